This is an optimization exercise on Yosys and OpenROAD, whose aim is small area, not a production implementation. RTL that was checked went through simulation tests only; none was proved equivalent to the original. The runs stand in the order in which they began. Some may have run side by side, so a run need not build on the results above it, and the first need not be the original design. Some runs may be left out. An edit can pass the tests and still lose a function that they never use. The RTL of runs 3 and 6 was laid out without a check of its function. Power is estimated from default activity; no workload was simulated. No driver is modelled on the clock port, so clocking that relies on it looks cheaper here than on a real chip.

[flow/run.sh]
#!/bin/bash
# synth_recipe.tcl (not shown) runs the flow's synth.tcl, then flattens the netlist and writes it again
# the make line also repeats each setting of config.mk as NAME=value (left out here)
make -C /OpenROAD-flow-scripts/flow DESIGN_CONFIG=/design/flow/config.mk WORK_HOME=/design/flow/orfs CLKGATE_MAP_FILE= SYNTH_SCRIPT=/design/flow/synth_recipe.tcl finish
[flow/config.mk]
export PLATFORM = sky130hd
export DESIGN_NAME = data_mem_subsystem
export DESIGN_NICKNAME = data_mem_subsystem
export VERILOG_FILES = /design/flow/design.v
export SDC_FILE = /design/flow/constraint.sdc
export NUM_CORES = 4
export LEC_CHECK = 0
export CAP_MARGIN = 20
export CORE_MARGIN = 2
export CORE_UTILIZATION = 40
export SLEW_MARGIN = 20
[flow/constraint.sdc]
create_clock -name core_clock -period 10.0 [get_ports {clock}]
set_input_delay 2.0000 -clock core_clock [delete_from_list [all_inputs] [get_ports {clock}]]
set_output_delay 2.0000 -clock core_clock [all_outputs]
set_load 0.01 [all_outputs]
[flow/design.v]
module data_mem_subsystem #(
    parameter int MEM_LATENCY = 5    
) (
    input  logic       clock,
    input  logic       reset,
    input  logic       read,
    input  logic       write,
    input  logic [7:0] address,
    input  logic [7:0] writedata,
    output logic [7:0] readdata,
    output logic       busywait
);
    localparam int CW = $clog2(MEM_LATENCY + 1);
    typedef enum logic [1:0] {IDLE, WB, FETCH, UPDATE} state_t;
    logic [7:0]        valid_q;
    logic [7:0]        dirty_q;
    logic [7:0][2:0]   tag_q;
    logic [7:0][31:0]  data_q;
    logic [63:0][31:0] mem_q;
    state_t      state_q, state_d;
    logic [CW-1:0] cnt_q;
    logic [5:0]  mem_addr_q;      
    logic [2:0]  tag;
    logic [2:0]  idx;
    logic [1:0]  off;
    logic        cur_valid;
    logic        cur_dirty;
    logic [2:0]  cur_tag;
    logic [31:0] cur_data;
    logic [31:0] merged;
    logic        req;
    logic        hit;
    assign tag = address[7:5];
    assign idx = address[4:2];
    assign off = address[1:0];
    assign cur_valid = valid_q[idx];
    assign cur_dirty = dirty_q[idx];
    assign cur_tag   = tag_q[idx];
    assign cur_data  = data_q[idx];
    assign req = read | write;
    assign hit = cur_valid && (cur_tag == tag);
    always_comb begin
        merged = cur_data;
        merged[{off, 3'b000} +: 8] = writedata;
    end
    assign busywait = req & ~((state_q == IDLE) & hit);
    assign readdata = read ? cur_data[{off, 3'b000} +: 8] : 8'h00;
    always_comb begin
        state_d = state_q;
        unique case (state_q)
            IDLE:   if (req && !hit) state_d = cur_dirty ? WB : FETCH;
            WB:     if (cnt_q == CW'(MEM_LATENCY - 1)) state_d = FETCH;
            FETCH:  if (cnt_q == CW'(MEM_LATENCY - 2)) state_d = UPDATE;
            UPDATE: state_d = IDLE;
            default: state_d = IDLE;
        endcase
    end
    always_ff @(posedge clock or posedge reset) begin
        if (reset) begin
            state_q    <= IDLE;
            cnt_q      <= '0;
            mem_addr_q <= '0;
            valid_q    <= '0;
            dirty_q    <= '0;
            tag_q      <= '0;
            data_q     <= '0;
            mem_q      <= '0;
        end else begin
            state_q <= state_d;
            cnt_q   <= (state_d != state_q || state_q == IDLE) ? '0 : cnt_q + 1'b1;
            if (state_q == IDLE && state_d == WB)
                mem_addr_q <= {cur_tag, idx};
            if (state_d == FETCH && state_q != FETCH)
                mem_addr_q <= address[7:2];
            if (state_q == WB && state_d == FETCH)
                mem_q[mem_addr_q] <= cur_data;
            if (state_q == UPDATE) begin
                valid_q[idx] <= 1'b1;
                dirty_q[idx] <= 1'b0;
                tag_q[idx]   <= tag;
                data_q[idx]  <= mem_q[mem_addr_q];
            end
            if (state_q == IDLE && write && hit) begin
                data_q[idx]  <= merged;
                dirty_q[idx] <= 1'b1;
            end
        end
    end
endmodule
==> results of run 1 <==
==> kinds of logic after synthesis <==
kind of cell / after synthesis
AO/OA/AOI/OAI: 2762
multiplexers: 743
adder cells (fa/ha/maj): 17
flip-flops: 2355
XOR/XNOR: 2
buffers and inverters: 990
AND/OR/NAND/NOR: 2895
==> synth_stat cells (all sizes together), types with 30 or more instances <==
| master | n | area, µm² |
|---|---|---|
| o21ai | 889 | 4450 |
| nand2b | 46 | 288 |
| o22ai | 77 | 482 |
| nand2 | 1070 | 4020 |
| dfrtp | 2355 | 58900 |
| mux2i | 155 | 1550 |
| o221ai | 81 | 709 |
| a21oi | 1332 | 6680 |
| nand3 | 83 | 415 |
| inv | 30 | 113 |
| a211o | 53 | 464 |
| buf | 356 | 1940 |
| nor2 | 1498 | 5630 |
| a211oi | 35 | 263 |
| mux4 | 579 | 13000 |
| a221o | 194 | 1940 |
| nor3 | 81 | 773 |
| clkbuf | 599 | 2250 |
==> cell type report <==
class | instances | share of cell area
Antenna cell | 4 | 0.0000854
Clock buffer | 346 | 0.0583
Clock inverter | 82 | 0.0102
Inverter | 35 | 0.00119
Multi-Input combinational cell | 6419 | 0.370
Sequential cell | 2355 | 0.503
Tap cell | 3515 | 0.0375
Timing Repair Buffer | 249 | 0.0194
==> flip-flops by register name (all words and copies together), names as in the netlist <==
name and flops:
dirty_q 8, data_q 256, mem_q 2048, mem_addr_q 6, tag_q 24, cnt_q 3, valid_q 8, state_q 2
==> per-stage QoR <==
| stage | power, W | cells | util |
|---|---|---|---|
| final | 0.0292 | 13005 | 0.446 |
| after global routing | 0.0301 | 13002 | 0.446 |
| after CTS | 0.0291 | 12999 | 0.446 |
| after detailed placement | 0.0200 | 12571 | 0.415 |
| after global placement | 0.0199 | 12564 | 0.415 |
| after floorplan | 0.0165 | 9764 | - |
==> critical path, delay by kind of cell <==
kind / cells / cell delay, ns
AND/OR/NAND/NOR: 1 / 0.07
buffers and inverters: 4 / 2.64
multiplexers: 2 / 0.84
==> power by group through the flow <==
| stage | clock network [W] | logic, W | registers (W) |
|---|---|---|---|
| 3_5_place_dp | 0 | 0.00900 | 0.0110 |
| 4_1_cts | 0.00931 | 0.00901 | 0.0108 |
| 3_3_place_gp | 0 | 0.00888 | 0.0110 |
| 2_1_floorplan | 0 | 0.00575 | 0.0108 |
| 5_1_grt | 0.00968 | 0.00951 | 0.0109 |
| 6_report | 0.00917 | 0.00916 | 0.0108 |
==> path summary, 6_finish.rpt <==
check                         startpoint          end  slack (ns)
max                           address[4]  readdata[6]        2.40
min                           valid_q[6]   valid_q[6]        0.46
max reg2reg                mem_addr_q[2]   data_q[46]        4.78
min reg2reg                   valid_q[6]   valid_q[6]        0.46
max in group asynchronous          reset    mem_q[64]        5.87
min in group asynchronous          reset  mem_q[1757]        1.60
==> metal layers <==
metal  up-vias  wire length (µm)  share of wire  GRT usage
li1      33641                 -              -          -
met1     39680            142000           0.41      0.349
met2      3635            155000           0.44      0.393
met3       882             32700          0.094     0.0590
met4        12             18800          0.054      0.123
met5         -                69        0.00020          0
==> run summary, run 1 <==
sw frac=0.378; Hold Path Cell Cnt=1; crit share post-route=0.760; Final setup viols=0; mux share of post-synthesis cell area=0.139; P_int=0.0181 W; worst-path maximum fanout=66; initial antenna violation count=10; Critical Path RT=8.00 ns; Clk pwr share=0.314; Avg Cell Area, Syn=10.8 µm²; Die ar.=269000 µm²; Mapped Area=106000 µm²; hold buffers post-CTS=0; share of layout cells above drive strength 1=0.142; Nets=9329; std cell rows=188; cell count of the worst reg-to-reg path=9; critical-path cell list=clkdlybuf4s50_1, inv_4, mux2i_4, buf_4, mux4_2, nor2b_1, clkdlybuf4s50_1; Initial Util=0.403; post-DP HPWL=202000 µm; Pre-Repair DR Iteration Count=6; RD Place Congestion=0.931; simple logic cell fraction of the synthesized area=0.112; Tightest Pin Transition=1.28 ns; CTS clk-pin slew, worst paths=0.06 ns; Reg power frac=0.372; Post-DP Area=109000 µm²; RSZ-0062 raised after global routing=false; worst skew pair latency=0.92 ns; area delta synth->final=10.6%; crit path setup slack, layout=2.40 ns; Tmin final=7.60 ns; Slew Viols, Final=0; combinational power share=0.314; Top FF cell, synth=dfrtp_1; Synth warnings=1; CP max-delay cell=buf_4; WS Path Type=in -> out; EDFF count, synth=0; largest net degree at the start of global routing=197; NetSw=0.0110 W; CP max stage delay=0.74 ns; fraction of the mapped netlist area in adder cells=0.00201; crit path DAT=5.60 ns; Seq cells post-synth=2355; main combinational cell family by area after synthesis=compound AO/OA/AOI/OAI gates; vias in the first global route=77.5k; XOR/XNOR share of the synthesized area=0.000165; Sum Neg Setup Slack=0 ns; antenna viol nets, final=0; Vias=77.9k; multi-input logic area=43400 µm²; Synth Instances=9764; critical path launch point type=primary input; Achievable Freq=0.132 GHz; HP Class=reg -> reg; core area=263000 µm²; # H-tree levels=4; vias per cell=5.99; total CTS buffers=232; # DRC=0; clk buf depth=3; Post-Route WL=348000 µm; Async S/R FF share, synth=1.00; GRT Total Usage=0.258; Ports=29; DR WL/cell=26.8 µm; die height=519 µm; Finished Cell Area=117000 µm²; most common cell after layout, fill and taps aside=dfrtp_1; MaxCap Viol Count=0; drt initial violations=8300; most frequent cells in the layout=dfrtp_1, nor2_1, a21oi_1, nand2_1, o21ai_0; CTS tree=done; I/O Buffers=28; register area=58900 µm²; pwr/cell area=249 nW/µm²; post-synth cell types=75; GRT overflow=0; VDD IR max=0.210 mV; Compound-Gate Fraction of Synth Area=0.149; CTS Root Cell=clkbuf_16; CTS resizes=0; register area share after synthesis=0.557; Clock Skews=0.0418 ns; # fillers=24.1k; dpl ws=2.42 ns; status=no timing/DRC/antenna violations; Critical Path Most Common Cell=clkdlybuf4s50_1; slew margin rel.=0.145; leakage power=45.3 nW; CP Capture Type=output port; Hold WS=0.461 ns; Clock Sinks=2355; Die Wd=519 µm; final hold violations=0; Mapped Nets=9801; first-pass GRT wire length=520000 µm; Post-CTS Setup Repair Bufs=0
==> inputs of run 2 (changes only) <==
==> flow/design.v (replaced) <==
module data_mem_subsystem #(
    parameter int MEM_LATENCY = 5    
) (
    input  logic       clock,
    input  logic       reset,
    input  logic       read,
    input  logic       write,
    input  logic [7:0] address,
    input  logic [7:0] writedata,
    output logic [7:0] readdata,
    output logic       busywait
);
    localparam int NR = 11;       
    localparam int RL = 6;        
    logic [7:0]        valid_q;
    logic [7:0]        dirty_q;
    logic [7:0][2:0]   tag_q;
    logic [7:0][31:0]  data_q;
    logic        busy_q;          
    logic [3:0]  cnt_q;           
    logic        pwb_q;           
    logic        pfill_q;         
    logic [NR-1:0][RL-1:0][31:0] ring_q;
    logic [2:0]  ph6_q;           
    logic [1:0]  ph4_q;           
    logic        clr_q;           
    logic [2:0]  tag, idx;
    logic [1:0]  off;
    logic        req, cur_valid, cur_dirty, hit, miss;
    logic [2:0]  cur_tag;
    logic [31:0] cur_data;
    assign tag = address[7:5];
    assign idx = address[4:2];
    assign off = address[1:0];
    assign req = read | write;
    assign cur_valid = valid_q[idx];
    assign cur_dirty = dirty_q[idx];
    assign cur_tag   = tag_q[idx];
    assign cur_data  = data_q[idx];
    assign hit  = cur_valid & (cur_tag == tag);
    assign miss = req & ~busy_q & ~hit;
    assign busywait = req & (busy_q | ~hit);
    assign readdata = read ? cur_data[{off, 3'b000} +: 8] : 8'h00;
    logic [5:0] vw, nw;
    assign vw = {cur_tag, idx};
    assign nw = {tag, idx};
    logic [5:0] vq, vm, nq, nm;
    assign vq = vw / 6;
    assign vm = vw % 6;
    assign nq = nw / 6;
    assign nm = nw % 6;
    logic [3:0] vr, nr;
    logic [2:0] vs, ns;
    logic       v_at, n_at;
    assign vr = vq[3:0];
    assign vs = vm[2:0];
    assign nr = nq[3:0];
    assign ns = nm[2:0];
    assign v_at = (vr == NR - 1) ? (vs[1:0] == ph4_q) : (vs == ph6_q);
    assign n_at = (nr == NR - 1) ? (ns[1:0] == ph4_q) : (ns == ph6_q);
    logic wb_pend, fill_pend, wb_now, fill_now;
    assign wb_pend   = busy_q ? pwb_q   : (miss & cur_valid & cur_dirty);
    assign fill_pend = busy_q ? pfill_q : miss;
    assign wb_now    = wb_pend & v_at;
    assign fill_now  = fill_pend & (~wb_pend | wb_now) & n_at;
    logic [NR-1:0][31:0] tap;
    always_comb begin
        for (int r = 0; r < NR; r++)
            tap[r] = (r == NR - 1) ? ring_q[r][3] : ring_q[r][RL-1];
    end
    logic [31:0] fetch_word, wb_word;
    always_comb begin
        fetch_word = '0;
        for (int r = 0; r < NR; r++)
            if (nr == r) fetch_word = tap[r];
        if (clr_q) fetch_word = '0;
    end
    assign wb_word = clr_q ? 32'h0 : cur_data;
    always_ff @(posedge clock) begin
        for (int r = 0; r < NR; r++) begin
            for (int k = 1; k < RL; k++)
                ring_q[r][k] <= ring_q[r][k-1];
            if (clr_q || (wb_now && vr == r))
                ring_q[r][0] <= wb_word;
            else
                ring_q[r][0] <= tap[r];
        end
    end
    logic [31:0] merged;
    always_comb begin
        merged = cur_data;
        merged[{off, 3'b000} +: 8] = writedata;
    end
    always_ff @(posedge clock) begin
        if (fill_now)
            data_q[idx] <= fetch_word;
        else if (~busy_q & write & hit)
            data_q[idx] <= merged;
    end
    always_ff @(posedge clock or posedge reset) begin
        if (reset) begin
            busy_q  <= 1'b0;
            cnt_q   <= '0;
            pwb_q   <= 1'b0;
            pfill_q <= 1'b0;
            valid_q <= '0;
            dirty_q <= '0;
            tag_q   <= '0;
            ph6_q   <= '0;
            ph4_q   <= '0;
            clr_q   <= 1'b1;
        end else begin
            ph6_q <= (ph6_q == 3'd5) ? 3'd0 : ph6_q + 3'd1;
            ph4_q <= ph4_q + 2'd1;
            if (ph6_q == 3'd5) clr_q <= 1'b0;
            if (busy_q) begin
                cnt_q  <= cnt_q - 4'd1;
                if (cnt_q == 4'd0) busy_q <= 1'b0;
            end else if (miss) begin
                busy_q <= 1'b1;
                cnt_q  <= (cur_valid & cur_dirty) ? 2 * MEM_LATENCY - 1 : MEM_LATENCY - 1;
            end
            pwb_q   <= wb_pend & ~wb_now;
            pfill_q <= fill_pend & ~fill_now;
            if (fill_now) begin
                valid_q[idx] <= 1'b1;
                dirty_q[idx] <= 1'b0;
                tag_q[idx]   <= tag;
            end else if (~busy_q & write & hit) begin
                dirty_q[idx] <= 1'b1;
            end
        end
    end
endmodule
==> run 2 against run 1 <==
Compared with the run above: core utilization up 1.9 points; critical path type unchanged; highest routed layer is now met4; power down 33%; worst hold slack worse by 0.17 ns; flip-flop and latch count up 2; global-route usage down 7.0 points; synthesized cell count down 51%; die area down 37%; clock skew up 0.015 ns; first-iteration DRC count down 59%; maximum frequency down 6.8%; clock-buffer cell count down 30.
==> run summary, run 2 <==
Ports=29 (unchanged); Tightest Pin Transition=1.27 ns (-0.00276 ns); slew margin rel.=0.147 (+0.00222); RD Place Congestion=0.829 (-11%); Biggest register=ring_q; # H-tree levels=4 (unchanged); initial antenna violation count=6 (-4); HP Class=reg -> reg; CTS clk-pin slew, worst paths=0.06 ns (about the same); Mapped Area=66200 µm² (-38%); Initial Util=0.402 (-0.00102); Top FF cell, synth=dfxtp_1; GRT Total Usage=0.188 (-0.0701); crit path setup slack, layout=1.85 ns (-0.553 ns); drt initial violations=3403 (-59%); Mapped Nets=4857 (-50%); post-synth cell types=80 (+6.7%); critical-path cell list=clkdlybuf4s50_1, buf_4, inv_2, buf_4, mux2i_1, buf_4, mux4_2, nor2b_1, clkdlybuf4s50_1; antenna viol nets, final=0 (unchanged); Critical Path Most Common Cell=buf_4; I/O Buffers=28 (unchanged); Pre-Repair DR Iteration Count=5 (-1); final hold violations=0 (unchanged); number of flip-flops in the largest register=2048 (unchanged); CTS Root Cell=clkbuf_16; total CTS buffers=209 (-9.9%); crit share post-route=0.815 (+0.0553); Post-Route WL=160000 µm (-54%); status=no timing/DRC/antenna violations; Sum Neg Setup Slack=0 ns (unchanged); vias in the first global route=36.4k (-53%); Synth Instances=4820 (-51%); most frequent cells in the layout=dfxtp_1, nor2_1, nand2_1, edfxtp_1, a211oi_1; RSZ-0062 raised after global routing=false; Die ar.=169000 µm² (-37%); top cells by instance count after synthesis=dfxtp_1, nor2_1, nand2_1; GRT overflow=0 (unchanged); Clock Skews=0.0563 ns (+0.0145 ns); CP max stage delay=0.78 ns (+0.04 ns); CTS resizes=0 (unchanged); die height=411 µm (-21%); Post-CTS Setup Repair Bufs=0 (unchanged); crit path DAT=6.15 ns (+0.55 ns); Tmin final=8.15 ns (+0.553 ns); Seq cells post-synth=2357 (+0.085%); area leader, netlist=dfxtp_1; critical path's top delay family=buffers and inverters; worst-path maximum fanout=20 (-70%); pwr/cell area=255 nW/µm² (+2.4%); Critical Path RT=8.00 ns (about the same); Avg Cell Area, Syn=13.7 µm² (+27%); first-pass GRT wire length=238000 µm (-54%); WS Path Type=in -> out; largest net degree at the start of global routing=144 (-27%); synth top area cells=dfxtp_1, edfxtp_1, a211oi_1, mux4_2, nor2_1; count leader, synth=dfxtp_1; Async S/R FF share, synth=0.0225 (-0.978); CTS tree=done; DR WL/cell=22.0 µm (-18%); Slew Viols, Final=0 (unchanged); worst skew pair latency=0.84 ns (-0.08 ns); share of layout cells above drive strength 1=0.135 (-0.00688); vias per cell=5.11 (-15%); hold buffers post-CTS=0 (unchanged); post-DP HPWL=93300 µm (-54%); area delta synth->final=15.6%; CP Capture Type=output port; Final setup viols=0 (unchanged); std cell rows=149 (-21%); VDD IR max=0.196 mV (-6.5%); Clock Sinks=2357 (+0.085%); top flop regs=ring_q x2048, data_q x256, tag_q x24; EDFF count, synth=256 (+256); Vias=37.2k (-52%); Achievable Freq=0.123 GHz (-6.8%); Synth warnings=1 (unchanged); core area=165000 µm² (-37%); most common cell after layout, fill and taps aside=dfxtp_1; clk buf depth=3 (unchanged); # DRC=0 (unchanged); area share of the largest cell type after synthesis=0.620 (+0.0630); critical path launch point type=primary input; dpl ws=1.32 ns (-1.09 ns); Buf/Inv on CP=6 (+2); register area share after synthesis=0.756 (+0.199); Die Wd=411 µm (-21%); MaxCap Viol Count=0 (unchanged); Nets=4941 (-47%); CP max-delay cell=clkdlybuf4s50_1; leakage power=28.7 nW (-37%)
run 2: cell count changes after synthesis, moves of 588 or more:
| cell | previous run | this run |
|---|---|---|
| dfrtp_1 | 2355 | 52 |
| dfxtp_1 | 0 | 2048 |
| a21oi_1 | 1329 | 91 |
| nor2_1 | 1494 | 449 |
| nand2_1 | 1069 | 339 |
| o21ai_0 | 802 | 214 |
run 2: routing by layer:
layer	vias up	track usage	routed length, µm
met3	305	0.0406	11800
met2	1408	0.287	70700
li1	17087	-	-
met1	18385	0.263	72600
met4	0	0.0662	5100
met5	-	0	0
run 2: cells by family after synthesis:
group           after synthesis  synth area share
simple gates                894            0.0569
xor+xnor                     12           0.00170
compound gates              963             0.109
flops                      2357             0.756
buf+inv                     340            0.0218
mux                         237            0.0518
fa+ha+maj                    17           0.00321
run 2: stage by stage:
| stage | hold WS (ns) | instance area [µm²] | instances | total power (W) | util |
|---|---|---|---|---|---|
| after floorplan | 0.310 | 66200 | 4820 | 0.0109 | - |
| after global placement | 0.310 | 69200 | 6882 | 0.0114 | 0.420 |
| after detailed placement | 0.312 | 69200 | 6882 | 0.0114 | 0.420 |
| after CTS | 0.291 | 76500 | 7270 | 0.0196 | 0.465 |
| after global routing | 0.299 | 76500 | 7271 | 0.0201 | 0.465 |
| final | 0.288 | 76500 | 7271 | 0.0195 | 0.465 |
run 2: cell type report:
class / instances / area, µm²
Sequential cell: 2357 / 50000
Antenna cell: 1 / 2.50
Multi-Input combinational cell: 2123 / 14900
Clock buffer: 316 / 6150
Fill cell: 14323 / 88100
Inverter: 56 / 210
Timing Repair Buffer: 157 / 1350
Clock inverter: 72 / 1150
Tap cell: 2189 / 2740
run 2: power by group:
part,internal [W],switching (W)
Combinational,0.000437,0.000882
Sequential,0.00979,0.0000977
Clock,0.00481,0.00350
run 2: final timing paths:
| kind | end | slack, ns | from | cells past startpoint |
|---|---|---|---|---|
| min reg2reg | ring_q[285] | 0.29 | ring_q[253] | 0 |
| max in group asynchronous | cnt_q[1] | 7.80 | reset | 3 |
| min in group asynchronous | valid_q[3] | 1.73 | reset | 3 |
| max | readdata[3] | 1.85 | address[4] | 9 |
| max reg2reg | data_q[43] | 3.34 | tag_q[20] | 15 |
| min | ring_q[285] | 0.29 | ring_q[253] | 0 |
run 2: worst register-to-register path: cells and delay by family (launching register included):
family / cells / cell delay, ns
AND/OR/NAND/NOR: 2 / 0.49
AO/OA/AOI/OAI: 6 / 2.63
XOR/XNOR: 1 / 0.15
buffers and inverters: 2 / 0.66
multiplexers: 3 / 1.76
flip-flops: 1 / 0.39
adder cells (fa/ha/maj): 1 / 0.42
==> inputs of run 3 (changes only) <==
==> flow/design.v (replaced) <==
module data_mem_subsystem #(
    parameter int MEM_LATENCY = 5    
) (
    input  logic       clock,
    input  logic       reset,
    input  logic       read,
    input  logic       write,
    input  logic [7:0] address,
    input  logic [7:0] writedata,
    output logic [7:0] readdata,
    output logic       busywait
);
    localparam int RL = 7;        
    logic [7:0]        valid_q;
    logic [7:0]        dirty_q;
    logic [7:0][2:0]   tag_q;
    logic [7:0][31:0]  data_q;
    logic [7:0][RL-1:0][31:0] rd_q;    
    logic [7:0][RL-1:0][2:0]  rt_q;    
    logic [2:0]  ph_q;                 
    logic        clr_q;                
    logic        busy_q;               
    logic [3:0]  cnt_q;                
    logic        pfill_q;              
    logic [2:0]  tag, idx;
    logic [1:0]  off;
    logic        req, cur_valid, cur_dirty, hit;
    logic [2:0]  cur_tag;
    logic [31:0] cur_data;
    assign tag = address[7:5];
    assign idx = address[4:2];
    assign off = address[1:0];
    assign req = read | write;
    assign cur_valid = valid_q[idx];
    assign cur_dirty = dirty_q[idx];
    assign cur_tag   = tag_q[idx];
    assign cur_data  = data_q[idx];
    assign hit = cur_valid & (cur_tag == tag);
    logic [7:0][31:0] tap_d;
    logic [7:0][2:0]  tap_t;
    always_comb begin
        for (int i = 0; i < 8; i++) begin
            tap_d[i] = rd_q[i][RL-1];
            tap_t[i] = clr_q ? ph_q + 3'd1 : rt_q[i][RL-1];
        end
    end
    logic [7:0] sel, teq, hit_v, self_v, mt, fp_v, fl, swp, st_v;
    always_comb begin
        for (int i = 0; i < 8; i++) begin
            sel[i]    = (idx == i);
            teq[i]    = (tag_q[i] == tag);
            hit_v[i]  = valid_q[i] & teq[i];
            self_v[i] = ~valid_q[i] & teq[i];
            mt[i]     = (tap_t[i] == tag);
            fp_v[i]   = pfill_q | (~busy_q & req);
            fl[i]     = sel[i] & fp_v[i] & (self_v[i] | mt[i]);
            swp[i]    = sel[i] & fp_v[i] & ~self_v[i] & mt[i];
            st_v[i]   = sel[i] & write & ~busy_q & (hit_v[i] | pfill_q);
        end
    end
    logic start, fill_now, st;
    assign start    = ~busy_q & ~pfill_q & req & ~hit;
    assign fill_now = |fl;
    assign st       = |st_v;
    assign busywait = req & (busy_q | (~hit & ~pfill_q));
    always_ff @(posedge clock) begin
        for (int i = 0; i < 8; i++) begin
            for (int k = 1; k < RL; k++) begin
                rd_q[i][k] <= rd_q[i][k-1];
                rt_q[i][k] <= rt_q[i][k-1];
            end
            rd_q[i][0] <= (clr_q | swp[i]) ? data_q[i] : tap_d[i];
            rt_q[i][0] <= swp[i] ? tag_q[i] : tap_t[i];
        end
    end
    logic [7:0][3:0] hold, fsel, ssel;
    logic [7:0][31:0] data_d;
    always_comb begin
        for (int i = 0; i < 8; i++)
            for (int l = 0; l < 4; l++) begin
                ssel[i][l] = st_v[i] & (off == l);
                fsel[i][l] = swp[i] & ~clr_q & ~ssel[i][l];
                hold[i][l] = ~clr_q & ~fl[i] & ~ssel[i][l];
                data_d[i][l*8 +: 8] = ({8{hold[i][l]}} & data_q[i][l*8 +: 8]) |
                                      ({8{fsel[i][l]}} & tap_d[i][l*8 +: 8]) |
                                      ({8{ssel[i][l]}} & writedata);
            end
    end
    always_ff @(posedge clock) data_q <= data_d;
    logic [31:0] rword;
    assign rword = data_d[idx];
    assign readdata = read ? rword[{off, 3'b000} +: 8] : 8'h00;
    always_ff @(posedge clock or posedge reset) begin
        if (reset) begin
            busy_q  <= 1'b0;
            cnt_q   <= '0;
            pfill_q <= 1'b0;
            valid_q <= '0;
            dirty_q <= '0;
            tag_q   <= '0;
            ph_q    <= '0;
            clr_q   <= 1'b1;
        end else begin
            if (clr_q) begin
                ph_q <= ph_q + 3'd1;
                if (ph_q == 3'd6) clr_q <= 1'b0;
            end
            if (busy_q) begin
                cnt_q <= cnt_q - 4'd1;
                if (cnt_q == 4'd0) busy_q <= 1'b0;
            end else if (start) begin
                busy_q <= 1'b1;
                cnt_q  <= (cur_valid & cur_dirty) ? 2 * MEM_LATENCY - 1 : MEM_LATENCY - 1;
            end
            pfill_q <= (pfill_q | start) & ~fill_now;
            if (fill_now) begin
                valid_q[idx] <= 1'b1;
                tag_q[idx]   <= tag;
            end
            if (st)
                dirty_q[idx] <= 1'b1;
            else if (fill_now)
                dirty_q[idx] <= 1'b0;
        end
    end
endmodule
--- a/flow/config.mk
+++ b/flow/config.mk
@@ -9,3 +9,7 @@
 export CORE_MARGIN = 2
 export CORE_UTILIZATION = 40
+export CTS_BUF_LIST = sky130_fd_sc_hd__clkbuf_8
+export CTS_CLUSTER_DIAMETER = 50
+export CTS_CLUSTER_SIZE = 18
+export SETUP_SLACK_MARGIN = 0.3
 export SLEW_MARGIN = 20
==> run 3 against run 2 <==
Compared with the run above: register-to-register slack better by 1.8 ns; clock power down 44%; maximum frequency decreased by 15%; combinational power rose by 8%; via count down 8.7%.
==> run summary, run 3 <==
CP max stage delay=0.98 ns (+0.20 ns); GRT overflow=0 (unchanged); area leader, netlist=dfxtp_1; leakage power=26.4 nW (-7.9%); mux share of post-synthesis cell area=0.0570 (+0.00521); Achievable Freq=0.104 GHz (-15%); WS Path Type=in -> out; CTS tree=done; synth top area cells=dfxtp_1, mux2_2, dfrtp_1, nand2_1, nor2_1; top flop regs=rd_q x1792, data_q x256, rt_q x168; area share of the largest cell type after synthesis=0.739 (+0.119); # DRC=0 (unchanged); CP Capture Type=output port; multi-input logic area=13500 µm² (-9.3%); most frequent cells in the layout=dfxtp_1, nand2_1, mux2_2, nor2_1, clkbuf_8; simple logic cell fraction of the synthesized area=0.0677 (+0.0108); most common cell after layout, fill and taps aside=dfxtp_1; slew margin rel.=0.201 (+0.0534); pwr/cell area=241 nW/µm² (-5.7%); Pre-Repair DR Iteration Count=6 (+1); Slew Viols, Final=0 (unchanged); XOR/XNOR share of the synthesized area=0.00609 (+0.00438); Critical Path Most Common Cell=clkdlybuf4s50_1; share of layout cells above drive strength 1=0.170 (+0.0352); Critical Path RT=8.00 ns (about the same); CTS clk-pin slew, worst paths=0.10 ns (+0.04 ns); Final setup viols=0 (unchanged); DR WL/cell=24.4 µm (+11%); register area=45600 µm² (-8.8%); fraction of the mapped netlist area in adder cells=0.00229 (-0.000921); Async S/R FF share, synth=0.0221 (-0.000421); Die ar.=153000 µm² (-9.2%); area delta synth->final=10.6%; Tightest Pin Transition=1.19 ns (-0.0833 ns); drt initial violations=3732 (+9.7%); main combinational cell family by area after synthesis=compound AO/OA/AOI/OAI gates; total CTS buffers=164 (-22%); worst-path maximum fanout=18 (-10%); largest net degree at the start of global routing=51 (-65%); GRT Total Usage=0.210 (+0.0221); final hold violations=0 (unchanged); register area share after synthesis=0.760 (+0.00414); Avg Cell Area, Syn=13.8 µm² (+0.16%); die height=391 µm (-4.7%); Sum Neg Setup Slack=0 ns (unchanged); Biggest register=rd_q; initial antenna violation count=10 (+4); CP max-delay cell=clkdlybuf4s50_1; VDD IR max=0.153 mV (-22%); Mapped Nets=4396 (-9.5%); # H-tree levels=4 (unchanged); Initial Util=0.402 (about the same); Mapped Area=60000 µm² (-9.3%); vias per cell=5.13 (+0.29%); Vias=33.9k (-8.7%); MaxCap Viol Count=0 (unchanged); std cell rows=142 (-4.7%); core area=149000 µm² (-9.2%); status=no timing/DRC/antenna violations; Top FF cell, synth=dfxtp_1; Die Wd=391 µm (-4.7%); Final Util=0.444 (-0.0206); crit share post-route=0.965 (+0.149); first-pass GRT wire length=231000 µm (-2.8%); Ports=29 (unchanged); Tmin final=9.65 ns (+1.49 ns); I/O Buffers=28 (unchanged); HP Class=reg -> reg; Nets=4546 (-8.0%); worst skew pair latency=0.96 ns (+0.12 ns); post-DP HPWL=113000 µm (+21%); post-synth cell types=108 (+35%); CTS Root Cell=clkbuf_8; antenna viol nets, final=0 (unchanged); Clock Skews=0.0599 ns (+0.00359 ns); EDFF count, synth=0 (-100%); crit path DAT=7.65 ns (+1.50 ns); RD Place Congestion=1.01 (+22%); clk buf depth=3 (unchanged); # fillers=13.5k (-5.7%); Compound-Gate Fraction of Synth Area=0.0895 (-0.0193); top cells by instance count after synthesis=dfxtp_1, nand2_1, mux2_2; Final Power=0.0160 W (-18%); Seq cells post-synth=2266 (-3.9%); Synth Instances=4365 (-9.4%); critical path launch point type=primary input; Hold WS=0.304 ns (+0.0163 ns); critical-path cell list=clkdlybuf4s50_1, buf_12, xor2_1, o41a_1, nor3_4, nor2_1, nand2_1, a31o_2, nor4_1, nand3_1, nor4_2, clkdlybuf4s50_1; Clock Sinks=2266 (-3.9%); count leader, synth=dfxtp_1; number of flip-flops in the largest register=1792 (-13%); Synth warnings=1 (unchanged); hold buffers post-CTS=0 (unchanged); RSZ-0062 raised after global routing=false; vias in the first global route=32.5k (-11%); Post-Route WL=161000 µm (+0.62%); Post-CTS Setup Repair Bufs=0 (unchanged)
run 3: changes by cell type in the layout (fill, tap and decap cells not counted), moves of 73 or more:
cell,delta
o21ai_0,-156
clkbuf_16,-217
mux2i_1,-108
nor2_1,-222
a211oi_1,-226
edfxtp_1,-256
a22oi_1,+79
a22o_1,-119
clkbuf_8,+143
mux2_2,+238
dfxtp_1,+168
nand2_1,-73
run 3: path summary, 6_finish.rpt:
check,startpoint,end,slack (ns),cells past startpoint
worst max-delay path,address[6],readdata[0],0.35,12
worst min-delay path,rd_q[1230],rd_q[1262],0.30,0
worst max register to register,clr_q,register,5.11,10
worst min register to register,rd_q[1230],rd_q[1262],0.30,0
max in group asynchronous,reset,ph_q[2],7.93,3
min in group asynchronous,reset,busy_q,1.58,3
run 3: kinds of logic (layout without fill, tap and decap cells):
kind of cell / after synthesis / in the layout
compound gates: 715 / 715
xor+xnor: 40 / 40
fa+ha+maj: 11 / 11
buf+inv: 238 / 468
flops: 2266 / 2266
mux: 294 / 294
other cells: 0 / 5
simple gates: 801 / 801
run 3: routing by layer:
layer / GRT usage / vias up / share of wire
met5: 0 / - / 0.00029
met4: 0.0958 / 6 / 0.045
met3: 0.0533 / 368 / 0.087
met2: 0.308 / 1434 / 0.42
met1: 0.290 / 16653 / 0.44
li1: - / 15471 / -
run 3: what timing repair did:
| item | in CTS | in global routing |
|---|---|---|
| resized for setup | 1 | 5 |
| pin swaps | 0 | 0 |
| endpoints found under the setup margin | 1 | 2 |
run 3: critical path: cells and delay by family:
| family | cells | cell delay [ns] |
|---|---|---|
| xor gates and xnor gates | 1 | 0.23 |
| buffers and inverters | 3 | 1.90 |
| and+or+nand+nor | 6 | 2.61 |
| AOI/OAI and AO/OA | 2 | 0.88 |
run 3: area by class of cell:
cell class / count / area share
clock buffers: 178 / 0.0369
clock inverters: 68 / 0.00999
diodes: 5 / 0.000188
flip-flops and latches: 2266 / 0.687
well taps: 2016 / 0.0380
multi-input cells: 1861 / 0.204
repair buffers: 181 / 0.0218
inverters: 41 / 0.00232
run 3: power by group:
group | internal [W] | total (W) | leakage, nW | switching [W]
Combinational | 0.000509 | 0.00142 | 6.29 | 0.000914
Sequential | 0.00952 | 0.00986 | 18.5 | 0.000341
Clock | 0.00177 | 0.00468 | 1.60 | 0.00291
Total | 0.0118 | 0.0160 | 26.4 | 0.00416
run 3: through the flow:
stage | worst slack [ns] | instance area [µm²] | instances
6_report | 0.355 | 66400 | 6616
5_1_grt | 0.340 | 66400 | 6615
4_1_cts | 0.405 | 66300 | 6611
3_5_place_dp | 0.254 | 63200 | 6365
3_3_place_gp | 0.232 | 63200 | 6365
2_1_floorplan | 2.50 | 60000 | 4365
==> inputs of run 4 (changes only) <==
--- a/flow/design.v
+++ b/flow/design.v
@@ -45,23 +45,17 @@
         end
     end
-    logic [7:0] sel, teq, hit_v, self_v, mt, fp_v, fl, swp, st_v;
+    logic start, fill_pend, self_fill, fill_now, byp, st;
+    assign start     = ~busy_q & ~pfill_q & req & ~hit;
+    assign fill_pend = pfill_q | start;
+    assign self_fill = ~cur_valid & (cur_tag == tag);
+    assign fill_now  = fill_pend & (self_fill | (tap_t[idx] == tag));
+    assign byp = ~busy_q & pfill_q;
+    assign st  = write & ~busy_q & (hit | pfill_q);
+    assign busywait = req & (busy_q | (~hit & ~pfill_q));
+    logic [7:0] sw;                    
     always_comb begin
-        for (int i = 0; i < 8; i++) begin
-            sel[i]    = (idx == i);
-            teq[i]    = (tag_q[i] == tag);
-            hit_v[i]  = valid_q[i] & teq[i];
-            self_v[i] = ~valid_q[i] & teq[i];
-            mt[i]     = (tap_t[i] == tag);
-            fp_v[i]   = pfill_q | (~busy_q & req);
-            fl[i]     = sel[i] & fp_v[i] & (self_v[i] | mt[i]);
-            swp[i]    = sel[i] & fp_v[i] & ~self_v[i] & mt[i];
-            st_v[i]   = sel[i] & write & ~busy_q & (hit_v[i] | pfill_q);
-        end
+        for (int i = 0; i < 8; i++)
+            sw[i] = clr_q | (fill_now & ~self_fill & (idx == i));
     end
-    logic start, fill_now, st;
-    assign start    = ~busy_q & ~pfill_q & req & ~hit;
-    assign fill_now = |fl;
-    assign st       = |st_v;
-    assign busywait = req & (busy_q | (~hit & ~pfill_q));
     always_ff @(posedge clock) begin
         for (int i = 0; i < 8; i++) begin
@@ -70,15 +64,19 @@
                 rt_q[i][k] <= rt_q[i][k-1];
             end
-            rd_q[i][0] <= (clr_q | swp[i]) ? data_q[i] : tap_d[i];
-            rt_q[i][0] <= swp[i] ? tag_q[i] : tap_t[i];
+            rd_q[i][0] <= sw[i] ? data_q[i] : tap_d[i];
+            rt_q[i][0] <= (fill_now && !self_fill && idx == i) ? tag_q[i] : tap_t[i];
         end
     end
+    logic [3:0] st_l;                  
+    logic [7:0] fl;                    
     logic [7:0][3:0] hold, fsel, ssel;
     logic [7:0][31:0] data_d;
     always_comb begin
+        for (int l = 0; l < 4; l++) st_l[l] = st & (off == l);
+        for (int i = 0; i < 8; i++) fl[i] = fill_now & (idx == i);
         for (int i = 0; i < 8; i++)
             for (int l = 0; l < 4; l++) begin
-                ssel[i][l] = st_v[i] & (off == l);
-                fsel[i][l] = swp[i] & ~clr_q & ~ssel[i][l];
+                ssel[i][l] = st_l[l] & (idx == i);
+                fsel[i][l] = fl[i] & ~self_fill & ~clr_q & ~st_l[l];
                 hold[i][l] = ~clr_q & ~fl[i] & ~ssel[i][l];
                 data_d[i][l*8 +: 8] = ({8{hold[i][l]}} & data_q[i][l*8 +: 8]) |
@@ -113,5 +111,5 @@
                 cnt_q  <= (cur_valid & cur_dirty) ? 2 * MEM_LATENCY - 1 : MEM_LATENCY - 1;
             end
-            pfill_q <= (pfill_q | start) & ~fill_now;
+            pfill_q <= fill_pend & ~fill_now;
             if (fill_now) begin
                 valid_q[idx] <= 1'b1;
==> run 4 against run 3 <==
Compared with the run above: power decreased by 2.2%; synthesized cell count is 3.7% lower; die area decreased by 2.2%; synthesized area fell by 2.2%; non-clock buffer count up 4; clock skew increased by 0.0078 ns; register-to-register slack got worse by 0.26 ns; worst hold slack got worse by 0.011 ns; core utilization is 0.48 points higher; clock-buffer cell count is 3 higher; cell count fell by 3.4%; wire length decreased by 2.0%.
==> run summary, run 4 <==
GRT overflow=0 (unchanged); DR WL/cell=24.7 µm (+1.5%); Finished Cell Area=65400 µm² (-1.4%); core area=146000 µm² (-2.5%); post-synth cell types=96 (-11%); NetSw=0.00391 W (-6.1%); std cell rows=140 (-1.4%); Final Util=0.449 (+0.00479); Clock Sinks=2266 (unchanged); Async S/R FF share, synth=0.0221 (unchanged); Final setup viols=0 (unchanged); CTS clk-pin slew, worst paths=0.11 ns (about the same); drt initial violations=3404 (-8.8%); combinational power share=0.071 (-0.018); Achievable Freq=0.102 GHz (-1.5%); share of layout cells above drive strength 1=0.174 (+0.00335); area leader, netlist=dfxtp_1; total CTS buffers=169 (+3.0%); leakage power=25.9 nW (-1.9%); final hold violations=0 (unchanged); MaxCap Viol Count=0 (unchanged); vias per cell=5.17 (+0.89%); critical path launch point type=primary input; Critical Path RT=8.00 ns (about the same); # DRC=0 (unchanged); Initial Util=0.403 (+0.00105); most common cell after layout, fill and taps aside=dfxtp_1; Nets=4401 (-3.2%); multi-input logic area=12400 µm² (-8.3%); first-pass GRT wire length=225000 µm (-2.5%); top cells by instance count after synthesis=dfxtp_1, mux2_2, nand2_1; Mapped Nets=4234 (-3.7%); synth top area cells=dfxtp_1, mux2_2, dfrtp_1, a21oi_1, nand2_1; CP Capture Type=output port; area share of the largest cell type after synthesis=0.756 (+0.0167); CTS tree=done; I/O Buffers=28 (unchanged); largest net degree at the start of global routing=61 (+20%); Ports=29 (unchanged); register area share after synthesis=0.777 (+0.0172); RSZ-0062 raised after global routing=true; Tightest Pin Transition=1.10 ns (-0.0868 ns); slew margin rel.=0.264 (+0.0628); Seq cells post-synth=2266 (unchanged); Tmin final=9.80 ns (+0.152 ns); Clk pwr share=0.311 (+0.018); crit path DAT=7.80 ns (+0.15 ns); RD Place Congestion=0.955 (-5.6%); Post-DP Area=61900 µm² (-2.1%); number of flip-flops in the largest register=1792 (unchanged); status=no timing/DRC/antenna violations; register area=45600 µm² (about the same); Top FF cell, synth=dfxtp_1; Sum Neg Setup Slack=0 ns (unchanged); clk buf depth=3 (unchanged); Synth warnings=1 (unchanged); hold buffers post-CTS=0 (unchanged); Synth Instances=4203 (-3.7%); WS Path Type=in -> out; Clock Skews=0.0677 ns (+0.00780 ns); CTS Root Cell=clkbuf_8; sw frac=0.250 (-0.0105); reg2reg start=clr_q; Biggest register=rd_q; Pre-Repair DR Iteration Count=7 (+1); worst-path maximum fanout=20 (+2); HP Class=reg -> reg; post-DP HPWL=107000 µm (-5.2%); vias in the first global route=32.0k (-1.4%); P_int=0.0117 W (-0.83%); Vias=33.1k (-2.6%); Die ar.=150000 µm² (-2.2%); Mapped Area=58700 µm² (-2.2%); origin of the worst setup path=address[3]; Die Wd=387 µm (-1.1%); die height=387 µm (-1.1%); area delta synth->final=11.5%; crit share post-route=0.980 (+0.0152); worst skew pair latency=0.96 ns (about the same); dpl ws=0.0488 ns (-0.206 ns); GRT Total Usage=0.207 (-0.00264); Post-Route WL=158000 µm (-2.0%); antenna viol nets, final=0 (unchanged); count leader, synth=dfxtp_1; EDFF count, synth=0 (unchanged); most frequent cells in the layout=dfxtp_1, mux2_2, nand2_1, a21oi_1, clkbuf_8; Slew Viols, Final=0 (unchanged); Hold WS=0.294 ns (-0.0106 ns); top flop regs=rd_q x1792, data_q x256, rt_q x168; VDD IR max=0.144 mV (-5.7%); # fillers=13.1k (-3.2%); Avg Cell Area, Syn=14.0 µm² (+1.6%); # H-tree levels=4 (unchanged); HP Start=rd_q[179]; Reg power frac=0.617 (about the same); initial antenna violation count=13 (+3); pwr/cell area=239 nW/µm² (-0.81%); crit path setup slack, layout=0.203 ns (-0.152 ns)
[run 4: worst max-delay path, cell delays in order]
cell and delay, ns:
buf_2 0.43, buf_4 0.26, mux2_2 0.16, a2bb2o_1 0.29
or2_1 0.37, nor4_2 0.45, a21o_2 0.42, buf_4 0.27
and2_0 0.50, a21oi_1 0.08, o2bb2ai_1 0.23, mux2i_1 0.10
a221oi_1 0.58, o2111ai_2 0.40, a311oi_2 0.47, buf_4 0.22
clkdlybuf4s50_1 0.53
[run 4: cells by family (layout without fill, tap and decap cells)]
logic type / Yosys count / after routing / synth area share
adder cells (fa/ha/maj): 11 / 11 / 0.00234
XOR/XNOR: 6 / 6 / 0.000895
other: 0 / 5 / 0
AO/OA/AOI/OAI: 824 / 824 / 0.100
multiplexers: 289 / 289 / 0.0559
flip-flops: 2266 / 2266 / 0.777
AND/OR/NAND/NOR: 579 / 579 / 0.0471
buffers and inverters: 228 / 491 / 0.0162
[run 4: path summary, 6_finish.rpt]
check | endpoint | slack (ns) | cells after the start
max | readdata[0] | 0.20 | 17
min | rd_q[211] | 0.29 | 0
max reg2reg | rd_q[1573] | 4.85 | 11
min reg2reg | rd_q[211] | 0.29 | 0
max in group asynchronous | ph_q[1] | 7.90 | 3
min in group asynchronous | asynchronous set/reset pin | 1.59 | 3
[run 4: routing by layer]
metal	vias to the layer above	routed length, µm	part of all wire	GRT usage
li1	14840	-	-	-
met2	1677	64600	0.41	0.295
met3	489	14800	0.094	0.0535
met5	-	49	0.00031	0.00191
met4	8	8610	0.054	0.107
met1	16040	70000	0.44	0.289
[run 4: per-stage QoR]
step	std cells	power, W
2_1_floorplan	4203	0.0104
3_3_place_gp	6114	0.0109
3_5_place_dp	6114	0.0109
4_1_cts	6381	0.0157
5_1_grt	6385	0.0162
6_report	6388	0.0156
[run 4: cell type report]
cell class | count | share of cell area
antenna | 5 | 0.000191
tap | 1917 | 0.0366
clock inverter | 86 | 0.0134
multi-input combinational | 1709 | 0.189
inverter | 39 | 0.00224
sequential | 2266 | 0.697
clock buffer | 181 | 0.0381
timing repair buffer | 185 | 0.0230
[run 4: power by group through the flow]
stage / sequential [W] / clock (W) / combinational [W]
CTS: 0.00963 / 0.00500 / 0.00107
floorplan: 0.00974 / 0 / 0.000636
finish: 0.00964 / 0.00486 / 0.00111
detailed placement: 0.00984 / 0 / 0.00106
global route: 0.00968 / 0.00534 / 0.00116
global placement: 0.00984 / 0 / 0.00105
[run 4: repair_timing]
action	CTS	global route
gates cloned	0	0
pin swaps	1	2
resized for setup	6	18
setup endpoints to repair	3	7
setup buffers	0	2
==> inputs of run 5 (changes only) <==
==> flow/flow/run.sh (new file) <==
#!/bin/bash
# Own layout flow: the standard ORFS flow (standard.sh, unchanged synthesis),
# with two changes to how the layout is made:
#  - clock tree: larger sink clusters on clkbuf_16 and no dummy loads;
#  - port buffers: buf_2 instead of the delay cell buffer_ports picks itself.
# Every tool's full output goes to flow_make.log in the work folder (ORFS's own
# per-step logs stay under orfs/logs).
set -euo pipefail
export CTS_ARGS="-sink_clustering_enable -repair_clock_nets -dont_use_dummy_load -sink_clustering_size ${CTS_SIZE:-30} -sink_clustering_max_diameter ${CTS_DIAM:-70} -buf_list sky130_fd_sc_hd__clkbuf_16"
export BUFFER_PORTS_ARGS="-buffer_cell sky130_fd_sc_hd__buf_2"
bash standard.sh finish > flow_make.log 2>&1
==> flow/standard.sh (new file) <==
#!/bin/bash
# synth_recipe.tcl (not shown) runs the flow's synth.tcl, then flattens the netlist and writes it again
# the make line also repeats each setting of config.mk as NAME=value (left out here)
make -C /OpenROAD-flow-scripts/flow DESIGN_CONFIG=/design/flow/config.mk WORK_HOME=/design/flow/orfs CLKGATE_MAP_FILE= SYNTH_SCRIPT=/design/flow/synth_recipe.tcl "${@:-finish}"
--- a/flow/config.mk
+++ b/flow/config.mk
@@ -9,7 +9,4 @@
 export CORE_MARGIN = 2
 export CORE_UTILIZATION = 40
-export CTS_BUF_LIST = sky130_fd_sc_hd__clkbuf_8
-export CTS_CLUSTER_DIAMETER = 50
-export CTS_CLUSTER_SIZE = 18
 export SETUP_SLACK_MARGIN = 0.3
 export SLEW_MARGIN = 20
removed: flow/run.sh
==> run 5 against run 4 <==
Compared with the run above: via count decreased by 3.3%; worst hold slack lost 0.043 ns; highest routed layer unchanged; clock power is 9.1% lower; sequential power about the same.
==> run summary, run 5 <==
status=no timing/DRC/antenna violations; hold buffers post-CTS=0 (unchanged); final hold violations=0 (unchanged); leakage power=25.4 nW (-2.2%); Final Power=0.0151 W (-3.0%); die height=387 µm (unchanged); DR WL/cell=24.9 µm (+0.47%); Placed Cells=6094 (-0.33%); met1 GRT Util=0.280 (-0.00819); Clk pwr share=0.292 (-0.019); P_int=0.0116 W (-0.72%); MaxCap Viol Count=0 (unchanged); HP Class=reg -> reg; register area share after synthesis=0.777 (unchanged); top cells by instance count after synthesis=dfxtp_1, mux2_2, nand2_1; EDFF count, synth=0 (unchanged); # H-tree levels=3 (-1); largest net degree at the start of global routing=61 (unchanged); Post-DP Area=61600 µm² (-0.46%); Slew Viols, Final=0 (unchanged); grt met2 use=0.290 (-0.00548); CTS clk-pin slew, worst paths=0.10 ns (about the same); Critical Path RT=8.00 ns (about the same); Clock Skews=0.0970 ns (+0.0293 ns); Nets=4316 (-1.9%); synth top area cells=dfxtp_1, mux2_2, dfrtp_1, a21oi_1, nand2_1; Finished Cell Area=64300 µm² (-1.8%); Synth warnings=1 (unchanged); first-pass GRT wire length=219000 µm (-2.6%); area delta synth->final=9.48%; Ports=29 (unchanged); GRT Total Usage=0.202 (-0.00560); vias in the first global route=30.6k (-4.4%); slew margin rel.=0.239 (-0.0247); total CTS buffers=103 (-39%); CTS Root Cell=clkbuf_16; clk buf depth=3 (unchanged); Mapped Area=58700 µm² (unchanged); Reg2Reg Setup Slack=4.06 ns (-0.79 ns); global routing usage on met3=0.0498 (-0.00372); Post-Route WL=154000 µm (-2.4%); Finished Layout Cells=6205 (-2.9%); Async S/R FF share, synth=0.0221 (unchanged); Reg power frac=0.637 (+0.020); I/O Buffers=28 (unchanged); Synth Instances=4203 (unchanged); count leader, synth=dfxtp_1; Achievable Freq=0.104 GHz (+2.2%); CTS tree=done; Tmin final=9.58 ns (-0.215 ns); NetSw=0.00352 W (-10%); busiest grt layer=met2; most frequent cells in the layout=dfxtp_1, mux2_2, nand2_1, a21oi_1, o21ai_0; CP Capture Type=output port; Die ar.=150000 µm² (unchanged); pwr/cell area=236 nW/µm² (-1.3%); Clock Sinks=2266 (unchanged); area leader, netlist=dfxtp_1; Pre-Repair DR Iteration Count=5 (-2); critical path launch point type=primary input; area share of the largest cell type after synthesis=0.756 (unchanged); vias per cell=5.15 (-0.42%); Vias=32.0k (-3.3%); std cell rows=140 (unchanged); combinational power share=0.071 (about the same); RD Place Congestion=0.965 (+1.0%); crit path DAT=7.58 ns (-0.22 ns); Initial Util=0.403 (unchanged); most common cell after layout, fill and taps aside=dfxtp_1; core area=146000 µm² (unchanged); RSZ-0062 raised after global routing=true; number of flip-flops in the largest register=1792 (unchanged); VDD IR max=0.127 mV (-12%); Seq cells post-synth=2266 (unchanged); Avg Cell Area, Syn=14.0 µm² (unchanged); Tightest Pin Transition=1.14 ns (+0.0328 ns); Top FF cell, synth=dfxtp_1; post-synth cell types=96 (unchanged); worst-path maximum fanout=24 (+20%); Final Util=0.441 (-0.00806); Die Wd=387 µm (unchanged); post-DP HPWL=105000 µm (-1.6%); antenna viol nets, final=0 (unchanged); top flop regs=rd_q x1792, data_q x256, rt_q x168; Final setup viols=0 (unchanged); worst skew pair latency=0.77 ns (-0.19 ns); # DRC=0 (unchanged); Biggest register=rd_q; initial antenna violation count=13 (unchanged); sw frac=0.232 (-0.0180); WS Path Type=in -> out; GRT overflow=0 (unchanged); drt initial violations=3247 (-4.6%); Hold WS=0.250 ns (-0.0432 ns); crit share post-route=0.958 (-0.0215); Mapped Nets=4234 (unchanged); share of layout cells above drive strength 1=0.143 (-0.0302)
-- run 5: changes by cell type in the layout (fill, tap and decap cells not counted), moves of 7 or more --
cell,before,now
clkinv_2,14,0
clkinvlp_4,10,0
inv_6,9,0
buf_2,3,27
buf_4,152,135
inv_12,7,0
inv_8,10,0
inv_1,48,35
clkinv_8,9,0
clkinv_4,9,0
clkbuf_8,181,0
clkbuf_16,0,103
clkdlybuf4s50_1,25,0
-- run 5: final cells by class --
type                       count  area, µm²
antenna                        5       12.5
clock buffer                 103       2580
fill                       13057      81500
inverter                      39        146
multi-input combinational   1709      12300
sequential                  2266      45600
tap                         1917       2400
timing repair buffer         166       1240
-- run 5: metal layers --
metal	up-vias	share of wire
met1	15580	0.45
met5	-	0.00067
met4	16	0.053
li1	14602	-
met3	429	0.085
met2	1345	0.41
-- run 5: kinds of logic after synthesis --
logic type,share of synthesized area
multiplexers,0.0559
AND/OR/NAND/NOR,0.0471
XOR/XNOR,0.000895
adder cells (fa/ha/maj),0.00234
AO/OA/AOI/OAI,0.100
flip-flops,0.777
buffers and inverters,0.0162
-- run 5: path summary, 6_finish.rpt --
kind,from,endpoint,depth (start not counted)
min reg2reg,rd_q[151],rd_q[183],0
max in group asynchronous,reset,tag_q[17],3
min in group asynchronous,reset,cnt_q[2],3
min,rd_q[151],rd_q[183],0
max reg2reg,clr_q,rd_q[468],11
max,address[4],readdata[0],16
-- run 5: repair_timing --
action                                  4_1_cts  5_1_grt
gates resized for setup                       5        2
pin swaps                                     0        2
setup buffers                                 0        3
endpoints found under the setup margin        1        2
-- run 5: power by group through the flow --
stage,combinational (W),sequential [W],clock (W)
2_1_floorplan,0.000636,0.00974,0
3_3_place_gp,0.00102,0.00984,0
3_5_place_dp,0.00104,0.00984,0
4_1_cts,0.00104,0.00964,0.00454
5_1_grt,0.00113,0.00968,0.00486
6_report,0.00108,0.00964,0.00442
-- run 5: through the flow --
step,setup TNS [ns],setup slack [ns]
detailed placement,-0.109,-0.109
finish,0,0.418
global route,0,0.292
global placement,-0.0938,-0.0938
CTS,0,0.335
floorplan,0,2.41
-- run 5: critical path, cell delays in order --
cell and delay [ns]:
buf_2 0.51, or2_1 0.23, buf_4 0.19, o22ai_1 0.18, o21a_1 0.39, nor4_1 0.60, a21oi_2 0.26, o211a_1 0.29
a211oi_4 0.70, o2bb2ai_1 0.21, mux2i_1 0.15, a221oi_2 0.53, o2111ai_1 0.42, a311oi_2 0.56, buf_4 0.19, buf_2 0.12
==> inputs of run 6 (changes only) <==
--- a/flow/design.v
+++ b/flow/design.v
@@ -68,4 +68,5 @@
         end
     end
+    logic [7:0][31:0] datan_q;
     logic [3:0] st_l;                  
     logic [7:0] fl;                    
@@ -73,4 +74,5 @@
     logic [7:0][31:0] data_d;
     always_comb begin
+        data_q = ~datan_q;
         for (int l = 0; l < 4; l++) st_l[l] = st & (off == l);
         for (int i = 0; i < 8; i++) fl[i] = fill_now & (idx == i);
@@ -85,5 +87,5 @@
             end
     end
-    always_ff @(posedge clock) data_q <= data_d;
+    always_ff @(posedge clock) datan_q <= ~data_d;
     logic [31:0] rword;
     assign rword = data_d[idx];
==> flow/flow/run.sh (replaced) <==
#!/bin/bash
# Own layout flow: the standard ORFS flow (standard.sh) with these changes
# to how the layout is made:
#  - synthesis maps the combinational logic with an area-oriented ABC script
#    (flow/abc_area_map.script in place of ORFS's abc_speed.script); the rest of
#    the synthesis script, and so every register and its name, is unchanged;
#  - clock tree: larger sink clusters on clkbuf_16 and no dummy loads;
#  - port buffers: buf_2 instead of the delay cell buffer_ports picks itself.
# The make run's full output goes to flow_make.log in the work folder; ORFS's
# per-step logs stay under orfs/logs.
set -euo pipefail
W=$PWD
rm -rf "$W/scripts_abc"
cp -r "$FLOW_HOME/scripts" "$W/scripts_abc"
cp "$W/flow/abc_area_map.script" "$W/scripts_abc/abc_speed.script"
export SCRIPTS_DIR="$W/scripts_abc"
export CTS_ARGS="-sink_clustering_enable -repair_clock_nets -dont_use_dummy_load -sink_clustering_size 30 -sink_clustering_max_diameter 70 -buf_list sky130_fd_sc_hd__clkbuf_16"
export BUFFER_PORTS_ARGS="-buffer_cell sky130_fd_sc_hd__buf_2"
bash standard.sh finish > flow_make.log 2>&1
==> flow/flow/abc_area_map.script (new file) <==
strash
dch -f
amap
topo
==> run 6 against run 5 <==
Compared with the run above: sequential share of layout area increased by 3.7 points; clock power is 3% lower; worst setup slack improved by 0.063 ns; non-clock buffer count shrank 40; largest cell class unchanged; still clean on timing, DRC and antenna; clock-buffer cell count decreased by 4; highest routed layer unchanged; largest power group unchanged; clock skew is 0.00063 ns lower.
==> run summary, run 6 <==
slew margin rel.=0.287 (+0.0479); CTS Root Cell=clkbuf_16; synth top area cells=dfxtp_1, a221oi_1, nor2_1, a21oi_1, dfrtp_1; combinational power share=0.091 (+0.020); simple logic cell fraction of the synthesized area=0.0542 (+0.00719); count leader, synth=dfxtp_1; Sum Neg Setup Slack=0 ns (unchanged); sw frac=0.236 (+0.00379); Finished Cell Area=61100 µm² (-5.0%); dpl ws=0.335 ns (+0.444 ns); I/O Buffers=28 (unchanged); crit path DAT=7.52 ns (-0.06 ns); worst skew pair latency=0.74 ns (-0.03 ns); XOR/XNOR share of the synthesized area=0 (-0.000895); Seq cells post-synth=2266 (unchanged); register area=45600 µm² (about the same); Synth warnings=1 (unchanged); post-synth cell types=35 (-64%); die height=376 µm (-2.9%); area leader, netlist=dfxtp_1; HP Class=reg -> reg; std cell rows=136 (-2.9%); EDFF count, synth=0 (unchanged); Nets=4221 (-2.2%); top cells by instance count after synthesis=dfxtp_1, nor2_1, a21oi_1; vias in the first global route=28.1k (-8.0%); CTS clk-pin slew, worst paths=0.09 ns (about the same); register area share after synthesis=0.825 (+0.0477); Reg power frac=0.669 (+0.032); status=no timing/DRC/antenna violations; RD Place Congestion=0.853 (-12%); P_int=0.0136 W (+17%); CP Capture Type=output port; top flop regs=rd_q x1792, datan_q x256, rt_q x168; crit path setup slack, layout=0.482 ns (+0.0631 ns); # DRC=0 (unchanged); # H-tree levels=3 (unchanged); Synth Instances=3963 (-5.7%); pwr/cell area=292 nW/µm² (+24%); Tmin final=9.52 ns (-0.0631 ns); GRT Total Usage=0.161 (-0.0407); largest net degree at the start of global routing=121 (+98%); worst-path maximum fanout=14 (-42%); Critical Path RT=8.00 ns (about the same); Reg2Reg Setup Slack=4.78 ns (+0.72 ns); crit share post-route=0.952 (-0.00631); mux share of post-synthesis cell area=0 (-0.0559); Clock Sinks=2266 (unchanged); initial antenna violation count=4 (-9); most common cell after layout, fill and taps aside=dfxtp_1; Pre-Repair DR Iteration Count=7 (+2); Ports=29 (unchanged); core area=137000 µm² (-5.8%); post-DP HPWL=73700 µm (-30%); # fillers=12.1k (-7.0%); first-pass GRT wire length=173000 µm (-21%); VDD IR max=0.157 mV (+24%); CP max stage delay=0.52 ns (-0.18 ns); CTS tree=done; Post-Route WL=115000 µm (-25%); number of flip-flops in the largest register=1792 (unchanged); DR WL/cell=19.3 µm (-22%); vias per cell=4.99 (-3.2%); leakage power=24.0 nW (-5.3%); Clk pwr share=0.240 (-0.052); critical path launch point type=primary input; drt initial violations=2691 (-17%); total CTS buffers=99 (-3.9%); Slew Viols, Final=0 (unchanged); multi-input logic area=9600 µm² (-22%); Tightest Pin Transition=1.06 ns (-0.0748 ns); Die ar.=141000 µm² (-5.7%); GRT overflow=0 (unchanged); MaxCap Viol Count=0 (unchanged); Achievable Freq=0.105 GHz (+0.66%); Vias=29.8k (-6.7%); final hold violations=0 (unchanged); most frequent cells in the layout=dfxtp_1, nor2_1, a21oi_1, a221oi_1, clkbuf_16; Final setup viols=0 (unchanged); Clock Skews=0.0963 ns (-0.000625 ns); Initial Util=0.403 (about the same); Final Power=0.0178 W (+18%); main combinational cell family by area after synthesis=compound AO/OA/AOI/OAI gates; fraction of the mapped netlist area in adder cells=0.00249 (+0.000144); Biggest register=rd_q; RSZ-0062 raised after global routing=false; Top FF cell, synth=dfxtp_1; clk buf depth=3 (unchanged); Mapped Area=55300 µm² (-5.8%); Post-DP Area=58500 µm² (-5.0%); Final Util=0.445 (+0.00374); Async S/R FF share, synth=0.0221 (unchanged); area share of the largest cell type after synthesis=0.802 (+0.0464); share of layout cells above drive strength 1=0.0595 (-0.0839); WS Path Type=in -> out; area delta synth->final=10.4%; CP max-delay cell=nor2_1; Avg Cell Area, Syn=14.0 µm² (about the same); Critical Path Most Common Cell=nor2_1; Mapped Nets=3994 (-5.7%); antenna viol nets, final=0 (unchanged); Compound-Gate Fraction of Synth Area=0.115 (+0.0142); NetSw=0.00421 W (+20%); Die Wd=376 µm (-2.9%)
run 6: cell count changes after synthesis, moves of 53 or more:
cell / previous run / this run
nor2_1: 120 / 595
mux2_2: 262 / 0
a221oi_1: 12 / 261
nand2_1: 235 / 38
clkbuf_1: 139 / 0
o21ai_0: 137 / 41
a21oi_1: 203 / 282
o2bb2ai_1: 70 / 0
clkinv_1: 3 / 57
a22oi_1: 15 / 68
run 6: metrics by stage:
stage,hold slack [ns],cells
after detailed placement,0.312,5880
after global routing,0.252,5982
final,0.254,5983
after floorplan,0.310,3963
after CTS,0.254,5979
after global placement,0.310,5880
run 6: cell type report:
| class | count | share of cell area |
|---|---|---|
| Sequential cell | 2266 | 0.747 |
| Tap cell | 1794 | 0.0368 |
| Clock buffer | 99 | 0.0406 |
| Multi-Input combinational cell | 1640 | 0.157 |
| Antenna cell | 1 | 0.0000410 |
| Inverter | 57 | 0.00373 |
| Timing Repair Buffer | 126 | 0.0148 |
run 6: final timing paths:
check / startpoint / end / cells after the start
max: address[4] / readdata[0] / 25
max in group asynchronous: reset / tag_q[12] / 2
min in group asynchronous: reset / tag_q[0] / 2
max reg2reg: clr_q / rd_q[680] / 15
min: rd_q[1293] / rd_q[1325] / 0
min reg2reg: rd_q[1293] / rd_q[1325] / 0
run 6: power groups by stage:
| stage | Clock, W | Sequential [W] | Combinational [W] |
|---|---|---|---|
| final | 0.00428 | 0.0119 | 0.00162 |
| after global routing | 0.00475 | 0.0121 | 0.00181 |
| after CTS | 0.00442 | 0.0119 | 0.00162 |
| after detailed placement | 0 | 0.0121 | 0.00161 |
| after global placement | 0 | 0.0121 | 0.00158 |
| after floorplan | 0 | 0.0118 | 0.00111 |
run 6: kinds of logic (layout without fill, tap and decap cells):
group	Yosys count	in the layout
other	0	1
buffers and inverters	57	282
and+or+nand+nor	736	736
adders and majority gates	11	11
DFF	2266	2266
AOI/OAI and AO/OA	893	893
run 6: repair_timing:
| action | 4_1_cts | 5_1_grt |
|---|---|---|
| endpoints found under the setup margin | 0 | 8 |
| setup buffers | 0 | 3 |
| gates resized for setup | 0 | 21 |
| hold buffers | 0 | 0 |
run 6: metal layers:
layer | track usage | share of wire | up-vias
met5 | 0 | 0.00023 | -
met4 | 0.0650 | 0.035 | 4
met3 | 0.0268 | 0.058 | 207
met2 | 0.239 | 0.43 | 888
met1 | 0.232 | 0.48 | 14429
li1 | - | - | 14306
run 6: worst max-delay path: cells and delay by family:
family	cells	cell delay, ns
compound gates	10	2.27
buf+inv	6	1.32
simple gates	9	1.91
==> inputs of run 7 (changes only) <==
--- a/flow/design.v
+++ b/flow/design.v
@@ -45,12 +45,16 @@
         end
     end
-    logic start, fill_pend, self_fill, fill_now, byp, st;
+    logic start, fill_pend, self_fill, fill_now, st;
     assign start     = ~busy_q & ~pfill_q & req & ~hit;
     assign fill_pend = pfill_q | start;
     assign self_fill = ~cur_valid & (cur_tag == tag);
     assign fill_now  = fill_pend & (self_fill | (tap_t[idx] == tag));
-    assign byp = ~busy_q & pfill_q;
     assign st  = write & ~busy_q & (hit | pfill_q);
     assign busywait = req & (busy_q | (~hit & ~pfill_q));
+    logic [7:0] dirty_d;
+    always_comb begin
+        for (int i = 0; i < 8; i++)
+            dirty_d[i] = ((idx == i) & st) | (dirty_q[i] & ~((idx == i) & fill_now));
+    end
     logic [7:0] sw;                    
     always_comb begin
@@ -88,7 +92,10 @@
     end
     always_ff @(posedge clock) datan_q <= ~data_d;
-    logic [31:0] rword;
-    assign rword = data_d[idx];
-    assign readdata = read ? rword[{off, 3'b000} +: 8] : 8'h00;
+    always_comb begin
+        readdata = 8'h00;
+        for (int i = 0; i < 8; i++)
+            for (int l = 0; l < 4; l++)
+                readdata = readdata | ({8{read & (idx == i) & (off == l)}} & data_d[i][l*8 +: 8]);
+    end
     always_ff @(posedge clock or posedge reset) begin
         if (reset) begin
@@ -118,8 +125,5 @@
                 tag_q[idx]   <= tag;
             end
-            if (st)
-                dirty_q[idx] <= 1'b1;
-            else if (fill_now)
-                dirty_q[idx] <= 1'b0;
+            dirty_q <= dirty_d;
         end
     end
==> run 7 against run 6 <==
Compared with the run above: the layout now fails its checks (setup timing); first-iteration DRC count fell by 13%; clock power is essentially flat; worst hold slack improved by 0.017 ns; cell area is 3.0% higher; via count rose by 0.58%; synthesized area fell by 0.24%; global-route usage is 0.36 points lower; critical path depth grew 22; critical path type unchanged; largest cell class unchanged; highest routed layer is now met4.
==> run summary, run 7 <==
worst-path maximum fanout=8 (-6); Initial Util=0.402 (-0.000486); core area=137000 µm² (-0.12%); synth top area cells=dfxtp_1, nor2_1, a221oi_1, a21oi_1, dfrtp_1; WS Path Type=in -> out; leakage power=25.2 nW (+4.7%); Tightest Pin Transition=1.27 ns (+0.204 ns); area leader, netlist=dfxtp_1; Seq cells post-synth=2266 (unchanged); std cell rows=136 (unchanged); Die ar.=141000 µm² (-0.24%); vias in the first global route=28.2k (+0.10%); CP Capture Type=output port; Finished Layout Cells=6218 (+3.9%); Vias=30.0k (+0.58%); drt initial violations=2338 (-13%); Mapped Nets=4113 (+3.0%); I/O Buffers=28 (unchanged); Ports=29 (unchanged); VDD IR max=0.206 mV (+31%); post-synth cell types=33 (-5.7%); Clock Skews=0.0854 ns (-0.0109 ns); Avg Cell Area, Syn=13.5 µm² (-3.2%); clk buf depth=3 (unchanged); total CTS buffers=100 (+1.0%); MaxCap Viol Count=0 (unchanged); Clock Sinks=2266 (unchanged); Biggest register=rd_q; Final setup viols=8 (+8); Synth warnings=1 (unchanged); crit path DAT=8.47 ns (+0.95 ns); status=finished with violations; CTS Root Cell=clkbuf_16; slew margin rel.=0.155 (-0.131); area delta synth->final=14.0%; crit path setup slack, layout=-0.468 ns (-0.949 ns); critical path launch point type=primary input; cell count of the worst reg-to-reg path=19 (+4); die height=375 µm (-0.12%); CP max stage delay=0.31 ns (-0.21 ns); Slew Viols, Final=0 (unchanged); largest net degree at the start of global routing=65 (-46%); # H-tree levels=3 (unchanged); GRT overflow=0 (unchanged); area share of the largest cell type after synthesis=0.804 (+0.00196); Critical Path Most Common Cell=nor2_1; Synth Instances=4082 (+3.0%); layout check faults=setup timing; EDFF count, synth=0 (unchanged); register area=45600 µm² (unchanged); Top FF cell, synth=dfxtp_1; worst skew pair latency=0.75 ns (about the same); Async S/R FF share, synth=0.0221 (unchanged); first-pass GRT wire length=170000 µm (-2.1%); share of layout cells above drive strength 1=0.114 (+0.0549); count leader, synth=dfxtp_1; Post-Route WL=114000 µm (-1.2%); CTS tree=done; # fillers=12.3k (+0.92%); post-DP HPWL=73400 µm (-0.35%); initial antenna violation count=4 (unchanged); final hold violations=0 (unchanged); register area share after synthesis=0.827 (+0.00202); Tmin final=10.47 ns (+0.949 ns); Mapped Area=55200 µm² (-0.24%); CP max-delay cell=a221oi_4; Pre-Repair DR Iteration Count=5 (-2); Placed Cells=6091 (+3.6%); top cells by instance count after synthesis=dfxtp_1, nor2_1, a21oi_1; Die Wd=375 µm (-0.12%); crit share post-route=1.05 (+0.0949); RSZ-0062 raised after global routing=true; top flop regs=rd_q x1792, datan_q x256, rt_q x168; antenna viol nets, final=0 (unchanged); most frequent cells in the layout=dfxtp_1, nor2_1, a21oi_1, a221oi_1, buf_4; # DRC=0 (unchanged); CTS clk-pin slew, worst paths=0.11 ns (+0.02 ns); GRT Total Usage=0.157 (-0.00362); vias per cell=4.83 (-3.2%); multi-input logic area=10400 µm² (+8.7%); Nets=4456 (+5.6%); DR WL/cell=18.3 µm (-5.0%); Hold Path Cell Cnt=0 (unchanged); Critical Path RT=8.00 ns (about the same); pwr/cell area=293 nW/µm² (+0.55%); number of flip-flops in the largest register=1792 (unchanged); most common cell after layout, fill and taps aside=dfxtp_1; HP Class=reg -> reg; Achievable Freq=0.0955 GHz (-9.1%); Hold WS=0.271 ns (+0.0173 ns); RD Place Congestion=0.867 (+1.6%)
run 7: critical path: cells and delay by family:
| family | cells | cell delay [ns] |
|---|---|---|
| buf+inv | 6 | 0.84 |
| simple gates | 18 | 2.62 |
| compound gates | 23 | 2.98 |
run 7: path summary, 6_finish.rpt:
| check | start | end | slack [ns] |
|---|---|---|---|
| worst max-delay path | address[3] | readdata[3] | -0.47 |
| worst min-delay path | rd_q[554] | rd_q[586] | 0.27 |
| worst max register to register | ph_q[0] | rd_q[896] | 4.83 |
| worst min register to register | rd_q[554] | rd_q[586] | 0.27 |
| max in group asynchronous | reset | tag_q[13] | 8.00 |
| min in group asynchronous | reset | tag_q[21] | 1.46 |
run 7: through the flow:
stage | utilization | TNS [ns] | instance area (µm²) | power [W] | worst slack [ns]
CTS | 0.452 | -4.27 | 61900 | 0.0184 | -0.581
floorplan | - | 0 | 55200 | 0.0131 | 0.327
finish | 0.459 | -3.26 | 62900 | 0.0185 | -0.468
global route | 0.459 | -6.58 | 62900 | 0.0193 | -0.879
global placement | 0.431 | -6.64 | 59000 | 0.0140 | -1.01
detailed placement | 0.431 | -7.04 | 59000 | 0.0141 | -1.10
run 7: timing repair:
| action | CTS | global route |
|---|---|---|
| gates cloned | 1 | 1 |
| resized for setup | 94 | 190 |
| endpoints found under the hold margin | 0 | 0 |
| pin swaps | 44 | 134 |
| endpoints found under the setup margin | 8 | 8 |
| hold buffers | 0 | 0 |
| setup buffers | 3 | 21 |
run 7: logic make-up (layout without fill, tap and decap cells):
kind of cell | Yosys count | after routing | share of synthesized area
AO/OA/AOI/OAI | 786 | 786 | 0.0957
adder cells (fa/ha/maj) | 11 | 11 | 0.00249
buffers and inverters | 54 | 395 | 0.00367
flip-flops | 2266 | 2266 | 0.827
other | 0 | 1 | 0
AND/OR/NAND/NOR | 965 | 965 | 0.0713
run 7: layer usage:
layer	wire length, µm	GRT usage	vias to the layer above
li1	-	-	14613
met3	5960	0.0280	239
met4	3910	0.0624	0
met5	0	0	-
met2	49300	0.237	713
met1	54600	0.224	14443
run 7: final cells by class:
class | instances | share of cell area
Timing Repair Buffer | 241 | 0.0303
Inverter | 54 | 0.00338
Tap cell | 1794 | 0.0357
Antenna cell | 1 | 0.0000398
Sequential cell | 2266 | 0.725
Multi-Input combinational cell | 1762 | 0.166
Clock buffer | 100 | 0.0398
run 7: report_power, final:
group | internal, W | switching [W]
Sequential | 0.0112 | 0.000817
Clock | 0.00179 | 0.00253
Combinational | 0.000881 | 0.00122
==> inputs of run 8 (changes only) <==
--- a/flow/config.mk
+++ b/flow/config.mk
@@ -8,5 +8,5 @@
 export CAP_MARGIN = 20
 export CORE_MARGIN = 2
-export CORE_UTILIZATION = 40
+export CORE_UTILIZATION = 60
 export SETUP_SLACK_MARGIN = 0.3
 export SLEW_MARGIN = 20
==> run 8 against run 7 <==
Compared with the run above: clock skew shrank 0.038 ns; still fails the layout checks on setup timing; synthesized cell count did not move; register-to-register slack better by 0.08 ns; critical endpoint is now readdata[6].
==> run summary, run 8 <==
CTS tree=done; crit path DAT=8.30 ns (-0.17 ns); CTS Root Cell=clkbuf_16; Critical Path Most Common Cell=nor2_1; worst-path maximum fanout=8 (unchanged); final hold violations=0 (unchanged); met1 GRT Util=0.364 (+0.140); Final setup viols=8 (unchanged); Reg2Reg Setup Slack=4.91 ns (+0.08 ns); MaxCap Viol Count=0 (unchanged); CP max stage delay=0.28 ns (-0.03 ns); status=finished with violations; # H-tree levels=3 (unchanged); core area=91400 µm² (-33%); clk buf depth=3 (unchanged); Die ar.=94400 µm² (-33%); simple logic cell fraction of the synthesized area=0.0713 (unchanged); top flop regs=rd_q x1792, datan_q x256, rt_q x168; crit share post-route=1.03 (-0.0166); Hold Path Cell Cnt=0 (unchanged); Mapped Nets=4113 (unchanged); Synth Instances=4082 (unchanged); Synth warnings=1 (unchanged); Hold Path Sink=rd_q[316]; Vias=29.7k (-0.92%); total CTS buffers=89 (-11%); share of layout cells above drive strength 1=0.115 (+0.00106); slew margin rel.=0.338 (+0.183); HP Class=reg -> reg; post-DP HPWL=74400 µm (+1.4%); critical path launch point type=primary input; hold buffers post-CTS=0 (unchanged); RD Place Congestion=0.877 (+1.1%); Nets=4450 (-0.13%); XOR/XNOR share of the synthesized area=0 (unchanged); Worst R2R End=rd_q[912]; most common cell after layout, fill and taps aside=dfxtp_1; Clock Sinks=2266 (unchanged); Die Wd=307 µm (-18%); Ports=29 (unchanged); dpl ws=-1.08 ns (+0.0190 ns); RSZ-0062 raised after global routing=true; GRT Total Usage=0.240 (+0.0829); leakage power=25.0 nW (-0.42%); worst skew pair latency=0.69 ns (-0.06 ns); initial antenna violation count=3 (-1); crit path setup slack, layout=-0.302 ns (+0.166 ns); Achievable Freq=0.0971 GHz (+1.6%); HP Start=rd_q[284]; Tmin final=10.30 ns (-0.166 ns); area leader, netlist=dfxtp_1; most frequent cells in the layout=dfxtp_1, nor2_1, a21oi_1, a221oi_1, buf_4; Finished Layout Cells=5605 (-9.9%); Avg Cell Area, Syn=13.5 µm² (unchanged); Tightest Pin Transition=0.993 ns (-0.274 ns); fraction of the mapped netlist area in adder cells=0.00249 (unchanged); Critical Path RT=8.00 ns (about the same); Biggest register=rd_q; main combinational cell family by area after synthesis=compound AO/OA/AOI/OAI gates; Initial Util=0.604 (+0.201); CP max-delay cell=or2_4; pwr/cell area=297 nW/µm² (+1.1%); vias per cell=5.30 (+9.9%); busiest grt layer=met1; WS Path Type=in -> out; CP Capture Type=output port; Clock Skews=0.0473 ns (-0.0380 ns); synth top area cells=dfxtp_1, nor2_1, a221oi_1, a21oi_1, dfrtp_1; GRT overflow=0 (unchanged); post-synth cell types=33 (unchanged); grt met2 use=0.356 (+0.119); area delta synth->final=12.0%; largest net degree at the start of global routing=65 (unchanged); Slew Viols, Final=0 (unchanged); std cell rows=111 (-18%); Compound-Gate Fraction of Synth Area=0.0957 (unchanged); top cells by instance count after synthesis=dfxtp_1, nor2_1, a21oi_1; mux share of post-synthesis cell area=0 (unchanged); count leader, synth=dfxtp_1; die height=307 µm (-18%); number of flip-flops in the largest register=1792 (unchanged); Mapped Area=55200 µm² (unchanged); Post-Route WL=115000 µm (+0.59%); Placed Cells=5495 (-9.8%); Pre-Repair DR Iteration Count=5 (unchanged); first-pass GRT wire length=171000 µm (+0.75%); register area share after synthesis=0.827 (unchanged); I/O Buffers=28 (unchanged); EDFF count, synth=0 (unchanged); Seq cells post-synth=2266 (unchanged); Top FF cell, synth=dfxtp_1; vias in the first global route=28.0k (-0.63%); area share of the largest cell type after synthesis=0.804 (unchanged); reg2reg start=ph_q[0]; cell count of the worst reg-to-reg path=19 (unchanged); CTS clk-pin slew, worst paths=0.10 ns (about the same); Async S/R FF share, synth=0.0221 (unchanged); global routing usage on met3=0.0331 (+0.00515); layout check faults=setup timing; VDD IR max=0.188 mV (-8.6%); drt initial violations=2433 (+4.1%); antenna viol nets, final=0 (unchanged); # DRC=0 (unchanged); DR WL/cell=20.4 µm (+12%)
[run 8: report_power, final]
part           leakage, nW  total, W  switching [W]  internal (W)
sequential            19.0    0.0121       0.000826        0.0112
clock                 1.10   0.00407        0.00247       0.00161
combinational         4.91   0.00220        0.00126      0.000945
[run 8: cells by family after synthesis]
family / count (synthesis)
AO/OA/AOI/OAI: 786
adder cells (fa/ha/maj): 11
buffers and inverters: 54
flip-flops: 2266
AND/OR/NAND/NOR: 965
[run 8: timing repair]
action | CTS | global route
gates cloned | 0 | 0
pin swaps | 102 | 116
gates resized for setup | 187 | 93
setup endpoints to repair | 8 | 8
setup buffers | 9 | 10
[run 8: how the worst max path moves through the flow]
stage / start / slack (ns) / cells after the start / to
2_1_floorplan: address[2] / 0.33 / 41 / readdata[6]
6_report: address[3] / -0.30 / 47 / readdata[6]
3_3_place_gp: address[3] / -1.01 / 47 / readdata[1]
3_5_place_dp: address[2] / -1.08 / 45 / readdata[3]
4_1_cts: address[3] / -0.37 / 48 / readdata[4]
5_1_grt: address[3] / -0.69 / 42 / readdata[4]
[run 8: area by class of cell]
| cell class | count | area (µm²) |
|---|---|---|
| clock buffer | 89 | 2230 |
| tap | 1186 | 1480 |
| timing repair buffer | 246 | 1930 |
| sequential | 2266 | 45600 |
| inverter | 54 | 213 |
| antenna | 2 | 5.00 |
| fill | 6695 | 29600 |
| multi-input combinational | 1762 | 10300 |
[run 8: through the flow]
| stage | power, W | TNS [ns] | instance area, µm² | util | hold WS (ns) |
|---|---|---|---|---|---|
| 2_1_floorplan | 0.0131 | 0 | 55200 | - | 0.310 |
| 6_report | 0.0183 | -2.01 | 61800 | 0.676 | 0.288 |
| 3_3_place_gp | 0.0141 | -7.09 | 58400 | 0.639 | 0.309 |
| 3_5_place_dp | 0.0142 | -8.01 | 58400 | 0.639 | 0.312 |
| 5_1_grt | 0.0192 | -5.14 | 61800 | 0.676 | 0.288 |
| 4_1_cts | 0.0184 | -2.38 | 61300 | 0.671 | 0.282 |
[run 8: routing by layer]
layer  vias up  wire length, µm
met1     14155            55800
li1      14585                -
met5         -                0
met4         0             3490
met3       203             6440
met2       790            48800
[run 8: worst max-delay path, delay by kind of cell]
family	cells	cell delay, ns
and+or+nand+nor	22	3.11
AOI/OAI and AO/OA	21	2.67
buffers and inverters	4	0.50
==> inputs of run 9 (changes only) <==
==> flow/flow/abc_area_map.script (replaced) <==
strash
balance
dch -f
amap
topo
--- a/flow/config.mk
+++ b/flow/config.mk
@@ -8,5 +8,5 @@
 export CAP_MARGIN = 20
 export CORE_MARGIN = 2
-export CORE_UTILIZATION = 60
+export CORE_UTILIZATION = 40
 export SETUP_SLACK_MARGIN = 0.3
 export SLEW_MARGIN = 20
==> run 9 against run 8 <==
Compared with the run above: the run now finishes clean; register-to-register slack got worse by 0.44 ns; critical path depth fell by 23; global-route usage fell by 8.2 points; flip-flop and latch count did not move; power fell by 2.2%; largest power group unchanged.
==> run summary, run 9 <==
# H-tree levels=3 (unchanged); register area share after synthesis=0.833 (+0.00610); largest net degree at the start of global routing=65 (unchanged); most common cell after layout, fill and taps aside=dfxtp_1; CTS Root Cell=clkbuf_16; Die Wd=374 µm (+22%); top cells by instance count after synthesis=dfxtp_1, nor2_1, a21oi_1; vias in the first global route=27.1k (-3.2%); number of flip-flops in the largest register=1792 (unchanged); Vias=29.2k (-1.7%); die height=374 µm (+22%); register area=45600 µm² (unchanged); Initial Util=0.404 (-0.200); GRT overflow=0 (unchanged); leakage power=23.4 nW (-6.5%); DR WL/cell=19.3 µm (-5.6%); Clock Skews=0.0871 ns (+0.0398 ns); share of layout cells above drive strength 1=0.0544 (-0.0610); Slew Viols, Final=0 (unchanged); Mapped Area=54800 µm² (-0.73%); Achievable Freq=0.106 GHz (+9.0%); # DRC=0 (unchanged); post-DP HPWL=72800 µm (-2.2%); crit path DAT=7.45 ns (-0.85 ns); Nets=4168 (-6.3%); crit share post-route=0.945 (-0.0852); first-pass GRT wire length=169000 µm (-0.90%); Die ar.=140000 µm² (+48%); vias per cell=4.94 (-6.9%); RSZ-0062 raised after global routing=false; WS Path Type=in -> out; crit path setup slack, layout=0.550 ns (+0.852 ns); area share of the largest cell type after synthesis=0.810 (+0.00593); pwr/cell area=298 nW/µm² (+0.52%); initial antenna violation count=6 (+3); CTS clk-pin slew, worst paths=0.10 ns (about the same); Mapped Nets=3977 (-3.3%); Ports=29 (unchanged); # fillers=12.2k (+82%); most frequent cells in the layout=dfxtp_1, nor2_1, a21oi_1, a221oi_1, o22ai_1; Pre-Repair DR Iteration Count=7 (+2); antenna viol nets, final=0 (unchanged); RD Place Congestion=0.911 (+3.8%); critical path launch point type=primary input; Synth Instances=3946 (-3.3%); area leader, netlist=dfxtp_1; Avg Cell Area, Syn=13.9 µm² (+2.7%); worst-path maximum fanout=17 (+9); Setup crit end=readdata[7]; dpl ws=-0.00182 ns (+1.08 ns); Post-Route WL=114000 µm (-0.40%); top flop regs=rd_q x1792, datan_q x256, rt_q x168; Critical Path RT=8.00 ns (about the same); synth top area cells=dfxtp_1, nor2_1, a221oi_1, a21oi_1, dfrtp_1; origin of the worst setup path=address[4]; status=no timing/DRC/antenna violations; Clock Sinks=2266 (unchanged); Tightest Pin Transition=1.03 ns (+0.0415 ns); Synth warnings=1 (unchanged); cell count of the worst reg-to-reg path=15 (-4); I/O Buffers=28 (unchanged); worst skew pair latency=0.74 ns (+0.05 ns); post-synth cell types=32 (-3.0%); VDD IR max=0.155 mV (-18%); Worst R2R End=rd_q[1577]; MaxCap Viol Count=0 (unchanged); area delta synth->final=9.83%; HP Start=rd_q[1411]; Top FF cell, synth=dfxtp_1; CTS tree=done; slew margin rel.=0.311 (-0.0277); multi-input logic area=8940 µm² (-13%); CP Capture Type=output port; Reg2Reg Setup Slack=4.47 ns (-0.44 ns); clk buf depth=3 (unchanged); total CTS buffers=95 (+6.7%); Tmin final=9.45 ns (-0.852 ns); std cell rows=135 (+22%); Async S/R FF share, synth=0.0221 (unchanged); core area=136000 µm² (+48%); EDFF count, synth=0 (unchanged); reg2reg start=clr_q; count leader, synth=dfxtp_1; Biggest register=rd_q; Seq cells post-synth=2266 (unchanged); HP Class=reg -> reg; drt initial violations=2956 (+21%); Final setup viols=0 (-8); Final Util=0.443 (-0.233); final hold violations=0 (unchanged); GRT Total Usage=0.159 (-0.0815)
run 9: cell types whose count changed in the layout (fill, tap and decap cells not counted), sizes merged, moves of 36 or more:
cell / change
nor2: -184
buf: -152
o22ai: +141
o21ai: -94
clkinv: +36
run 9: how the worst min path moves through the flow:
stage,cells past startpoint,to,slack [ns]
after floorplan,0,rd_q[1000],0.31
after global placement,0,rd_q[717],0.31
after detailed placement,0,rd_q[1549],0.31
after CTS,0,rd_q[1119],0.27
after global routing,0,rd_q[1456],0.28
final,0,rd_q[1443],0.27
run 9: logic make-up (layout without fill, tap and decap cells):
logic type / Yosys count / after routing / synth area share
DFF: 2266 / 2266 / 0.833
AOI/OAI and AO/OA: 795 / 795 / 0.0982
and+or+nand+nor: 784 / 784 / 0.0602
buffers and inverters: 90 / 279 / 0.00617
adders and majority gates: 11 / 11 / 0.00251
other: 0 / 1 / 0
run 9: through the flow:
stage               std cells   TNS, ns  area [µm²]  power, W  hold slack [ns]
floorplan                3946         0       54800    0.0131            0.310
global placement         5818         0       57600    0.0138            0.309
detailed placement       5818  -0.00182       57600    0.0139            0.312
CTS                      5913         0       60000    0.0181            0.265
global route             5916         0       60100    0.0188            0.276
finish                   5917         0       60200    0.0179            0.270
run 9: per-layer routing:
| layer | wire [µm] | track usage |
|---|---|---|
| met5 | 74 | 0.00274 |
| met4 | 4140 | 0.0610 |
| met3 | 7250 | 0.0313 |
| met2 | 48600 | 0.235 |
| met1 | 54000 | 0.228 |
run 9: worst max-delay path, cell delays in order:
cell and delay [ns]:
buf_2 0.29, clkinv_1 0.24, o22ai_1 0.23, a22oi_1 0.12, o22ai_1 0.18, nor2_1 0.08
a211oi_1 0.24, o211ai_1 0.17, nor2b_1 0.19, nor2_1 0.05, nor2_1 0.12, nand2_1 0.30
nor2_1 0.24, clkinv_1 0.18, nor2_1 0.33, buf_4 0.26, or3_1 0.32, nor2_1 0.07
a221oi_1 0.42, o22ai_1 0.26, nor4_2 0.48, buf_4 0.23, nand4_1 0.20, buf_2 0.24
run 9: where the power goes:
part           total, W  switching, W  internal [W]
registers        0.0120      0.000794        0.0113
clock network   0.00422       0.00251       0.00170
logic           0.00167       0.00101      0.000664
total            0.0179       0.00431        0.0136
run 9: layout make-up:
cell class | count | area share
Timing Repair Buffer | 94 | 0.0107
Clock buffer | 95 | 0.0395
Inverter | 90 | 0.00578
Sequential cell | 2266 | 0.758
Tap cell | 1781 | 0.0370
Antenna cell | 1 | 0.0000416
Multi-Input combinational cell | 1590 | 0.149
run 9: repair_timing:
action                     in CTS  in global routing
setup endpoints to repair       8                  8
setup buffers                   0                  3
resized for setup               8                 20
hold buffers                    0                  0
==> inputs of run 10 (changes only) <==
--- a/flow/flow/run.sh
+++ b/flow/flow/run.sh
@@ -15,5 +15,5 @@
 cp "$W/flow/abc_area_map.script" "$W/scripts_abc/abc_speed.script"
 export SCRIPTS_DIR="$W/scripts_abc"
-export CTS_ARGS="-sink_clustering_enable -repair_clock_nets -dont_use_dummy_load -sink_clustering_size 30 -sink_clustering_max_diameter 70 -buf_list sky130_fd_sc_hd__clkbuf_16"
+export CTS_ARGS="-sink_clustering_enable -repair_clock_nets -dont_use_dummy_load -sink_clustering_size 34 -sink_clustering_max_diameter 60 -buf_list sky130_fd_sc_hd__clkbuf_16"
 export BUFFER_PORTS_ARGS="-buffer_cell sky130_fd_sc_hd__buf_2"
 bash standard.sh finish > flow_make.log 2>&1
==> run 10 against run 9 <==
Compared with the run above: critical path depth is 1 lower; highest routed layer unchanged; critical endpoint is now readdata[3]; worst setup slack worse by 0.036 ns; sequential share of layout area is 0.43 points lower; maximum frequency is 0.38% lower; synthesized area stayed put; clock power is 6.2% higher; worst hold slack worse by 0.014 ns; die area stayed put; power is 1.6% higher; largest power group unchanged.
==> run summary, run 10 <==
GRT Total Usage=0.159 (+0.000444); Finished Cell Area=60500 µm² (+0.57%); pwr/cell area=301 nW/µm² (+0.98%); critical-path cell list=buf_2, clkinv_1, o22ai_1, a22oi_1, o22ai_1, nor2_1, a211oi_1, o211ai_1, nor2b_1, nor2_1, nor2_1, nand2_1, nor2_1, clkinv_1, buf_4, nor2_1, or3_1, nor2_1, a221oi_1, o22ai_1, nor4_1, nand4_1, buf_2; Mapped Nets=3977 (unchanged); total CTS buffers=109 (+15%); area leader, netlist=dfxtp_1; Synth Instances=3946 (unchanged); critical path launch point type=primary input; Pre-Repair DR Iteration Count=6 (-1); die height=374 µm (unchanged); Top FF cell, synth=dfxtp_1; Metal-1 WL=53400 µm (-1.1%); Die ar.=140000 µm² (unchanged); Die Wd=374 µm (unchanged); CP max stage delay=0.62 ns (+0.14 ns); cell count of the worst reg-to-reg path=15 (unchanged); MaxCap Viol Count=0 (unchanged); count leader, synth=dfxtp_1; Critical Path RT=8.00 ns (about the same); Ports=29 (unchanged); status=no timing/DRC/antenna violations; Async S/R FF share, synth=0.0221 (unchanged); CTS tree=done; GRT overflow=0 (unchanged); Reg2Reg Setup Slack=4.55 ns (+0.08 ns); Final setup viols=0 (unchanged); Avg Cell Area, Syn=13.9 µm² (unchanged); worst-path maximum fanout=17 (unchanged); wire length on met2=49000 µm (+0.64%); Seq cells post-synth=2266 (unchanged); vias per cell=4.95 (+0.29%); I/O Buffers=28 (unchanged); Clock Skews=0.121 ns (+0.0340 ns); worst skew pair latency=0.76 ns (+0.02 ns); Biggest register=rd_q; crit path DAT=7.49 ns (+0.04 ns); RD Place Congestion=0.911 (unchanged); number of flip-flops in the largest register=1792 (unchanged); area delta synth->final=10.5%; antenna viol nets, final=0 (unchanged); Clock Sinks=2266 (unchanged); reg2reg start=clr_q; EDFF count, synth=0 (unchanged); most common cell after layout, fill and taps aside=dfxtp_1; clk buf depth=3 (unchanged); post-DP HPWL=72800 µm (unchanged); Tightest Pin Transition=0.998 ns (-0.0365 ns); CP max-delay cell=nor4_1; vias in the first global route=27.4k (+1.0%); Setup crit end=readdata[3]; metal3 WL=7720 µm (+6.5%); slew margin rel.=0.335 (+0.0243); crit share post-route=0.949 (+0.00361); first-pass GRT wire length=170000 µm (+0.31%); Post-Route WL=114000 µm (+0.33%); Critical Path Most Common Cell=nor2_1; VDD IR max=0.163 mV (+5.4%); Achievable Freq=0.105 GHz (-0.38%); CTS clk-pin slew, worst paths=0.12 ns (+0.02 ns); Slew Viols, Final=0 (unchanged); Post-DP Area=57600 µm² (unchanged); CTS Root Cell=clkbuf_16; top flop regs=rd_q x1792, datan_q x256, rt_q x168; most frequent cells in the layout=dfxtp_1, nor2_1, a21oi_1, a221oi_1, o22ai_1; leakage power=23.6 nW (+0.74%); RSZ-0062 raised after global routing=true; initial antenna violation count=5 (-1); # H-tree levels=3 (unchanged); WS Path Type=in -> out; Initial Util=0.404 (unchanged); drt initial violations=2917 (-1.3%); synth top area cells=dfxtp_1, nor2_1, a221oi_1, a21oi_1, dfrtp_1; CP Capture Type=output port; HP Class=reg -> reg; area share of the largest cell type after synthesis=0.810 (unchanged); Vias=29.4k (+0.53%); # DRC=0 (unchanged); DR WL/cell=19.3 µm (about the same); Max Used Layer=met5; largest net degree at the start of global routing=65 (unchanged); Hold Path Cell Cnt=0 (unchanged); top cells by instance count after synthesis=dfxtp_1, nor2_1, a21oi_1; Synth warnings=1 (unchanged); std cell rows=135 (unchanged); Nets=4182 (+0.34%); final hold violations=0 (unchanged); Tmin final=9.49 ns (+0.0361 ns); Worst R2R End=rd_q[1350]; Mapped Area=54800 µm² (unchanged); register area share after synthesis=0.833 (unchanged); Sum Neg Setup Slack=0 ns (unchanged); core area=136000 µm² (unchanged); post-synth cell types=32 (unchanged); share of layout cells above drive strength 1=0.0571 (+0.00271); origin of the worst setup path=address[4]
run 10: power by group:
| group | switching (W) | internal (W) |
|---|---|---|
| clock | 0.00255 | 0.00194 |
| sequential | 0.000798 | 0.0113 |
| combinational | 0.00101 | 0.000664 |
| total | 0.00436 | 0.0139 |
run 10: metal layers:
layer  GRT usage  up-vias
met3      0.0327      273
met1       0.226    14022
met4      0.0639        6
met5     0.00240        -
met2       0.237     1001
li1            -    14080
run 10: cells by family after synthesis:
group                      share of synthesized area
DFF                                            0.833
AOI/OAI and AO/OA                             0.0982
and+or+nand+nor                               0.0602
buffers and inverters                        0.00617
adders and majority gates                    0.00251
run 10: worst max-delay path, delay by kind of cell:
kind	cells	cell delay [ns]
AO/OA/AOI/OAI	7	1.50
buffers and inverters	5	1.14
AND/OR/NAND/NOR	11	2.83
run 10: how the worst min path moves through the flow:
| stage | startpoint | to | slack (ns) |
|---|---|---|---|
| 2_1_floorplan | rd_q[968] | rd_q[1000] | 0.31 |
| 3_3_place_gp | rd_q[685] | rd_q[717] | 0.31 |
| 3_5_place_dp | rd_q[1517] | rd_q[1549] | 0.31 |
| 4_1_cts | rd_q[1625] | rd_q[1657] | 0.26 |
| 5_1_grt | rd_q[1625] | rd_q[1657] | 0.26 |
| 6_report | rd_q[1625] | rd_q[1657] | 0.26 |
run 10: what timing repair did:
item / 4_1_cts / 5_1_grt
hold buffers: 0 / 0
gates resized for setup: 7 / 19
setup endpoints to repair: 8 / 8
setup buffers: 0 / 3
pin swaps: 0 / 0
run 10: area by class of cell:
class,count,area [µm²]
fillers,12187,75100
flip-flops and latches,2266,45600
multi-input cells,1590,8930
clock buffers,109,2730
well taps,1781,2230
repair buffers,94,643
inverters,90,348
diodes,1,2.50
run 10: per-stage QoR:
stage	setup slack, ns	total power (W)	instances	hold slack, ns	util
floorplan	1.65	0.0131	3946	0.310	-
global placement	0.00357	0.0138	5818	0.309	0.425
detailed placement	-0.00182	0.0139	5818	0.312	0.425
CTS	0.333	0.0183	5927	0.263	0.445
global route	0.240	0.0191	5930	0.256	0.446
finish	0.514	0.0182	5931	0.256	0.446
==> inputs of run 11 (changes only) <==
--- a/flow/flow/run.sh
+++ b/flow/flow/run.sh
@@ -15,5 +15,5 @@
 cp "$W/flow/abc_area_map.script" "$W/scripts_abc/abc_speed.script"
 export SCRIPTS_DIR="$W/scripts_abc"
-export CTS_ARGS="-sink_clustering_enable -repair_clock_nets -dont_use_dummy_load -sink_clustering_size 34 -sink_clustering_max_diameter 60 -buf_list sky130_fd_sc_hd__clkbuf_16"
+export CTS_ARGS="-sink_clustering_enable -repair_clock_nets -dont_use_dummy_load -sink_clustering_size 17 -sink_clustering_max_diameter 45 -buf_list sky130_fd_sc_hd__clkbuf_8"
 export BUFFER_PORTS_ARGS="-buffer_cell sky130_fd_sc_hd__buf_2"
 bash standard.sh finish > flow_make.log 2>&1
==> run 11 against run 10 <==
Compared with the run above: synthesized cell count unchanged; sequential share of layout area up 0.50 points; combinational power hardly changed; die area unchanged; maximum frequency rose by 0.31%; via count rose by 0.60%; flip-flop and latch count is the same; worst hold slack worse by 0.022 ns; global-route usage is 0.17 points higher; largest cell class unchanged; clock skew shrank 0.014 ns; worst setup slack better by 0.029 ns; critical path depth is 1 higher.
==> run summary, run 11 <==
pwr/cell area=296 nW/µm² (-1.7%); initial antenna violation count=7 (+2); register area share after synthesis=0.833 (unchanged); Tmin final=9.46 ns (-0.0293 ns); Reg2Reg Setup Slack=4.42 ns (-0.13 ns); HP Class=reg -> reg; reg2reg start=clr_q; Async S/R FF share, synth=0.0221 (unchanged); Hold WS=0.234 ns (-0.0219 ns); Slew Viols, Final=0 (unchanged); area delta synth->final=9.73%; Worst R2R End=rd_q[1587]; Critical Path RT=8.00 ns (about the same); vias in the first global route=27.8k (+1.4%); Ports=29 (unchanged); CTS clk-pin slew, worst paths=0.09 ns (-0.03 ns); first-pass GRT wire length=171000 µm (+0.71%); hold buffers post-CTS=0 (unchanged); drt initial violations=2779 (-4.7%); clk buf depth=3 (unchanged); synth top area cells=dfxtp_1, nor2_1, a221oi_1, a21oi_1, dfrtp_1; status=no timing/DRC/antenna violations; top cells by instance count after synthesis=dfxtp_1, nor2_1, a21oi_1; area share of the largest cell type after synthesis=0.810 (unchanged); Final Util=0.443 (-0.00293); Vias=29.6k (+0.60%); die height=374 µm (unchanged); most common cell after layout, fill and taps aside=dfxtp_1; Seq cells post-synth=2266 (unchanged); Top FF cell, synth=dfxtp_1; GRT overflow=0 (unchanged); critical path launch point type=primary input; Hold Path Cell Cnt=0 (unchanged); core area=136000 µm² (unchanged); Mapped Area=54800 µm² (unchanged); Die Wd=374 µm (unchanged); # H-tree levels=4 (+1); top flop regs=rd_q x1792, datan_q x256, rt_q x168; worst skew pair latency=0.90 ns (+0.14 ns); CP Capture Type=output port; crit path setup slack, layout=0.543 ns (+0.0293 ns); Achievable Freq=0.106 GHz (+0.31%); Synth warnings=1 (unchanged); Clock Skews=0.107 ns (-0.0137 ns); Post-Route WL=115000 µm (+0.51%); most frequent cells in the layout=dfxtp_1, nor2_1, a21oi_1, a221oi_1, o22ai_1; MaxCap Viol Count=0 (unchanged); count leader, synth=dfxtp_1; vias per cell=4.93 (-0.44%); Die ar.=140000 µm² (unchanged); VDD IR max=0.110 mV (-32%); largest net degree at the start of global routing=65 (unchanged); HP Start=rd_q[1623]; worst-path maximum fanout=17 (unchanged); crit path DAT=7.46 ns (-0.03 ns); GRT Total Usage=0.161 (+0.00171); Hold Path Sink=rd_q[1655]; I/O Buffers=28 (unchanged); total CTS buffers=170 (+56%); CTS Root Cell=clkbuf_8; antenna viol nets, final=0 (unchanged); RSZ-0062 raised after global routing=true; std cell rows=135 (unchanged); Nets=4243 (+1.5%); Pre-Repair DR Iteration Count=9 (+3); Biggest register=rd_q; Initial Util=0.404 (unchanged); Final Power=0.0178 W (-2.3%); slew margin rel.=0.332 (-0.00268); dpl ws=-0.00182 ns (unchanged); cell count of the worst reg-to-reg path=17 (+2); leakage power=23.5 nW (-0.52%); DR WL/cell=19.2 µm (-0.53%); crit share post-route=0.946 (-0.00293); share of layout cells above drive strength 1=0.0703 (+0.0132); area leader, netlist=dfxtp_1; post-synth cell types=32 (unchanged); RD Place Congestion=0.911 (unchanged); Clock Sinks=2266 (unchanged); final hold violations=0 (unchanged); number of flip-flops in the largest register=1792 (unchanged); EDFF count, synth=0 (unchanged); post-DP HPWL=72800 µm (unchanged); Tightest Pin Transition=1.00 ns (+0.00401 ns); WS Path Type=in -> out; Final setup viols=0 (unchanged); Synth Instances=3946 (unchanged); Mapped Nets=3977 (unchanged); CTS tree=done; Avg Cell Area, Syn=13.9 µm² (unchanged); # DRC=0 (unchanged)
[run 11: cell counts after synthesis]
No cell type changed its count.
[run 11: worst max-delay path by stage]
stage / from / endpoint / slack, ns / cells past startpoint
4_1_cts: address[4] / readdata[2] / 0.33 / 23
3_5_place_dp: address[4] / readdata[7] / -0.002 / 23
5_1_grt: address[4] / readdata[1] / 0.24 / 22
3_3_place_gp: address[4] / readdata[7] / 0.004 / 23
6_report: address[4] / readdata[1] / 0.54 / 24
2_1_floorplan: address[2] / readdata[6] / 1.65 / 17
[run 11: final cells by class]
| class | count | area [µm²] |
|---|---|---|
| fillers | 12222 | 75500 |
| flip-flops and latches | 2266 | 45600 |
| multi-input cells | 1590 | 8920 |
| clock buffers | 170 | 2340 |
| well taps | 1781 | 2230 |
| repair buffers | 94 | 643 |
| inverters | 90 | 348 |
| diodes | 2 | 5.00 |
[run 11: kinds of logic (layout without fill, tap and decap cells)]
logic type,count (synthesis),count (layout),share of synthesized area
adders and majority gates,11,11,0.00251
DFF,2266,2266,0.833
buffers and inverters,90,354,0.00617
other,0,2,0
AOI/OAI and AO/OA,795,795,0.0982
and+or+nand+nor,784,784,0.0602
[run 11: repair_timing]
item | 4_1_cts | 5_1_grt
gates resized for setup | 7 | 17
setup endpoints to repair | 8 | 8
pin swaps | 0 | 0
setup buffers | 0 | 3
gates cloned | 0 | 0
[run 11: report_power, final]
group | total (W) | switching (W) | internal, W
Combinational | 0.00167 | 0.00101 | 0.000664
Clock | 0.00407 | 0.00255 | 0.00152
Sequential | 0.0121 | 0.000795 | 0.0113
Total | 0.0178 | 0.00435 | 0.0134
[run 11: worst max-delay path, stage by stage]
cell and delay [ns]:
buf_2 0.29, clkinv_1 0.24, o22ai_1 0.23, a22oi_1 0.12
o22ai_1 0.18, nor2_1 0.08, a211oi_1 0.23, o211ai_1 0.18
nor2b_1 0.19, nor2_1 0.05, nor2_1 0.12, nand2_1 0.30
nor2_1 0.24, clkinv_1 0.16, nor2_1 0.29, buf_4 0.25
or3_1 0.32, nor2_1 0.07, a221oi_1 0.39, o22ai_1 0.27
nor4_1 0.51, buf_4 0.24, nand4_1 0.22, buf_2 0.25
[run 11: per-layer routing]
layer	vias to the layer above	share of wire	routed length (µm)	track usage
met5	-	0.00060	69	0.00240
met4	6	0.035	4060	0.0704
met3	309	0.071	8110	0.0360
met2	1070	0.42	48900	0.235
met1	14000	0.47	53900	0.228
li1	14174	-	-	-
[run 11: metrics by stage]
step           cell area (µm²)  cells   TNS, ns
6_report                 60100   5993         0
5_1_grt                  60100   5993         0
4_1_cts                  60000   5988         0
3_5_place_dp             57600   5818  -0.00182
3_3_place_gp             57600   5818         0
2_1_floorplan            54800   3946         0
==> inputs of run 12 (changes only) <==
--- a/flow/flow/run.sh
+++ b/flow/flow/run.sh
@@ -15,5 +15,5 @@
 cp "$W/flow/abc_area_map.script" "$W/scripts_abc/abc_speed.script"
 export SCRIPTS_DIR="$W/scripts_abc"
-export CTS_ARGS="-sink_clustering_enable -repair_clock_nets -dont_use_dummy_load -sink_clustering_size 17 -sink_clustering_max_diameter 45 -buf_list sky130_fd_sc_hd__clkbuf_8"
+export CTS_ARGS="-sink_clustering_enable -repair_clock_nets -dont_use_dummy_load -sink_clustering_size 21 -sink_clustering_max_diameter 55 -buf_list sky130_fd_sc_hd__clkbuf_8"
 export BUFFER_PORTS_ARGS="-buffer_cell sky130_fd_sc_hd__buf_2"
 bash standard.sh finish > flow_make.log 2>&1
==> run 12 against run 11 <==
Compared with the run above: non-clock buffer count unchanged; combinational power about the same; register-to-register slack hardly changed; critical path depth decreased by 1; core utilization decreased by 0.30 points; maximum frequency down 0.44%; die area stayed put; largest power group unchanged; sequential power about the same; highest routed layer unchanged; critical endpoint is now readdata[3]; cell count decreased by 0.47%; via count is 0.54% lower; flip-flop and latch count is the same; synthesized area unchanged.
==> run summary, run 12 <==
NetSw=0.00428 W (-1.5%); antenna viol nets, final=0 (unchanged); slew margin rel.=0.344 (+0.0123); Critical Path RT=8.00 ns (about the same); first-pass GRT wire length=170000 µm (-0.74%); sw frac=0.245 (+0.000849); critical path launch point type=primary input; cell count of the worst reg-to-reg path=17 (unchanged); Post-DP Area=57600 µm² (unchanged); Hold Path Cell Cnt=0 (unchanged); Biggest register=rd_q; register area=45600 µm² (unchanged); Finished Cell Area=59700 µm² (-0.68%); reg2reg start=clr_q; Worst R2R End=rd_q[1587]; Clk pwr share=0.214 (-0.015); Tmin final=9.50 ns (+0.0422 ns); critical path's top delay family=simple AND/OR/NAND/NOR gates; Pre-Repair DR Iteration Count=9 (unchanged); count leader, synth=dfxtp_1; Final Util=0.440 (-0.00300); CP Capture Type=output port; Reg2Reg Setup Slack=4.43 ns (about the same); vias per cell=4.93 (about the same); # H-tree levels=4 (unchanged); critical-path cell list=buf_2, clkinv_1, o22ai_1, a22oi_1, o22ai_1, nor2_1, a211oi_1, o211ai_1, nor2b_1, nor2_1, nor2_1, nand2_1, nor2_1, clkinv_1, nor2_1, buf_4, or3_1, nor2_1, a221oi_1, o22ai_1, nor4_1, nand4_1, buf_2; clk buf depth=3 (unchanged); Avg Cell Area, Syn=13.9 µm² (unchanged); status=no timing/DRC/antenna violations; die height=374 µm (unchanged); I/O Buffers=28 (unchanged); worst-path maximum fanout=17 (unchanged); Placed Cells=5818 (unchanged); VDD IR max=0.122 mV (+11%); MaxCap Viol Count=0 (unchanged); Synth Instances=3946 (unchanged); drt initial violations=2900 (+4.4%); Vias=29.4k (-0.54%); GRT Total Usage=0.160 (-0.000946); Die Wd=374 µm (unchanged); CP max-delay cell=nor4_1; Ports=29 (unchanged); Slew Viols, Final=0 (unchanged); Final setup viols=0 (unchanged); core area=136000 µm² (unchanged); post-DP HPWL=72800 µm (unchanged); multi-input logic area=8930 µm² (+0.14%); Post-Route WL=114000 µm (-0.47%); largest net degree at the start of global routing=65 (unchanged); combinational power share=0.096 (+0.002); share of layout cells above drive strength 1=0.0639 (-0.00642); most common cell after layout, fill and taps aside=dfxtp_1; number of flip-flops in the largest register=1792 (unchanged); top flop regs=rd_q x1792, datan_q x256, rt_q x168; Async S/R FF share, synth=0.0221 (unchanged); crit share post-route=0.950 (+0.00422); P_int=0.0132 W (-2.0%); Mapped Nets=3977 (unchanged); vias in the first global route=27.4k (-1.2%); GRT overflow=0 (unchanged); EDFF count, synth=0 (unchanged); Hold Path Sink=rd_q[971]; total CTS buffers=139 (-18%); Die ar.=140000 µm² (unchanged); CTS Root Cell=clkbuf_8; Seq cells post-synth=2266 (unchanged); RSZ-0062 raised after global routing=true; Synth warnings=1 (unchanged); CTS clk-pin slew, worst paths=0.11 ns (+0.02 ns); CP max stage delay=0.81 ns (+0.30 ns); Mapped Area=54800 µm² (unchanged); # fillers=12.3k (+0.51%); Reg power frac=0.690 (+0.013); CTS tree=done; Clock Skews=0.121 ns (+0.0139 ns); Clock Sinks=2266 (unchanged); origin of the worst setup path=address[4]; top cells by instance count after synthesis=dfxtp_1, nor2_1, a21oi_1; Initial Util=0.404 (unchanged); HP Start=rd_q[939]; std cell rows=135 (unchanged); Critical Path Most Common Cell=nor2_1; final hold violations=0 (unchanged); pwr/cell area=292 nW/µm² (-1.2%); register area share after synthesis=0.833 (unchanged); Buf/Inv on CP=5 (-1); area share of the largest cell type after synthesis=0.810 (unchanged); Finished Layout Cells=5965 (-0.47%); crit path DAT=7.50 ns (+0.04 ns); most frequent cells in the layout=dfxtp_1, nor2_1, a21oi_1, a221oi_1, o22ai_1; area delta synth->final=8.99%; synth top area cells=dfxtp_1, nor2_1, a221oi_1, a21oi_1, dfrtp_1; Achievable Freq=0.105 GHz (-0.44%); worst skew pair latency=0.87 ns (-0.03 ns); Tightest Pin Transition=0.983 ns (-0.0185 ns); initial antenna violation count=7 (unchanged); # DRC=0 (unchanged); Nets=4212 (-0.73%); RD Place Congestion=0.911 (unchanged); leakage power=23.3 nW (-0.91%); area leader, netlist=dfxtp_1; DR WL/cell=19.2 µm (about the same); Sum Neg Setup Slack=0 ns (unchanged); HP Class=reg -> reg; post-synth cell types=32 (unchanged); WS Path Type=in -> out; Top FF cell, synth=dfxtp_1
-- run 12: cell counts after synthesis --
No cell type changed its count.
-- run 12: routing by layer --
layer  GRT usage  part of all wire  up-vias
li1            -                 -    14101
met1       0.226              0.47    13979
met2       0.235              0.43     1038
met3      0.0361             0.068      276
met4      0.0650             0.034        6
met5     0.00240           0.00045        -
-- run 12: timing repair --
action,CTS,global route
gates resized for setup,7,19
setup buffers,0,3
endpoints found under the setup margin,8,8
hold buffers,0,0
-- run 12: area by class of cell --
type,instances,share of cell area
Antenna cell,5,0.000210
Clock buffer,139,0.0320
Inverter,90,0.00583
Multi-Input combinational cell,1590,0.150
Sequential cell,2266,0.764
Tap cell,1781,0.0373
Timing Repair Buffer,94,0.0108
-- run 12: metrics by stage --
step	total power [W]	hold WS (ns)	setup WS, ns
finish	0.0175	0.204	0.501
global route	0.0183	0.189	0.244
CTS	0.0176	0.185	0.333
detailed placement	0.0139	0.312	-0.00182
global placement	0.0138	0.309	0.00357
floorplan	0.0131	0.310	1.65
-- run 12: logic make-up after synthesis --
group,Yosys count,synth area share
simple gates,784,0.0602
fa+ha+maj,11,0.00251
buf+inv,90,0.00617
flops,2266,0.833
compound gates,795,0.0982
-- run 12: power groups by stage --
stage	logic [W]	clock network, W	registers, W
finish	0.00168	0.00374	0.0120
global route	0.00186	0.00421	0.0123
CTS	0.00166	0.00388	0.0121
detailed placement	0.00165	0	0.0122
global placement	0.00162	0	0.0122
floorplan	0.00113	0	0.0119
-- run 12: how the worst max path moves through the flow --
stage / end / slack [ns] / cells after the start
2_1_floorplan: readdata[6] / 1.65 / 17
3_3_place_gp: readdata[7] / 0.004 / 23
3_5_place_dp: readdata[7] / -0.002 / 23
4_1_cts: readdata[2] / 0.33 / 23
5_1_grt: readdata[1] / 0.24 / 22
6_report: readdata[3] / 0.50 / 23
-- run 12: worst reg2reg max path: cells and delay by family (launching register included) --
kind	cells	cell delay, ns
compound gates	9	1.49
buf+inv	1	0.18
flops	1	1.06
simple gates	7	2.71
==> inputs of run 13 (changes only) <==
--- a/flow/flow/run.sh
+++ b/flow/flow/run.sh
@@ -15,5 +15,5 @@
 cp "$W/flow/abc_area_map.script" "$W/scripts_abc/abc_speed.script"
 export SCRIPTS_DIR="$W/scripts_abc"
-export CTS_ARGS="-sink_clustering_enable -repair_clock_nets -dont_use_dummy_load -sink_clustering_size 21 -sink_clustering_max_diameter 55 -buf_list sky130_fd_sc_hd__clkbuf_8"
+export CTS_ARGS="-sink_clustering_enable -repair_clock_nets -dont_use_dummy_load -sink_clustering_size 19 -sink_clustering_max_diameter 50 -buf_list sky130_fd_sc_hd__clkbuf_8"
 export BUFFER_PORTS_ARGS="-buffer_cell sky130_fd_sc_hd__buf_2"
 bash standard.sh finish > flow_make.log 2>&1
==> run 13 against run 12 <==
Compared with the run above: via count increased by 0.45%; die area unchanged; core utilization increased by 0.14 points; flip-flop and latch count unchanged; worst hold slack improved by 0.040 ns; cell count increased by 0.17%; critical endpoint is now readdata[7].
==> run summary, run 13 <==
area share of the largest cell type after synthesis=0.810 (unchanged); main combinational cell family by area after synthesis=compound AO/OA/AOI/OAI gates; Hold Path Cell Cnt=0 (unchanged); Die ar.=140000 µm² (unchanged); WS Path Type=in -> out; Initial Util=0.404 (unchanged); most frequent cells in the layout=dfxtp_1, nor2_1, a21oi_1, a221oi_1, o22ai_1; Hold Path Sink=rd_q[1655]; Top FF cell, synth=dfxtp_1; Clock Skews=0.101 ns (-0.0201 ns); post-DP HPWL=72800 µm (unchanged); share of layout cells above drive strength 1=0.0677 (+0.00384); core area=136000 µm² (unchanged); largest net degree at the start of global routing=65 (unchanged); Synth warnings=1 (unchanged); crit path setup slack, layout=0.573 ns (+0.0721 ns); HP Class=reg -> reg; # DRC=0 (unchanged); VDD IR max=0.119 mV (-2.5%); area delta synth->final=9.34%; Reg2Reg Setup Slack=4.47 ns (+0.04 ns); Critical Path RT=8.00 ns (about the same); GRT Total Usage=0.160 (+0.000548); I/O Buffers=28 (unchanged); Ports=29 (unchanged); clk buf depth=3 (unchanged); status=no timing/DRC/antenna violations; register area share after synthesis=0.833 (unchanged); count leader, synth=dfxtp_1; top cells by instance count after synthesis=dfxtp_1, nor2_1, a21oi_1; MaxCap Viol Count=0 (unchanged); first-pass GRT wire length=170000 µm (+0.43%); worst skew pair latency=0.88 ns (about the same); Synth Instances=3946 (unchanged); Compound-Gate Fraction of Synth Area=0.0982 (unchanged); # H-tree levels=4 (unchanged); Nets=4226 (+0.33%); slew margin rel.=0.318 (-0.0265); fraction of the mapped netlist area in adder cells=0.00251 (unchanged); Biggest register=rd_q; HP Start=rd_q[1623]; number of flip-flops in the largest register=1792 (unchanged); Tmin final=9.43 ns (-0.0721 ns); CTS clk-pin slew, worst paths=0.10 ns (about the same); Pre-Repair DR Iteration Count=8 (-1); Final setup viols=0 (unchanged); cell count of the worst reg-to-reg path=15 (-2); CTS Root Cell=clkbuf_8; post-synth cell types=32 (unchanged); DR WL/cell=19.2 µm (-0.11%); vias in the first global route=27.6k (+0.68%); EDFF count, synth=0 (unchanged); dpl ws=-0.00182 ns (unchanged); std cell rows=135 (unchanged); area leader, netlist=dfxtp_1; Avg Cell Area, Syn=13.9 µm² (unchanged); Post-Route WL=115000 µm (about the same); die height=374 µm (unchanged); hold buffers post-CTS=0 (unchanged); Tightest Pin Transition=1.02 ns (+0.0397 ns); final hold violations=0 (unchanged); Die Wd=374 µm (unchanged); Clock Sinks=2266 (unchanged); Post-DP Area=57600 µm² (unchanged); Mapped Nets=3977 (unchanged); CP Capture Type=output port; vias per cell=4.94 (+0.28%); CTS tree=done; top flop regs=rd_q x1792, datan_q x256, rt_q x168; leakage power=23.4 nW (+0.43%); crit path DAT=7.43 ns (-0.07 ns); XOR/XNOR share of the synthesized area=0 (unchanged); most common cell after layout, fill and taps aside=dfxtp_1; reg2reg start=clr_q; Mapped Area=54800 µm² (unchanged); antenna viol nets, final=0 (unchanged); Worst R2R End=rd_q[1350]; Seq cells post-synth=2266 (unchanged); mux share of post-synthesis cell area=0 (unchanged); initial antenna violation count=4 (-3); simple logic cell fraction of the synthesized area=0.0602 (unchanged); pwr/cell area=294 nW/µm² (+0.54%); RSZ-0062 raised after global routing=false; drt initial violations=2721 (-6.2%); Achievable Freq=0.106 GHz (+0.76%); Finished Cell Area=59900 µm² (+0.32%); synth top area cells=dfxtp_1, nor2_1, a221oi_1, a21oi_1, dfrtp_1; critical path launch point type=primary input; worst-path maximum fanout=17 (unchanged); RD Place Congestion=0.911 (unchanged); Async S/R FF share, synth=0.0221 (unchanged); Slew Viols, Final=0 (unchanged); GRT overflow=0 (unchanged); Vias=29.5k (+0.45%); crit share post-route=0.943 (-0.00721); total CTS buffers=153 (+10%)
[run 13: cell types whose count changed in the layout (fill, tap and decap cells not counted), sizes merged]
cell and delta:
clkbuf +14, diode -4
[run 13: worst max path at each step]
stage	startpoint	to	cells after the start
after floorplan	address[2]	readdata[6]	17
after global placement	address[4]	readdata[7]	23
after detailed placement	address[4]	readdata[7]	23
after CTS	address[4]	readdata[2]	23
after global routing	address[4]	readdata[7]	24
final	address[4]	readdata[7]	24
[run 13: cell families after synthesis]
| group | Yosys count |
|---|---|
| adder cells (fa/ha/maj) | 11 |
| buffers and inverters | 90 |
| AO/OA/AOI/OAI | 795 |
| AND/OR/NAND/NOR | 784 |
| flip-flops | 2266 |
[run 13: worst max-delay path, cell delays in order]
cell and delay [ns]:
buf_2 0.29, clkinv_1 0.24, o22ai_1 0.23, a22oi_1 0.11, o22ai_1 0.18, nor2_1 0.08
a211oi_1 0.23, o211ai_1 0.17, nor2b_1 0.19, nor2_1 0.05, nor2_1 0.12, nand2_1 0.31
nor2_1 0.24, clkinv_1 0.18, nor2_1 0.32, buf_4 0.26, or3_1 0.33, nor2_1 0.07
a221oi_1 0.41, o22ai_1 0.24, nor4_2 0.48, buf_4 0.24, nand4_1 0.20, buf_2 0.24
[run 13: repair_timing]
action	4_1_cts	5_1_grt
resized for setup	8	21
endpoints found under the hold margin	0	0
setup buffers	0	3
endpoints found under the setup margin	8	8
[run 13: layout make-up]
type | count | area (µm²)
inverters | 90 | 348
flip-flops and latches | 2266 | 45600
repair buffers | 94 | 643
well taps | 1781 | 2230
fillers | 12255 | 75800
diodes | 1 | 2.50
multi-input cells | 1590 | 8940
clock buffers | 153 | 2110
[run 13: report_power, final]
group | total, W | internal (W) | switching (W)
Clock | 0.00389 | 0.00138 | 0.00252
Sequential | 0.0120 | 0.0113 | 0.000793
Combinational | 0.00167 | 0.000664 | 0.00101
Total | 0.0176 | 0.0133 | 0.00432
[run 13: layer usage]
| layer | GRT usage | vias up | wire [µm] |
|---|---|---|---|
| li1 | - | 14119 | - |
| met1 | 0.226 | 14040 | 53000 |
| met2 | 0.237 | 1037 | 48700 |
| met3 | 0.0344 | 329 | 8340 |
| met4 | 0.0695 | 6 | 4440 |
| met5 | 0.00240 | - | 69 |
[run 13: per-stage QoR]
step / setup TNS, ns / utilization / hold WS, ns / instances / power [W]
after detailed placement: -0.00182 / 0.425 / 0.312 / 5818 / 0.0139
final: 0 / 0.442 / 0.244 / 5975 / 0.0176
after CTS: 0 / 0.440 / 0.244 / 5971 / 0.0178
after floorplan: 0 / - / 0.310 / 3946 / 0.0131
after global routing: 0 / 0.442 / 0.249 / 5975 / 0.0185
after global placement: 0 / 0.425 / 0.309 / 5818 / 0.0138
==> inputs of run 14 (changes only) <==
--- a/flow/flow/run.sh
+++ b/flow/flow/run.sh
@@ -15,5 +15,5 @@
 cp "$W/flow/abc_area_map.script" "$W/scripts_abc/abc_speed.script"
 export SCRIPTS_DIR="$W/scripts_abc"
-export CTS_ARGS="-sink_clustering_enable -repair_clock_nets -dont_use_dummy_load -sink_clustering_size 19 -sink_clustering_max_diameter 50 -buf_list sky130_fd_sc_hd__clkbuf_8"
+export CTS_ARGS="-sink_clustering_enable -repair_clock_nets -dont_use_dummy_load -sink_clustering_size 10 -sink_clustering_max_diameter 35 -buf_list sky130_fd_sc_hd__clkbuf_4"
 export BUFFER_PORTS_ARGS="-buffer_cell sky130_fd_sc_hd__buf_2"
 bash standard.sh finish > flow_make.log 2>&1
==> run 14 against run 13 <==
Compared with the run above: power is 0.57% higher; flip-flop and latch count is the same; sequential share of layout area fell by 0.20 points; synthesized area did not move; critical path type unchanged.
==> run summary, run 14 <==
most frequent cells in the layout=dfxtp_1, nor2_1, clkbuf_4, a21oi_1, a221oi_1; critical path's top delay family=simple AND/OR/NAND/NOR gates; CP Capture Type=output port; pwr/cell area=295 nW/µm² (+0.29%); Seq cells post-synth=2266 (unchanged); Final Util=0.443 (+0.00123); Tmin final=9.56 ns (+0.136 ns); DR WL/cell=18.9 µm (-1.4%); largest net degree at the start of global routing=65 (unchanged); Buf/Inv on CP=5 (-1); share of layout cells above drive strength 1=0.0991 (+0.0313); clk buf depth=4 (+1); critical-path cell list=buf_2, clkinv_1, o22ai_1, a22oi_1, o22ai_1, nor2_1, a211oi_1, o211ai_1, nor2b_1, nor2_1, nor2_1, nand2_1, nor2_1, clkinv_1, buf_4, nor2_1, or3_1, nor2_1, a221oi_1, o22ai_1, nor4_1, nand4_1, buf_2; Max Used Layer=met5; first-pass GRT wire length=174000 µm (+2.2%); main combinational cell family by area after synthesis=compound AO/OA/AOI/OAI gates; Critical Path Most Common Cell=nor2_1; XOR/XNOR share of the synthesized area=0 (unchanged); Synth warnings=1 (unchanged); Biggest register=rd_q; std cell rows=135 (unchanged); GRT overflow=0 (unchanged); register area share after synthesis=0.833 (unchanged); CTS clk-pin slew, worst paths=0.10 ns (about the same); fraction of the mapped netlist area in adder cells=0.00251 (unchanged); leakage power=23.7 nW (+1.2%); worst-path maximum fanout=17 (unchanged); mux share of post-synthesis cell area=0 (unchanged); area leader, netlist=dfxtp_1; Async S/R FF share, synth=0.0221 (unchanged); WS Path Type=in -> out; crit path setup slack, layout=0.437 ns (-0.136 ns); Avg Cell Area, Syn=13.9 µm² (unchanged); initial antenna violation count=7 (+3); Post-Route WL=116000 µm (+1.1%); VDD IR max=0.105 mV (-12%); Metal-1 WL=53800 µm (+1.5%); vias per cell=4.95 (about the same); Clock Sinks=2266 (unchanged); I/O Buffers=28 (unchanged); vias in the first global route=28.9k (+4.6%); Achievable Freq=0.105 GHz (-1.4%); core area=136000 µm² (unchanged); crit share post-route=0.956 (+0.0136); Critical Path RT=8.00 ns (about the same); RSZ-0062 raised after global routing=true; Finished Cell Area=60100 µm² (+0.28%); # fillers=12.3k (+0.57%); post-synth cell types=32 (unchanged); Ports=29 (unchanged); metal3 WL=8310 µm (-0.42%); CP max-delay cell=nor4_1; most common cell after layout, fill and taps aside=dfxtp_1; Initial Util=0.404 (unchanged); RD Place Congestion=0.911 (unchanged); Pre-Repair DR Iteration Count=6 (-2); Post-DP Area=57600 µm² (unchanged); CP max stage delay=0.61 ns (+0.13 ns); area delta synth->final=9.65%; final hold violations=0 (unchanged); drt initial violations=2698 (-0.85%); GRT Total Usage=0.163 (+0.00300); Mapped Area=54800 µm² (unchanged); HP Class=reg -> reg; top cells by instance count after synthesis=dfxtp_1, nor2_1, a21oi_1; Top FF cell, synth=dfxtp_1; Die ar.=140000 µm² (unchanged); multi-input logic area=8940 µm² (about the same); simple logic cell fraction of the synthesized area=0.0602 (unchanged); Vias=30.3k (+2.6%); Final setup viols=0 (unchanged); EDFF count, synth=0 (unchanged); register area=45600 µm² (about the same); CTS tree=done; Tightest Pin Transition=1.03 ns (+0.00725 ns); crit path DAT=7.56 ns (+0.13 ns); Mapped Nets=3977 (unchanged); wire length on met2=49600 µm (+1.9%); MaxCap Viol Count=0 (unchanged); # H-tree levels=5 (+1); Die Wd=374 µm (unchanged); top flop regs=rd_q x1792, datan_q x256, rt_q x168; Synth Instances=3946 (unchanged); Clock Skews=0.146 ns (+0.0445 ns); die height=374 µm (unchanged); count leader, synth=dfxtp_1; Nets=4374 (+3.5%); critical path launch point type=primary input; slew margin rel.=0.313 (-0.00483); CTS Root Cell=clkbuf_4; worst skew pair latency=1.23 ns (+0.35 ns); Slew Viols, Final=0 (unchanged); antenna viol nets, final=0 (unchanged); synth top area cells=dfxtp_1, nor2_1, a221oi_1, a21oi_1, dfrtp_1; area share of the largest cell type after synthesis=0.810 (unchanged); post-DP HPWL=72800 µm (unchanged); number of flip-flops in the largest register=1792 (unchanged); dpl ws=-0.00182 ns (unchanged); Compound-Gate Fraction of Synth Area=0.0982 (unchanged); status=no timing/DRC/antenna violations; total CTS buffers=301 (+97%); Hold WS=0.192 ns (-0.0519 ns); # DRC=0 (unchanged)
run 14: area by class of cell:
| class | count | share of cell area |
|---|---|---|
| Sequential cell | 2266 | 0.760 |
| Multi-Input combinational cell | 1590 | 0.149 |
| Clock buffer | 301 | 0.0376 |
| Tap cell | 1781 | 0.0371 |
| Timing Repair Buffer | 94 | 0.0107 |
| Inverter | 90 | 0.00579 |
| Antenna cell | 5 | 0.000208 |
run 14: power breakdown:
part	leakage [nW]	switching (W)	internal, W
clock network	1.38	0.00260	0.00139
registers	18.7	0.000793	0.0113
logic	3.55	0.00101	0.000665
total	23.7	0.00440	0.0133
run 14: per-layer routing:
layer  GRT usage  vias up
li1            -    14544
met1       0.226    14293
met2       0.239     1163
met3      0.0402      303
met4      0.0780        6
met5     0.00240        -
run 14: path summary, 6_finish.rpt:
kind | from | endpoint | slack (ns) | depth (start not counted)
max | address[4] | readdata[2] | 0.44 | 23
min | rd_q[1757] | rd_q[1789] | 0.19 | 0
max reg2reg | clr_q | rd_q[1590] | 4.73 | 15
min reg2reg | rd_q[1757] | rd_q[1789] | 0.19 | 0
max in group asynchronous | reset | dirty_q[5] | 8.50 | 2
min in group asynchronous | reset | dirty_q[0] | 0.94 | 2
run 14: through the flow:
stage | cells | power (W) | TNS, ns
2_1_floorplan | 3946 | 0.0131 | 0
3_3_place_gp | 5818 | 0.0138 | 0
6_report | 6127 | 0.0177 | 0
4_1_cts | 6119 | 0.0179 | 0
3_5_place_dp | 5818 | 0.0139 | -0.00182
5_1_grt | 6127 | 0.0187 | 0
run 14: logic make-up (layout without fill, tap and decap cells):
logic type,count (synthesis),in the layout
AO/OA/AOI/OAI,795,795
adder cells (fa/ha/maj),11,11
buffers and inverters,90,485
flip-flops,2266,2266
other,0,5
AND/OR/NAND/NOR,784,784
run 14: repair_timing:
action                     in CTS  in global routing
hold buffers                    0                  0
gates resized for setup         7                 21
setup endpoints to repair       8                  8
hold endpoints to repair        0                  0
setup buffers                   0                  3
==> inputs of run 15 (changes only) <==
--- a/flow/flow/run.sh
+++ b/flow/flow/run.sh
@@ -15,5 +15,5 @@
 cp "$W/flow/abc_area_map.script" "$W/scripts_abc/abc_speed.script"
 export SCRIPTS_DIR="$W/scripts_abc"
-export CTS_ARGS="-sink_clustering_enable -repair_clock_nets -dont_use_dummy_load -sink_clustering_size 10 -sink_clustering_max_diameter 35 -buf_list sky130_fd_sc_hd__clkbuf_4"
+export CTS_ARGS="-sink_clustering_enable -repair_clock_nets -dont_use_dummy_load -sink_clustering_size 12 -sink_clustering_max_diameter 40 -buf_list {sky130_fd_sc_hd__clkbuf_4 sky130_fd_sc_hd__clkbuf_8}"
 export BUFFER_PORTS_ARGS="-buffer_cell sky130_fd_sc_hd__buf_2"
 bash standard.sh finish > flow_make.log 2>&1
==> run 15 against run 14 <==
Compared with the run above: highest routed layer unchanged; clock skew is 0.048 ns lower; largest power group unchanged; wire length is 0.30% lower; worst setup slack better by 0.039 ns; first-iteration DRC count is 2.1% lower; maximum frequency is 0.41% higher; register-to-register slack got worse by 0.26 ns; flip-flop and latch count unchanged; sequential power hardly changed; cell area increased by 1.2%; critical path type unchanged; clock-buffer cell count shrank 82; combinational power hardly changed.
==> run summary, run 15 <==
Seq cells post-synth=2266 (unchanged); Reg2Reg Setup Slack=4.47 ns (-0.26 ns); origin of the worst setup path=address[4]; CP max-delay cell=nor4_2; post-synth cell types=32 (unchanged); top cells by instance count after synthesis=dfxtp_1, nor2_1, a21oi_1; total CTS buffers=219 (-27%); first-pass GRT wire length=172000 µm (-1.1%); Hold Path Cell Cnt=0 (unchanged); Mapped Nets=3977 (unchanged); WS Path Type=in -> out; Post-Route WL=115000 µm (-0.30%); critical path launch point type=primary input; Ports=29 (unchanged); Clock Skews=0.0978 ns (-0.0479 ns); Finished Cell Area=60800 µm² (+1.2%); Critical Path Most Common Cell=nor2_1; Achievable Freq=0.105 GHz (+0.41%); die height=374 µm (unchanged); crit share post-route=0.952 (-0.00389); synth top area cells=dfxtp_1, nor2_1, a221oi_1, a21oi_1, dfrtp_1; leakage power=23.8 nW (+0.76%); core area=136000 µm² (unchanged); initial antenna violation count=6 (-1); # DRC=0 (unchanged); reg2reg start=clr_q; NetSw=0.00444 W (+0.97%); antenna viol nets, final=0 (unchanged); I/O Buffers=28 (unchanged); crit path DAT=7.52 ns (-0.04 ns); CP Capture Type=output port; final hold violations=0 (unchanged); worst skew pair latency=0.91 ns (-0.32 ns); top flop regs=rd_q x1792, datan_q x256, rt_q x168; vias per cell=4.94 (-0.12%); # H-tree levels=4 (-1); MaxCap Viol Count=0 (unchanged); combinational power share=0.091 (-0.004); Slew Viols, Final=0 (unchanged); Mapped Area=54800 µm² (unchanged); GRT Total Usage=0.162 (-0.00163); Reg power frac=0.659 (-0.021); HP Start=rd_q[1531]; GRT overflow=0 (unchanged); P_int=0.0139 W (+4.1%); most frequent cells in the layout=dfxtp_1, nor2_1, a21oi_1, a221oi_1, clkbuf_8; # fillers=12.2k (-1.2%); status=no timing/DRC/antenna violations; vias in the first global route=28.3k (-2.1%); cell count of the worst reg-to-reg path=15 (unchanged); critical-path cell list=buf_2, clkinv_1, o22ai_1, a22oi_1, o22ai_1, nor2_1, a211oi_1, o211ai_1, nor2b_1, nor2_1, nor2_1, nand2_1, nor2_1, clkinv_1, nor2_1, buf_4, or3_1, nor2_1, a221oi_1, o22ai_1, nor4_2, buf_4, nand4_1, buf_2; number of flip-flops in the largest register=1792 (unchanged); pwr/cell area=301 nW/µm² (+2.1%); Finished Layout Cells=6046 (-1.3%); RSZ-0062 raised after global routing=false; Hold Path Sink=rd_q[1563]; Final Util=0.448 (+0.00552); Die Wd=374 µm (unchanged); Die ar.=140000 µm² (unchanged); std cell rows=135 (unchanged); area leader, netlist=dfxtp_1; Nets=4292 (-1.9%); VDD IR max=0.143 mV (+36%); Biggest register=rd_q; Critical Path RT=8.00 ns (about the same); Placed Cells=5818 (unchanged); Pre-Repair DR Iteration Count=6 (unchanged); crit path setup slack, layout=0.476 ns (+0.0389 ns); worst-path maximum fanout=17 (unchanged); Synth Instances=3946 (unchanged); Tmin final=9.52 ns (-0.0389 ns); EDFF count, synth=0 (unchanged); Top FF cell, synth=dfxtp_1; CTS tree=done; most common cell after layout, fill and taps aside=dfxtp_1; largest net degree at the start of global routing=65 (unchanged); Post-DP Area=57600 µm² (unchanged); dpl ws=-0.00182 ns (unchanged); Worst R2R End=rd_q[1573]; Vias=29.9k (-1.4%); Avg Cell Area, Syn=13.9 µm² (unchanged); drt initial violations=2640 (-2.1%); Hold WS=0.260 ns (+0.0681 ns); CTS clk-pin slew, worst paths=0.07 ns (-0.03 ns); Tightest Pin Transition=0.983 ns (-0.0475 ns); slew margin rel.=0.345 (+0.0317); Async S/R FF share, synth=0.0221 (unchanged); area share of the largest cell type after synthesis=0.810 (unchanged); HP Class=reg -> reg; RD Place Congestion=0.911 (unchanged); clk buf depth=3 (-1); post-DP HPWL=72800 µm (unchanged); Clk pwr share=0.250 (+0.025); Clock Sinks=2266 (unchanged); Synth warnings=1 (unchanged); count leader, synth=dfxtp_1; Initial Util=0.404 (unchanged); area delta synth->final=11.0%; DR WL/cell=19.1 µm (+1.0%); Final setup viols=0 (unchanged); share of layout cells above drive strength 1=0.0819 (-0.0171); register area share after synthesis=0.833 (unchanged); CTS Root Cell=clkbuf_8; CP max stage delay=0.49 ns (-0.12 ns); sw frac=0.243 (-0.00573)
-- run 15: cell families after synthesis --
kind of cell,Yosys count,share of synthesized area
simple gates,784,0.0602
fa+ha+maj,11,0.00251
compound gates,795,0.0982
buf+inv,90,0.00617
flops,2266,0.833
-- run 15: stage by stage --
step	setup TNS [ns]	total power, W
floorplan	0	0.0131
global placement	0	0.0138
global route	0	0.0192
finish	0	0.0183
detailed placement	-0.00182	0.0139
CTS	0	0.0185
-- run 15: routing by layer --
| metal | global-route usage | wire [µm] | vias to the layer above |
|---|---|---|---|
| met5 | 0.00240 | 67 | - |
| li1 | - | - | 14254 |
| met4 | 0.0698 | 3930 | 6 |
| met1 | 0.226 | 53900 | 14213 |
| met3 | 0.0390 | 8470 | 306 |
| met2 | 0.238 | 49100 | 1093 |
-- run 15: layout make-up --
class	count	area (µm²)	share of cell area
multi-input cells	1590	8940	0.147
well taps	1781	2230	0.0367
inverters	90	348	0.00572
diodes	6	15.0	0.000247
clock buffers	219	3010	0.0496
repair buffers	94	643	0.0106
flip-flops and latches	2266	45600	0.750
-- run 15: power groups by stage --
stage / clock network (W) / logic, W / registers [W]
after global placement: 0 / 0.00162 / 0.0122
after detailed placement: 0 / 0.00165 / 0.0122
after CTS: 0.00474 / 0.00166 / 0.0121
final: 0.00458 / 0.00167 / 0.0121
after global routing: 0.00509 / 0.00185 / 0.0123
after floorplan: 0 / 0.00113 / 0.0119
-- run 15: worst max path at each step --
stage	end	slack, ns	cells after the start
2_1_floorplan	readdata[6]	1.65	17
5_1_grt	readdata[7]	0.30	24
3_5_place_dp	readdata[7]	-0.002	23
4_1_cts	readdata[2]	0.33	23
3_3_place_gp	readdata[7]	0.004	23
6_report	readdata[7]	0.48	24
-- run 15: repair_timing --
item	CTS	global route
setup buffers	0	3
hold endpoints to repair	0	0
hold buffers	0	0
endpoints found under the setup margin	8	8
resized for setup	7	21
-- run 15: worst max-delay path, delay by kind of cell --
kind | cells | cell delay (ns)
AND/OR/NAND/NOR | 11 | 2.42
AO/OA/AOI/OAI | 7 | 1.62
buffers and inverters | 6 | 1.46

## what the ideal ports hide
The results above use ideal ports. As a check the final layouts listed here were re-extracted and re-timed, cells and wires unchanged.
Step 1, drivers: a clkbuf_16 drives clock and a buf_2 each remaining input, both assumed.
Step 2 also shifts input and output timing later by t, the mid clock arrival at the registers, as if the neighbouring blocks saw the same clock.
Slacks: no drivers / after step 1 / after step 2; pairs: no drivers / after step 1.
| run | t, ns | slack for setup (ns) | cell pins on the clock port's net |
|---|---|---|---|
| run 1 | 0.990 | 2.400 / 2.373 / 2.373 | 1 |
| run 2 | 0.889 | 1.847 / 1.778 / 1.036 | 1 |
| run 3 | 1.005 | 0.355 / 0.305 / 0.305 | 1 |
| run 4 | 1.006 | 0.203 / 0.145 / 0.145 | 1 |
| run 5 | 0.790 | 0.418 / 0.361 / 0.361 | 1 |
| run 6 | 0.753 | 0.482 / 0.409 / 0.409 | 1 |
| run 7 | 0.778 | -0.468 / -0.552 / -0.552 | 1 |
| run 8 | 0.732 | -0.302 / -0.342 / -0.342 | 1 |
| run 9 | 0.771 | 0.550 / 0.514 / 0.514 | 1 |
| run 10 | 0.769 | 0.514 / 0.477 / 0.477 | 1 |
| run 11 | 0.915 | 0.543 / 0.507 / 0.507 | 1 |
| run 12 | 0.880 | 0.501 / 0.467 / 0.467 | 1 |
| run 13 | 0.891 | 0.573 / 0.537 / 0.537 | 1 |
| run 14 | 1.232 | 0.437 / 0.402 / 0.402 | 1 |
| run 15 | 0.928 | 0.476 / 0.439 / 0.439 | 1 |
For run 2, which loses most, drivers alone change the setup slack by -0.069 ns; drivers and shift together by -0.811 ns.
